This is an optimization exercise on Yosys and OpenROAD, whose aim is small area, a short achievable clock period and few clock cycles, not a production implementation. RTL that was checked went through simulation tests only; none was proved equivalent to the original. The runs stand in the order in which they began. Some may have run side by side, so a run need not build on the results above it, and the first need not be the original design. The series may have gaps, and a smaller design here may also do less where the tests do not look. The RTL of runs 3 and 4 was laid out without a check of its function.

==> flow/config.mk <==
export PLATFORM = sky130hd
export DESIGN_NAME = blob_tracker_top
export DESIGN_NICKNAME = blob_tracker_top
export VERILOG_FILES = /design/flow/design.v
export SDC_FILE = /design/flow/constraint.sdc
export NUM_CORES = 4
export LEC_CHECK = 0
export CAP_MARGIN = 20
export CORE_MARGIN = 2
export CORE_UTILIZATION = 40
export SLEW_MARGIN = 20
==> flow/constraint.sdc <==
create_clock -name core_clock -period 8.0 [get_ports {crystal_clk_div_by_two}]
set_input_delay 1.6000 -clock core_clock [delete_from_list [all_inputs] [get_ports {crystal_clk_div_by_two}]]
set_output_delay 1.6000 -clock core_clock [all_outputs]
set_load 0.01 [all_outputs]
==> flow/design.v <==
`timescale 1ns/1ps
module blob_scanner (
	input  logic        crystal_clk_div_by_two,
	input  logic        reset,
	input  logic        start,
	input  logic        select_mode,	 
	input  logic [15:0] blob_count,
	output logic        req_valid,
	output logic [17:0] req_addr,
	input  logic        rsp_done,	 
	input  logic [31:0] rsp_rdata,
	output logic        cand_valid,
	output logic [2:0]  cand_color,
	output logic [15:0] cand_metric,
	output logic [15:0] cand_index,
	output logic        scan_done
);
	localparam NUM_COLORS   = 6;
	localparam MAX_HEIGHT   = 120;	 
	localparam ADDR_W       = 18;
	localparam [ADDR_W-1:0] RECORD_BASE = 18'h00100;	 
	localparam [1:0] SCAN_IDLE = 2'd0, SCAN_COLOR = 2'd1, SCAN_SHAPE = 2'd2, SCAN_FINISHED = 2'd3;
	logic [1:0]        state;
	logic [15:0]       index;
	logic [ADDR_W-1:0] record_addr;	 
	logic [2:0]        color;
	logic [15:0]       metric;
	logic              no_color;
	logic              last_record;
	logic              advance;
	assign no_color    = (rsp_rdata[7:0] == 8'd0) || (rsp_rdata[7:0] > NUM_COLORS);
	assign last_record = (index == blob_count - 1'b1);
	assign advance     = rsp_done && ((state == SCAN_SHAPE) || no_color);
	assign scan_done   = (state == SCAN_FINISHED);
	always_comb begin
		if (select_mode) begin
			metric = {8'd0, rsp_rdata[23:16]};
			if (metric > MAX_HEIGHT)
				metric = 16'd0;	 
		end else begin
			metric = rsp_rdata[15:0];
		end
	end
	assign req_valid = (state == SCAN_COLOR) || (state == SCAN_SHAPE);
	assign req_addr  = (state == SCAN_SHAPE) ? record_addr + 18'd1 : record_addr;
	always_ff @(posedge crystal_clk_div_by_two) begin
		cand_valid <= 1'b0;	 
		if (reset || !start) begin
			state <= SCAN_IDLE;
		end else begin
			case (state)
				SCAN_IDLE: begin
					index       <= 16'd0;
					record_addr <= RECORD_BASE;
					state       <= (blob_count == 16'd0) ? SCAN_FINISHED : SCAN_COLOR;
				end
				SCAN_COLOR: begin
					if (rsp_done && !no_color) begin
						color <= rsp_rdata[2:0] - 3'd1;	 
						state <= SCAN_SHAPE;
					end
				end
				SCAN_SHAPE: begin
					if (rsp_done) begin
						cand_valid  <= 1'b1;
						cand_color  <= color;
						cand_metric <= metric;
						cand_index  <= index;
					end
				end
				default: ;
			endcase
			if (advance) begin
				index       <= index + 1'b1;
				record_addr <= record_addr + 18'd3;
				state       <= last_record ? SCAN_FINISHED : SCAN_COLOR;
			end
		end
	end
endmodule
`timescale 1ns/1ps
module blob_rank_table (
	input  logic         crystal_clk_div_by_two,
	input  logic         reset,
	input  logic         start,
	input  logic [15:0]  minimum_blob_size,
	input  logic         cand_valid,
	input  logic [2:0]   cand_color,
	input  logic [15:0]  cand_metric,
	input  logic [15:0]  cand_index,
	output logic [575:0] entries
);
	localparam NUM_COLORS = 6;
	localparam NUM_RANKS  = 3;
	localparam ENTRY_W    = 32;
	logic [2:0]           row;
	logic                 accept;
	logic [NUM_RANKS-1:0] beats;	 
	logic [ENTRY_W-1:0]   fresh;
	logic [NUM_RANKS*ENTRY_W-1:0] row_entries;
	logic [NUM_RANKS*ENTRY_W-1:0] new_row;
	assign row    = (cand_color < NUM_COLORS) ? cand_color : 3'd0;
	assign accept = cand_valid && (cand_color < NUM_COLORS) && (cand_metric > minimum_blob_size);
	assign fresh  = {cand_metric, cand_index};
	always_comb begin
		row_entries = '0;
		for (int c = 0; c < NUM_COLORS; c++) begin
			if (row == c)
				row_entries = entries[c*NUM_RANKS*ENTRY_W +: NUM_RANKS*ENTRY_W];
		end
	end
	always_comb begin
		for (int r = 0; r < NUM_RANKS; r++) begin
			beats[r] = cand_metric > row_entries[r*ENTRY_W + 16 +: 16];
		end
	end
	always_comb begin
		new_row = row_entries;
		if (beats[0])
			new_row[0 +: ENTRY_W] = fresh;
		for (int r = 1; r < NUM_RANKS; r++) begin
			if (beats[r])
				new_row[r*ENTRY_W +: ENTRY_W] = beats[r-1] ?
					row_entries[(r-1)*ENTRY_W +: ENTRY_W] : fresh;
		end
	end
	always_ff @(posedge crystal_clk_div_by_two) begin
		if (reset || !start) begin
			entries <= '0;
		end else if (accept) begin
			for (int c = 0; c < NUM_COLORS; c++) begin
				if (row == c)
					entries[c*NUM_RANKS*ENTRY_W +: NUM_RANKS*ENTRY_W] <= new_row;
			end
		end
	end
endmodule
`timescale 1ns/1ps
module centroid_reporter (
	input  logic         crystal_clk_div_by_two,
	input  logic         reset,
	input  logic         start,
	input  logic         scan_done,
	input  logic         report_mode,	 
	input  logic [575:0] entries,
	output logic         req_valid,
	output logic         req_write,
	output logic [17:0]  req_addr,
	output logic [31:0]  req_wdata,
	input  logic         rsp_done,	 
	input  logic [31:0]  rsp_rdata,
	output logic [191:0] centroids,	 
	output logic         done
);
	localparam NUM_RANKS     = 3;
	localparam NUM_REPORTS   = 6;
	localparam WORD_CENTROID = 2;
	localparam ADDR_W        = 18;
	localparam [ADDR_W-1:0] RECORD_BASE = 18'h00100;	 
	localparam ENTRY_W       = 32;
	localparam [2:0] REP_IDLE = 3'd0, REP_SELECT = 3'd1, REP_READ = 3'd2, REP_WRITE = 3'd3,
			REP_FINISHED = 3'd4;
	logic [2:0]         state;
	logic [2:0]         slot;
	logic [2:0]         slot_color;
	logic [1:0]         slot_rank;
	logic [ENTRY_W-1:0] slot_entry;
	logic [15:0]        slot_metric;
	logic [15:0]        slot_index;
	logic               last_slot;
	logic [ADDR_W-1:0]  addr;
	logic [31:0]        cleared;	 
	always_comb begin
		if (report_mode) begin
			slot_color = (slot < NUM_RANKS) ? 3'd0 : 3'd1;
			slot_rank  = (slot < NUM_RANKS) ? slot[1:0] : 2'(slot - 3'd3);
		end else begin
			slot_color = slot;
			slot_rank  = 2'd0;
		end
		slot_entry = '0;
		for (int c = 0; c < 2; c++)
			for (int r = 0; r < NUM_RANKS; r++)
				if (slot_color == c && slot_rank == r)
					slot_entry = entries[(c*NUM_RANKS + r)*ENTRY_W +: ENTRY_W];
		for (int c = 2; c < 6; c++)
			if (slot_color == c && slot_rank == 0)
				slot_entry = entries[(c*NUM_RANKS)*ENTRY_W +: ENTRY_W];
	end
	assign slot_metric = slot_entry[31:16];
	assign slot_index  = slot_entry[15:0];
	assign last_slot   = (slot == NUM_REPORTS - 1);
	assign done        = (state == REP_FINISHED) && start;
	assign req_valid = (state == REP_READ) || (state == REP_WRITE);
	assign req_write = (state == REP_WRITE);
	assign req_addr  = addr;
	assign req_wdata = cleared;
	always_ff @(posedge crystal_clk_div_by_two) begin
		if (reset || !start) begin
			state     <= REP_IDLE;
			slot      <= 3'd0;
			centroids <= '0;
		end else begin
			case (state)
				REP_IDLE: begin
					if (scan_done)
						state <= REP_SELECT;
				end
				REP_SELECT: begin
					if (slot_metric == 16'd0) begin	 
						slot  <= slot + 1'b1;
						state <= last_slot ? REP_FINISHED : REP_SELECT;
					end else begin
						addr  <= RECORD_BASE + slot_index * 18'd3 + WORD_CENTROID;
						state <= REP_READ;
					end
				end
				REP_READ: begin
					if (rsp_done) begin
						for (int i = 0; i < NUM_REPORTS; i++)
							if (slot == i)
								centroids[i*32 +: 32] <= rsp_rdata;
						cleared                  <= {rsp_rdata[31:16], 16'h0000};
						state                    <= REP_WRITE;
					end
				end
				REP_WRITE: begin
					if (rsp_done) begin
						slot  <= slot + 1'b1;
						state <= last_slot ? REP_FINISHED : REP_SELECT;
					end
				end
				default: ;	 
			endcase
		end
	end
endmodule
`timescale 1ns/1ps
module mem_arbiter (
	input  logic        crystal_clk_div_by_two,
	input  logic        reset,
	input  logic        scan_valid,
	input  logic [17:0] scan_addr,
	output logic        scan_done,
	input  logic        report_valid,
	input  logic        report_write,
	input  logic [17:0] report_addr,
	input  logic [31:0] report_wdata,
	output logic        report_done,
	output logic        psel,
	output logic        penable,
	output logic        pwrite,
	output logic [17:0] paddr,
	output logic [31:0] pwdata,
	input  logic        pready
);
	localparam [1:0] APB_IDLE = 2'd0, APB_SETUP = 2'd1, APB_ACCESS = 2'd2;
	logic [1:0]  state;	 
	logic [1:0]  phase;	 
	logic        owner;	 
	logic        owner_q;
	logic        owner_valid;
	logic        stale;	 
	logic        xfer_done;
	logic        sel_write;
	logic [17:0] sel_addr;
	logic [31:0] sel_wdata;
	logic        held_write;	 
	logic [17:0] held_addr;
	logic [31:0] held_wdata;
	logic        access;
	assign access = (state == APB_ACCESS);
	always_comb begin
		if (access)
			phase = APB_ACCESS;
		else if (scan_valid || report_valid)
			phase = APB_SETUP;
		else
			phase = APB_IDLE;
	end
	assign owner       = (phase == APB_SETUP) ? !scan_valid : owner_q;	 
	assign sel_write   = owner ? report_write : 1'b0;
	assign sel_addr    = owner ? report_addr : scan_addr;
	assign sel_wdata   = owner ? report_wdata : 32'd0;
	assign owner_valid = owner_q ? report_valid : scan_valid;
	assign xfer_done   = access && pready && owner_valid && !stale;
	assign psel    = (phase != APB_IDLE);
	assign penable = (phase == APB_ACCESS);
	assign pwrite  = access ? held_write : sel_write;
	assign paddr   = access ? held_addr : sel_addr;
	assign pwdata  = access ? held_wdata : sel_wdata;
	assign scan_done   = xfer_done && !owner_q;
	assign report_done = xfer_done && owner_q;
	always_ff @(posedge crystal_clk_div_by_two) begin
		if (reset) begin
			state   <= APB_IDLE;
			owner_q <= 1'b0;
			stale   <= 1'b0;
		end else begin
			case (phase)
				APB_SETUP: begin
					state   <= APB_ACCESS;
					owner_q <= owner;
					stale   <= 1'b0;
				end
				APB_ACCESS: begin
					if (pready)
						state <= APB_IDLE;	 
					if (!owner_valid)
						stale <= 1'b1;
				end
				default: ;
			endcase
		end
	end
	always_ff @(posedge crystal_clk_div_by_two) begin
		if (phase == APB_SETUP) begin
			held_write <= sel_write;
			held_addr  <= sel_addr;
			held_wdata <= sel_wdata;
		end
	end
endmodule
`timescale 1ns/1ps
module blob_tracker_top (
	input  logic          crystal_clk_div_by_two,
	input  logic          reset,
	input  logic          start,
	input  logic          select_mode,	 
	input  logic          report_mode,	 
	input  logic [15:0]   minimum_blob_size,
	input  logic [15:0]   blob_count,
	output logic          psel,
	output logic          penable,
	output logic          pwrite,
	output logic [17:0]   paddr,
	output logic [31:0]   pwdata,
	input  logic [31:0]   prdata,
	input  logic          pready,
	output logic [191:0]  centroids,	 
	output logic          done
);
	logic         scan_valid;
	logic [17:0]  scan_addr;
	logic         scan_rsp_done;
	logic         report_valid;
	logic         report_write;
	logic [17:0]  report_addr;
	logic [31:0]  report_wdata;
	logic         report_rsp_done;
	logic         cand_valid;
	logic [2:0]   cand_color;
	logic [15:0]  cand_metric;
	logic [15:0]  cand_index;
	logic [575:0] entries;
	logic         scan_done;
	blob_scanner u_scanner (
		.crystal_clk_div_by_two (crystal_clk_div_by_two),
		.reset                  (reset),
		.start                  (start),
		.select_mode            (select_mode),
		.blob_count             (blob_count),
		.req_valid              (scan_valid),
		.req_addr               (scan_addr),
		.rsp_done               (scan_rsp_done),
		.rsp_rdata              (prdata),
		.cand_valid             (cand_valid),
		.cand_color             (cand_color),
		.cand_metric            (cand_metric),
		.cand_index             (cand_index),
		.scan_done              (scan_done)
	);
	blob_rank_table u_rank_table (
		.crystal_clk_div_by_two (crystal_clk_div_by_two),
		.reset                  (reset),
		.start                  (start),
		.minimum_blob_size      (minimum_blob_size),
		.cand_valid             (cand_valid),
		.cand_color             (cand_color),
		.cand_metric            (cand_metric),
		.cand_index             (cand_index),
		.entries                (entries)
	);
	centroid_reporter u_reporter (
		.crystal_clk_div_by_two (crystal_clk_div_by_two),
		.reset                  (reset),
		.start                  (start),
		.scan_done              (scan_done),
		.report_mode            (report_mode),
		.entries                (entries),
		.req_valid              (report_valid),
		.req_write              (report_write),
		.req_addr               (report_addr),
		.req_wdata              (report_wdata),
		.rsp_done               (report_rsp_done),
		.rsp_rdata              (prdata),
		.centroids              (centroids),
		.done                   (done)
	);
	mem_arbiter u_arbiter (
		.crystal_clk_div_by_two (crystal_clk_div_by_two),
		.reset                  (reset),
		.scan_valid             (scan_valid),
		.scan_addr              (scan_addr),
		.scan_done              (scan_rsp_done),
		.report_valid           (report_valid),
		.report_write           (report_write),
		.report_addr            (report_addr),
		.report_wdata           (report_wdata),
		.report_done            (report_rsp_done),
		.psel                   (psel),
		.penable                (penable),
		.pwrite                 (pwrite),
		.paddr                  (paddr),
		.pwdata                 (pwdata),
		.pready                 (pready)
	);
endmodule
==> flow/run.sh <==
#!/bin/bash
# synth_recipe.tcl (not shown) runs the flow's synth.tcl, then flattens the netlist and writes it again
# the make line also repeats each setting of config.mk as NAME=value (left out here)
make -C /OpenROAD-flow-scripts/flow DESIGN_CONFIG=/design/flow/config.mk WORK_HOME=/design/flow/orfs CLKGATE_MAP_FILE= SYNTH_SCRIPT=/design/flow/synth_recipe.tcl finish
==> out/qor.csv, run 1 <==
metric,value,unit
run status,no timing/DRC/antenna violations,
GRT Residual Overflow,0,
largest fanout on the critical path,11,
"EDFF count, synth",141,
hold path startpoint,u_scanner.color[2],
FF-to-FF Start,u_reporter.slot[0],
fin crit period,6.31,ns
floorplan core area,109000,um^2
nets,5449,
initial antenna violation count,11,
Area Overhead vs Synth,17.7,%
cts hold-fix bufs,0,
Synth area leaders,"dfxtp_1, edfxtp_1, nand2_1",
Pre-antenna DRT Iters,6,
TNS Setup,0,ns
Worst-path clk slew,0.06,ns
Seq cells post-synth,921,
cts repair resizes,0,
Top-Level Pins,316,
Slew @ Worst Pin,1.18,ns
GRT Overall Usage,29.7,%
routability congestion estimate,0.983,
worst setup path startpoint,report_mode,
Die Area,113000,um^2
Starting Density,40.5,%
yosys warns,4,
register area share after synthesis,44.9,%
CP top delay family,compound AO/OA/AOI/OAI gates,
first-pass GRT wire length,258,mm
TritonCTS clock tree,built,
setup repair after global routing missed its margin,no,
crit path cell chain,"clkdlybuf4s50_1, nor2_1, and3_1, a221oi_1, nand3_1, a221oi_1, inv_1, ha_1, fa_1, a21o_1, a21oi_1, o21bai_1, a31oi_1, o21ai_0, o41ai_1, o21bai_1, a21oi_1, xnor2_1",
Slew Limit Headroom,21.3,%
"Primary FF master, synth",dfxtp_1,
CP max stage delay,0.89,ns
WL/cell,25.3,um
post-synth top area cell,dfxtp_1,
# port buffers,299,
CP max-delay cell,clkdlybuf4s50_1,
Tcrit/Tclk final,78.8,%
# setup viols final,0,
Post-Syn Instances,5206,
fillers,10500,
share of the synthesized area in the top cell type,35.3,%
vias in the first global route,40000,
clock buffer count from CTS,102,
die span in x,336,um
Mean Syn Cell Area,8.49,um^2
starting DRC count in detailed routing,4914,
fin. max-slew vios,0,
CP startpoint kind,input port,
Hold Fails Final Rpt,0,
post-CTS setup buffer count,0,
Post-synth ARST share,0,%
Hold Crit Class,reg -> reg,
f_max,159,MHz
Clock Path Buffers,3,
CP Data Arrival Time,6.75,ns
CP endpoint kind,flop,
vias per cell,6.10,
H-tree levels,3,
num rows,121,
Layout Skew,0.0458,ns
WP data required,8.45,ns
post-synth cell types,84,
drt total wl,173,mm
Final HPWL DP,113,mm
clk root buf,clkbuf_16,
DRC,0,
WP buf/inv,2,
DR vias,41700,
# Max-Cap Violations,0,
clock latency on the worst-skew pair,0.72,ns
final antenna-violating net count,0,
Setup Crit Path Kind,in -> reg,
Mapped Area,44200,um^2
pin count of the biggest net entering global routing,173,
share of cells above drive strength 1,8.21,%
Die Y,336,um
# diodes,0,
Sink Count,921,
[stage by stage]
step	cell area (um^2)	hold WS (ns)	instances	setup WS, ns	utilization, %
2_1_floorplan	44200	0.400	5221	2.19	-
3_3_place_gp	48400	0.402	6644	1.22	44.3
3_5_place_dp	48400	0.409	6645	1.15	44.4
4_1_cts	52000	0.425	6837	1.86	47.6
5_1_grt	52000	0.433	6838	1.39	47.6
6_report	52000	0.421	6838	1.69	47.6
[Yosys cell counts, types with 7 or more instances]
library cell	number
o31ai_1	10
a221o_1	29
nand4_1	26
nor2_1	287
a2bb2oi_1	64
a21oi_1	538
nor3_1	34
o21a_1	9
xnor2_1	51
xor2_1	39
mux2_2	89
nand3_1	194
nand2b_1	54
a222oi_1	14
o21ai_0	526
a21o_1	18
a211oi_1	94
buf_1	26
o221ai_1	52
dfxtp_1	780
nor4_1	14
mux2i_1	133
nor2b_1	33
o211ai_1	23
a221oi_1	19
clkbuf_1	351
buf_2	68
o22ai_1	178
edfxtp_1	141
buf_4	20
or3_1	14
nand2_1	736
a22o_1	7
a22oi_1	48
a31oi_1	16
ha_1	104
a32oi_1	63
and3_1	74
inv_1	115
and2_1	33
[sequential cells by signal, indices dropped and copies added (netlist names), 2 cells and up]
signal / count
u_rank_table.entries: 576
u_reporter.centroids: 192
u_arbiter.held_addr: 18
u_reporter.addr: 18
u_scanner.record_addr: 18
u_arbiter.held_wdata: 16
u_reporter.cleared: 16
u_scanner.cand_index: 16
u_scanner.cand_metric: 16
u_scanner.index: 16
u_reporter.slot: 3
u_reporter.state: 3
u_scanner.cand_color: 3
u_scanner.color: 3
u_scanner.state: 2
[placed cells by master, fill, tap and decap left out, drive strengths merged, types with 34 or more instances in the layout]
master,netlist,routed
nand2,736,736
ha,104,104
and3,74,74
a211oi,94,94
and2,34,34
nor2,288,288
clkdlybuf4s50,0,299
mux2i,133,133
a22oi,48,48
o221ai,52,52
nor3,36,36
buf,119,121
mux2,90,90
dfxtp,780,780
o22ai,178,178
inv,118,120
a2bb2oi,64,64
o21ai,527,527
edfxtp,141,141
xor2,39,39
a32oi,63,63
a21oi,539,539
nand3,194,194
xnor2,51,51
nand2b,54,54
clkbuf,352,150
[routing by layer]
layer / vias up / track usage, % / share of wire, %
met3: 403 / 9.00 / 12
met2: 2285 / 46.1 / 44
met5: - / 0 / 0.064
li1: 18900 / - / -
met1: 20100 / 39.0 / 41
met4: 16 / 10.5 / 3.3
[path summary, 6_finish.rpt]
check | endpoint | slack, ns | cells after the start
worst max register to register | u_reporter.addr[16] | 2.00 | 19
worst max-delay path | u_reporter.addr[16] | 1.69 | 18
worst min-delay path | u_scanner.cand_color[2] | 0.42 | 0
worst min register to register | u_scanner.cand_color[2] | 0.42 | 0
[final cells by class]
cell class | instances | area, um^2 | area share (%)
well taps | 1476 | 1850 | 3.55
clock buffers | 150 | 2990 | 5.74
multi-input cells | 3711 | 22300 | 42.8
flip-flops and latches | 921 | 19900 | 38.2
repair buffers | 420 | 4050 | 7.78
clock inverters | 42 | 554 | 1.07
inverters | 118 | 445 | 0.857
[cell families after synthesis]
| kind of cell | count (synthesis) | synth area share, % |
|---|---|---|
| flops | 921 | 44.9 |
| simple gates | 1527 | 15.4 |
| compound gates | 1750 | 24.1 |
| fa+ha+maj | 105 | 2.99 |
| mux | 223 | 5.32 |
| buf+inv | 589 | 5.45 |
| other cells | 1 | 0.00849 |
| xor+xnor | 90 | 1.78 |
[worst register-to-register path, stage by stage, from the launching register on]
cell	delay, ns
dfxtp_2	0.60
inv_1	0.38
ha_1	0.49
buf_4	0.33
nor2b_1	0.15
mux2_4	0.32
and2_4	0.27
a221oi_1	0.59
inv_1	0.11
ha_1	0.34
fa_1	0.41
a21o_1	0.20
a21oi_1	0.22
o21bai_1	0.12
a31oi_1	0.23
o21ai_0	0.17
o41ai_1	0.45
o21bai_1	0.11
a21oi_1	0.18
xnor2_1	0.07
Testbench counts, summed over its fixed seeds: cycles 24,596.
Power of run 1 is not shown: the default activity estimate is doubtful for this run.
==> run 2: changes to the inputs <==
==> flow/design.v (replaced) <==
`timescale 1ns/1ps
`timescale 1ns/1ps
`timescale 1ns/1ps
`timescale 1ns/1ps
`timescale 1ns/1ps
module blob_tracker_top (
	input  logic          crystal_clk_div_by_two,
	input  logic          reset,
	input  logic          start,
	input  logic          select_mode,	 
	input  logic          report_mode,	 
	input  logic [15:0]   minimum_blob_size,
	input  logic [15:0]   blob_count,
	output logic          psel,
	output logic          penable,
	output logic          pwrite,
	output logic [17:0]   paddr,
	output logic [31:0]   pwdata,
	input  logic [31:0]   prdata,
	input  logic          pready,
	output logic [191:0]  centroids,	 
	output logic          done
);
	localparam [1:0] PH_IDLE = 2'd0, PH_SCAN = 2'd1, PH_REP = 2'd2, PH_DONE = 2'd3;
	localparam [7:0] MAX_HEIGHT = 8'd120;	 
	logic [1:0]   ph;
	logic         w1;	 
	logic         ins;	 
	logic         sel_q;	 
	logic         rmode_q;	 
	logic [2:0]   code;	 
	logic [15:0]  mreg;	 
	logic [15:0]  nidx;	 
	logic         lastq;	 
	logic [2:0]   k;	 
	logic         rrow;	 
	logic         rdp;	 
	logic [191:0] slots;
	assign centroids = slots;
	assign pwdata    = {mreg, 16'h0000};
	assign done      = (ph == PH_DONE);
	logic cpl;	 
	logic bus_free;	 
	assign cpl      = psel && penable && pready;
	assign bus_free = !psel || (penable && pready);
	logic [7:0] pcode;
	logic       rel;
	assign pcode = prdata[7:0];
	assign rel = rmode_q ? (pcode[7:2] == 6'd0 && (pcode[1] ^ pcode[0]))
	                     : (pcode[7:3] == 5'd0 && pcode[2:0] != 3'd0 && pcode[2:0] != 3'd7);
	logic [15:0] pmetric;
	always_comb begin
		if (sel_q)
			pmetric = (prdata[23:16] > MAX_HEIGHT) ? 16'd0 : {8'd0, prdata[23:16]};
		else
			pmetric = prdata[15:0];
	end
	logic [5:0] beats;
	always_comb
		for (int s = 0; s < 6; s++)
			beats[s] = mreg > slots[32*s+16 +: 16];
	logic cand_row;	 
	assign cand_row = rmode_q ? (code == 3'd2) : (code >= 3'd4);
	logic [5:0] ld;	 
	logic [5:0] sh;	 
	logic [31:0] fresh;
	logic        cur_row;	 
	logic [15:0] tail_n;
	logic        tail_full;
	logic [17:0] rep_addr;	 
	logic        rot;	 
	assign cur_row   = rrow ^ (k >= 3'd3);
	assign tail_n    = cur_row ? slots[5*32 +: 16] : slots[2*32 +: 16];
	assign tail_full = (tail_n != 16'd0);
	assign rep_addr  = 18'h000ff + {1'b0, tail_n, 1'b0} + {2'b0, tail_n};
	assign rot = (ph == PH_REP) && (rdp ? cpl : (k != 3'd6 && !tail_full && !ins));
	logic scan_end;
	assign scan_end = (ph == PH_SCAN) && cpl && lastq && (w1 || !rel);
	always_comb begin
		ld = 6'd0;
		sh = 6'd0;
		if (ph == PH_IDLE) begin
			ld = 6'b111111;
		end else begin
			if (ins) begin
				if (!rmode_q) begin
					for (int s = 0; s < 6; s++)
						if (code == 3'(s + 1) && beats[s])
							ld[s] = 1'b1;
				end else begin
					for (int r = 0; r < 2; r++)
						if (cand_row == r) begin
							ld[3*r]   = beats[3*r];
							sh[3*r+1] = beats[3*r];
							ld[3*r+1] = beats[3*r+1] && !beats[3*r];
							sh[3*r+2] = beats[3*r+1];
							ld[3*r+2] = beats[3*r+2] && !beats[3*r+1];
						end
				end
			end
			if (rot) begin
				ld[3*cur_row]   = 1'b1;
				sh[3*cur_row+1] = 1'b1;
				sh[3*cur_row+2] = 1'b1;
			end
		end
	end
	always_comb begin
		if (ph == PH_IDLE)
			fresh = {minimum_blob_size, 16'd0};
		else if (ins || ph != PH_REP)
			fresh = {mreg, nidx};
		else
			fresh = rdp ? prdata : 32'd0;
	end
	always_ff @(posedge crystal_clk_div_by_two) begin
		for (int s = 0; s < 6; s++) begin
			if (sh[s])
				slots[32*s +: 32] <= slots[32*(s-1) +: 32];
			else if (ld[s])
				slots[32*s +: 32] <= fresh;
		end
	end
	logic [15:0] nidx_d;
	always_comb begin
		nidx_d = nidx;
		if (ph == PH_IDLE)
			nidx_d = 16'd1;
		else if (ph == PH_SCAN && (ins || (cpl && !w1 && !rel)))
			nidx_d = nidx + 16'd1;
	end
	always_ff @(posedge crystal_clk_div_by_two) begin
		nidx  <= nidx_d;
		lastq <= (nidx_d == blob_count);
	end
	always_ff @(posedge crystal_clk_div_by_two) begin
		if (reset) begin
			psel    <= 1'b0;
			penable <= 1'b0;
		end else if (psel && !penable) begin
			penable <= 1'b1;
		end else if (bus_free) begin
			psel    <= 1'b0;
			penable <= 1'b0;
		end
		ins <= 1'b0;
		if (reset || !start) begin
			ph <= PH_IDLE;
		end else begin
			case (ph)
				PH_IDLE: begin
					sel_q   <= select_mode;
					rmode_q <= report_mode;
					paddr   <= 18'h00100;
					w1      <= 1'b0;
					k       <= 3'd0;
					rdp     <= 1'b0;
					if (blob_count == 16'd0) begin
						ph   <= PH_REP;
						rrow <= 1'b0;
					end else if (bus_free) begin
						ph     <= PH_SCAN;
						psel   <= 1'b1;
						pwrite <= 1'b0;
					end
				end
				PH_SCAN: begin
					if (cpl) begin
						if (!w1) begin
							code <= pcode[2:0];
							if (rel) begin
								w1    <= 1'b1;
								paddr <= paddr + 18'd1;
								psel  <= 1'b1;
							end else if (!lastq) begin
								paddr <= paddr + 18'd3;
								psel  <= 1'b1;
							end
						end else begin
							mreg <= pmetric;
							ins  <= 1'b1;
							w1   <= 1'b0;
							if (!lastq) begin
								paddr <= paddr + 18'd2;
								psel  <= 1'b1;
							end
						end
					end
					if (scan_end) begin
						ph   <= PH_REP;
						rrow <= !cand_row;
						if ((cand_row ? slots[2*32 +: 16] : slots[5*32 +: 16]) != 16'd0) begin
							paddr <= 18'h000ff + {1'b0, cand_row ? slots[2*32 +: 16] : slots[5*32 +: 16], 1'b0}
							       + {2'b0, cand_row ? slots[2*32 +: 16] : slots[5*32 +: 16]};
							psel  <= 1'b1;
							rdp   <= 1'b1;
						end
					end
				end
				PH_REP: begin
					if (rdp) begin
						if (cpl) begin
							mreg   <= prdata[31:16];
							pwrite <= 1'b1;
							psel   <= 1'b1;
							rdp    <= 1'b0;
							k      <= k + 3'd1;
						end
					end else if (k != 3'd6) begin
						if (tail_full) begin
							if (bus_free) begin
								paddr  <= rep_addr;
								pwrite <= 1'b0;
								psel   <= 1'b1;
								rdp    <= 1'b1;
							end
						end else if (!ins) begin
							k <= k + 3'd1;
						end
					end else if (bus_free) begin
						ph <= PH_DONE;
					end
				end
				default: ;	 
			endcase
		end
	end
endmodule
==> run 2 against run 1 <==
  * Still clean on timing, DRC and antenna
  * Clock-buffer cell count fell by 117
  * Setup slack improved by 1.3 ns
  * Core utilization rose by 3.3 points
  * Sequential share of layout area fell by 4.4 points
  * Final cell count fell by 60%
  * Synthesized cell count fell by 65%
  * Worst hold slack improved by 0.13 ns
  * Register-to-register slack improved by 0.98 ns
  * Critical path depth fell by 5
  * Area after synthesis fell by 60%
  * Critical path type is now reg -> reg
  * Critical endpoint is now slots[159]
  * Largest cell class unchanged
  * Highest routed layer is now met4
==> out/qor.csv, run 2 <==
metric,value,unit
WP data required,8.32,ns
most frequent cells in the layout,"clkdlybuf4s50_1, edfxtp_1, nand2_1, ha_1, inv_1",
post-CTS setup buffer count,0,
R2R cell count,13,
fin crit period,5.02,ns
"count leader, synth",edfxtp_1,
floorplan core area,44100,um^2
Clock Path Buffers,3,
fillers,4145,
Die Y,215,um
Slew Limit Headroom,22.7,%
vias in the first global route,14700,
Hold Crit Class,reg -> reg,
largest family of logic cells by synthesized area,simple AND/OR/NAND/NOR gates,
Sink Count,260,
worst setup path startpoint,k[0],
Top Registers,"slots x192, paddr x18",
Commonest cells post-synth,"edfxtp_1, nand2_1, ha_1, inv_1, o21ai_0",
clock buffer count from CTS,30,
cts hold-fix bufs,0,
GRT Residual Overflow,0,
DR vias,15200,
Setup Crit Path Kind,reg -> reg,
CP Data Arrival Time,5.34,ns
Post-synth ARST share,0,%
xor and xnor area share after synthesis,3.82,%
"EDFF count, synth",238,
largest fanout on the critical path,40,
# Max-Cap Violations,0,
clock latency on the worst-skew pair,0.57,ns
first-pass GRT wire length,91.0,mm
hold path startpoint,ph[0],
run status,no timing/DRC/antenna violations,
post-synth cell types,90,
initial antenna violation count,0,
share of the synthesized area in the top cell type,40.0,%
GRT Overall Usage,25.5,%
register area share after synthesis,42.5,%
yosys warns,2,
# diodes,0,
nets,2322,
starting DRC count in detailed routing,1370,
Hold Path Depth,2,
Hold Fails Final Rpt,0,
CP endpoint kind,flop,
Simple-Gate Fraction of Synth Area,15.2,%
final antenna-violating net count,0,
routability congestion estimate,0.933,
post-synthesis adder-cell area fraction,11.2,%
Mean Syn Cell Area,9.76,um^2
CP max-delay cell,and2_1,
pin count of the biggest net entering global routing,83,
"commonest non-fill, non-tap cell in the layout",clkdlybuf4s50_1,
CP startpoint kind,flop,
Final HPWL DP,47.0,mm
Slew @ Worst Pin,1.15,ns
Layout Skew,0.0156,ns
WL/cell,22.4,um
Top-Level Pins,316,
DRC,0,
crit path cell chain,"ha_1, ha_1, a211oi_4, xnor2_2, buf_4, mux2i_2, inv_2, or4_4, o21ai_2, nand2_2, o22ai_4, and2_1, mux2_1",
max reg flops,192,
clk root buf,clkbuf_16,
TNS Setup,0,ns
fin. max-slew vios,0,
# port buffers,299,
f_max,199,MHz
Compound-Gate Fraction of Synth Area,14.5,%
reg2reg end,slots[159],
Pre-antenna DRT Iters,6,
# setup viols final,0,
"Primary FF master, synth",edfxtp_1,
WP buf/inv,2,
Post-Syn Instances,1830,
die span in x,215,um
cts repair resizes,0,
H-tree levels,1,
R2R Setup Slk,2.98,ns
Final Util,50.9,%
TritonCTS clock tree,built,
share of cells above drive strength 1,6.19,%
CP max stage delay,0.70,ns
Tcrit/Tclk final,62.8,%
register bank with the most flops,slots,
Area Overhead vs Synth,25.7,%
worst hold endpoint,ph[0],
num rows,77,
CP most frequent cell,ha_1,
FF-to-FF Start,k[0],
drt total wl,60.6,mm
Mapped Area,17900,um^2
CP top delay family,simple AND/OR/NAND/NOR gates,
Seq cells post-synth,260,
Die Area,46400,um^2
Starting Density,40.5,%
post-synth top area cell,edfxtp_1,
Worst-path clk slew,0.06,ns
mux share of post-synthesis cell area,7.10,%
Synth area leaders,"edfxtp_1, ha_1, nand2_1",
setup repair after global routing missed its margin,no,
vias per cell,5.60,
## run 2: cell count changes in the layout (fill, tap and decap cells not counted), sizes merged, moves of 86 or more
| cell | change |
|---|---|
| buf | -101 |
| o21ai | -400 |
| nor2 | -198 |
| a21oi | -441 |
| dfxtp | -758 |
| edfxtp | +97 |
| clkbuf | -117 |
| nand3 | -134 |
| a211oi | -86 |
| nand2 | -526 |
| o22ai | -166 |
## run 2: cells by family after synthesis
family,count (synthesis)
adder cells (fa/ha/maj),160
XOR/XNOR,77
other,1
buffers and inverters,246
multiplexers,119
AND/OR/NAND/NOR,563
flip-flops,260
AO/OA/AOI/OAI,404
## run 2: final cells by class
class                   count  area, um^2  share of cell area [%]
clock inverters            22         240                    1.07
well taps                 592         741                    3.30
inverters                 142         533                    2.37
flip-flops and latches    260        7590                    33.8
repair buffers            319        3160                    14.1
clock buffers              33         783                    3.49
multi-input cells        1339        9410                    41.9
## run 2: worst max path at each step
stage / endpoint / slack [ns] / cells past startpoint
2_1_floorplan: slots[160] / 1.86 / 9
3_3_place_gp: slots[153] / 2.81 / 13
3_5_place_dp: slots[159] / 2.68 / 13
4_1_cts: slots[159] / 2.66 / 13
5_1_grt: slots[159] / 2.54 / 15
6_report: slots[159] / 2.98 / 13
## run 2: metal layers
| layer | GRT usage (%) | routed length [um] |
|---|---|---|
| met5 | 0 | 0 |
| met4 | 10.1 | 2440 |
| met2 | 39.7 | 27000 |
| met3 | 4.49 | 4330 |
| met1 | 35.3 | 26900 |
## run 2: metrics by stage
| stage | hold WS [ns] | instance area [um^2] | instances | worst slack, ns |
|---|---|---|---|---|
| CTS | 0.544 | 22400 | 2705 | 2.66 |
| floorplan | 0.509 | 17900 | 1845 | 1.86 |
| detailed placement | 0.535 | 21400 | 2650 | 2.68 |
| global route | 0.587 | 22500 | 2707 | 2.54 |
| global placement | 0.523 | 21400 | 2650 | 2.81 |
| finish | 0.551 | 22500 | 2707 | 2.98 |
## run 2: worst min-delay path, delay by kind of cell (launching register included)
kind | cells | cell delay (ns)
AND/OR/NAND/NOR | 1 | 0.11
flip-flops | 1 | 0.34
AO/OA/AOI/OAI | 1 | 0.05
Testbench counts for the RTL of run 2, summed over its fixed seeds: cycles 21,336.
Power of run 2 is not shown: the default activity estimate is doubtful for this run.
==> run 3: changes to the inputs <==
--- a/flow/design.v
+++ b/flow/design.v
@@ -33,7 +33,7 @@
 	logic [15:0]  nidx;	 
 	logic         lastq;	 
 	logic [2:0]   k;	 
-	logic         rrow;	 
+	logic         cur_row;	 
 	logic         rdp;	 
 	logic [191:0] slots;
 	assign centroids = slots;
@@ -56,20 +56,18 @@
 			pmetric = prdata[15:0];
 	end
 	logic [5:0] beats;
-	always_comb
-		for (int s = 0; s < 6; s++)
-			beats[s] = mreg > slots[32*s+16 +: 16];
+	for (genvar s = 0; s < 6; s++) begin : g_cmp
+		bt_gt16 u_gt (.a(mreg), .b(slots[32*s+16 +: 16]), .gt(beats[s]));
+	end
 	logic cand_row;	 
 	assign cand_row = rmode_q ? (code == 3'd2) : (code >= 3'd4);
 	logic [5:0] ld;	 
 	logic [5:0] sh;	 
 	logic [31:0] fresh;
-	logic        cur_row;	 
 	logic [15:0] tail_n;
 	logic        tail_full;
 	logic [17:0] rep_addr;	 
 	logic        rot;	 
-	assign cur_row   = rrow ^ (k >= 3'd3);
 	assign tail_n    = cur_row ? slots[5*32 +: 16] : slots[2*32 +: 16];
 	assign tail_full = (tail_n != 16'd0);
 	assign rep_addr  = 18'h000ff + {1'b0, tail_n, 1'b0} + {2'b0, tail_n};
@@ -121,17 +119,24 @@
 				slots[32*s +: 32] <= fresh;
 		end
 	end
-	logic [15:0] nidx_d;
-	always_comb begin
-		nidx_d = nidx;
-		if (ph == PH_IDLE)
-			nidx_d = 16'd1;
-		else if (ph == PH_SCAN && (ins || (cpl && !w1 && !rel)))
-			nidx_d = nidx + 16'd1;
-	end
+	logic [15:0] nidx_inc;
+	logic        next_rec;	 
+	logic        eq_cur, eq_inc, eq_one;
+	assign nidx_inc = nidx + 16'd1;
+	assign next_rec = (ph == PH_SCAN) && (ins || (cpl && !w1 && !rel));
+	assign eq_cur   = (nidx == blob_count);
+	assign eq_inc   = (nidx_inc == blob_count);
+	assign eq_one   = (blob_count == 16'd1);
 	always_ff @(posedge crystal_clk_div_by_two) begin
-		nidx  <= nidx_d;
-		lastq <= (nidx_d == blob_count);
+		if (ph == PH_IDLE) begin
+			nidx  <= 16'd1;
+			lastq <= eq_one;
+		end else if (next_rec) begin
+			nidx  <= nidx_inc;
+			lastq <= eq_inc;
+		end else begin
+			lastq <= eq_cur;
+		end
 	end
 	always_ff @(posedge crystal_clk_div_by_two) begin
 		if (reset) begin
@@ -156,8 +161,8 @@
 					k       <= 3'd0;
 					rdp     <= 1'b0;
 					if (blob_count == 16'd0) begin
-						ph   <= PH_REP;
-						rrow <= 1'b0;
+						ph      <= PH_REP;
+						cur_row <= 1'b0;
 					end else if (bus_free) begin
 						ph     <= PH_SCAN;
 						psel   <= 1'b1;
@@ -187,8 +192,8 @@
 						end
 					end
 					if (scan_end) begin
-						ph   <= PH_REP;
-						rrow <= !cand_row;
+						ph      <= PH_REP;
+						cur_row <= !cand_row;
 						if ((cand_row ? slots[2*32 +: 16] : slots[5*32 +: 16]) != 16'd0) begin
 							paddr <= 18'h000ff + {1'b0, cand_row ? slots[2*32 +: 16] : slots[5*32 +: 16], 1'b0}
 							       + {2'b0, cand_row ? slots[2*32 +: 16] : slots[5*32 +: 16]};
@@ -205,6 +210,8 @@
 							psel   <= 1'b1;
 							rdp    <= 1'b0;
 							k      <= k + 3'd1;
+							if (k == 3'd2)
+								cur_row <= !cur_row;
 						end
 					end else if (k != 3'd6) begin
 						if (tail_full) begin
@@ -216,6 +223,8 @@
 							end
 						end else if (!ins) begin
 							k <= k + 3'd1;
+							if (k == 3'd2)
+								cur_row <= !cur_row;
 						end
 					end else if (bus_free) begin
 						ph <= PH_DONE;
@@ -226,3 +235,30 @@
 		end
 	end
 endmodule
+module bt_gt16 (
+	input  logic [15:0] a,
+	input  logic [15:0] b,
+	output logic        gt
+);
+	logic [15:0] g0, l0;
+	logic [7:0]  g1, l1;
+	logic [3:0]  g2, l2;
+	logic [1:0]  g3, l3;
+	always_comb begin
+		g0 = a & ~b;
+		l0 = ~a & b;
+		for (int i = 0; i < 8; i++) begin
+			g1[i] = g0[2*i+1] | (~l0[2*i+1] & g0[2*i]);
+			l1[i] = l0[2*i+1] | (~g0[2*i+1] & l0[2*i]);
+		end
+		for (int i = 0; i < 4; i++) begin
+			g2[i] = g1[2*i+1] | (~l1[2*i+1] & g1[2*i]);
+			l2[i] = l1[2*i+1] | (~g1[2*i+1] & l1[2*i]);
+		end
+		for (int i = 0; i < 2; i++) begin
+			g3[i] = g2[2*i+1] | (~l2[2*i+1] & g2[2*i]);
+			l3[i] = l2[2*i+1] | (~g2[2*i+1] & l2[2*i]);
+		end
+		gt = g3[1] | (~l3[1] & g3[0]);
+	end
+endmodule
--- a/flow/config.mk
+++ b/flow/config.mk
@@ -5,7 +5,9 @@
 export SDC_FILE = /design/flow/constraint.sdc
 export NUM_CORES = 4
 export LEC_CHECK = 0
+export ABC_CLOCK_PERIOD_IN_PS = 3000
 export CAP_MARGIN = 20
 export CORE_MARGIN = 2
 export CORE_UTILIZATION = 40
+export SETUP_SLACK_MARGIN = 5
 export SLEW_MARGIN = 20
==> run 3 against run 2 <==
  * Still clean on timing, DRC and antenna
  * Final cell count increased by 10%
  * First-iteration DRC count increased by 38%
  * Synthesized cell count decreased by 3.3%
  * Via count increased by 14%
  * Non-clock buffer count increased by 336
  * Area after synthesis decreased by 3.3%
  * Register-to-register slack improved by 1.4 ns
  * Critical endpoint is now paddr[14]
==> out/qor.csv, run 3 <==
metric,value,unit
share of cells above drive strength 1,32.3,%
clock latency on the worst-skew pair,0.59,ns
die span in x,212,um
CP Data Arrival Time,3.97,ns
Slew @ Worst Pin,0.959,ns
fin crit period,3.66,ns
post-synth top area cell,edfxtp_1,
Slew Limit Headroom,36.0,%
clk root buf,clkbuf_16,
final setup margin,4.34,ns
num rows,76,
most frequent cells in the layout,"edfxtp_1, buf_4, nand2_1, dlygate4sd2_1, nor2_1",
vias in the first global route,16400,
f_max,273,MHz
CP endpoint kind,flop,
WP data required,8.31,ns
nets,2522,
Layout Skew,0.0239,ns
WL/cell,25.1,um
GRT Residual Overflow,0,
Setup Crit Path Kind,reg -> reg,
pre-CTS WS,3.09,ns
Clock Path Buffers,3,
clock buffer count from CTS,30,
Post-Syn Instances,1769,
fillers,3367,
CP startpoint kind,flop,
# port buffers,299,
register area share after synthesis,43.9,%
# setup viols final,0,
"EDFF count, synth",238,
run status,no timing/DRC/antenna violations,
yosys warns,3,
Hold Crit Class,reg -> reg,
H-tree levels,1,
GRT Overall Usage,31.3,%
Die Y,212,um
TritonCTS clock tree,built,
final antenna-violating net count,0,
starting DRC count in detailed routing,1884,
max reg flops,192,
"count leader, synth",edfxtp_1,
Seq cells post-synth,260,
Final Non-Filler Cells,2991,
Worst-path clk slew,0.07,ns
DR vias,17300,
floorplan core area,42900,um^2
TNS Setup,0,ns
setup repair after global routing missed its margin,yes,
Starting Density,40.3,%
# Max-Cap Violations,0,
initial antenna violation count,5,
Top Registers,"slots x192, paddr x18",
"commonest non-fill, non-tap cell in the layout",edfxtp_1,
Tcrit/Tclk final,45.8,%
Die Area,44900,um^2
"Primary FF master, synth",edfxtp_1,
Pre-antenna DRT Iters,6,
largest fanout on the critical path,5,
Synth area leaders,"edfxtp_1, ha_1, nand2_1",
Mean Syn Cell Area,9.76,um^2
Final HPWL DP,46.4,mm
post-synth cell types,87,
Sink Count,260,
DRC,0,
Final Util,63.2,%
vias per cell,5.78,
Hold Fails Final Rpt,0,
fin. max-slew vios,0,
Commonest cells post-synth,"edfxtp_1, nand2_1, o21ai_0, nor2_1, inv_1",
register bank with the most flops,slots,
drt total wl,75.0,mm
pin count of the biggest net entering global routing,87,
routability congestion estimate,0.903,
Top-Level Pins,316,
Post-synth ARST share,0,%
share of the synthesized area in the top cell type,41.4,%
first-pass GRT wire length,105,mm
Area Overhead vs Synth,56.9,%
placed cell count,2587,
Mapped Area,17300,um^2
## run 3: cell families (layout without fill, tap and decap cells)
kind of cell / count (synthesis) / in the layout / share of synthesized area (%)
adders and majority gates: 116 / 116 / 7.84
and+or+nand+nor: 598 / 605 / 16.6
DFF: 260 / 260 / 43.9
muxes: 140 / 140 / 8.69
xor gates and xnor gates: 72 / 72 / 3.65
other: 1 / 19 / 0.0217
buffers and inverters: 206 / 818 / 5.15
AOI/OAI and AO/OA: 376 / 376 / 14.1
## run 3: layer usage
layer	vias to the layer above	GRT usage (%)	part of all wire, %
met5	-	0	0.017
met4	2	12.8	4.8
met3	189	5.27	8.7
met2	981	50.8	47
met1	8433	41.5	40
li1	7691	-	-
## run 3: path summary, 6_finish.rpt
path | end | startpoint | slack [ns] | cells past startpoint
worst min-delay path | ph[0] | ph[0] | 0.54 | 2
worst max register to register | paddr[14] | rmode_q | 4.34 | 19
worst min register to register | ph[0] | ph[0] | 0.54 | 2
worst max-delay path | paddr[14] | rmode_q | 4.34 | 19
## run 3: stage by stage
step / area [um^2] / hold slack (ns)
2_1_floorplan: 18000 / 0.501
3_3_place_gp: 21200 / 0.527
3_5_place_dp: 21200 / 0.541
4_1_cts: 25600 / 0.554
5_1_grt: 27100 / 0.577
6_report: 27100 / 0.543
## run 3: layout make-up
class / instances / area [um^2] / share of cell area [%]
flip-flops and latches: 260 / 7600 / 28.0
well taps: 585 / 732 / 2.70
clock inverters: 14 / 151 / 0.559
diodes: 3 / 7.51 / 0.0277
inverters: 108 / 435 / 1.61
repair buffers: 655 / 6570 / 24.2
clock buffers: 41 / 866 / 3.19
multi-input cells: 1325 / 10700 / 39.7
## run 3: critical path: stages, from the launching register on
cell and delay [ns]:
edfxtp_1 0.38, buf_6 0.14, buf_12 0.12, nor2b_4 0.18, buf_12 0.13, nor2_4 0.04
buf_12 0.14, buf_6 0.13, nor3_1 0.22, nor2_1 0.13, ha_1 0.33, a21oi_2 0.20
o21ai_2 0.08, o21ai_2 0.14, nand2_1 0.08, a21o_1 0.16, a221o_1 0.33, a21oi_2 0.15
xnor2_1 0.14, o221ai_1 0.14
## run 3: what timing repair did
item	4_1_cts	5_1_grt
hold buffers	0	0
endpoints found under the setup margin	616	413
cloned	24	7
pin swaps	97	89
setup buffers	240	75
resized for setup	635	226
Power of run 3 is not shown: the default activity estimate is doubtful for this run.
==> run 4: changes to the inputs <==
--- a/flow/config.mk
+++ b/flow/config.mk
@@ -5,9 +5,7 @@
 export SDC_FILE = /design/flow/constraint.sdc
 export NUM_CORES = 4
 export LEC_CHECK = 0
-export ABC_CLOCK_PERIOD_IN_PS = 3000
 export CAP_MARGIN = 20
 export CORE_MARGIN = 2
 export CORE_UTILIZATION = 40
-export SETUP_SLACK_MARGIN = 5
 export SLEW_MARGIN = 20
==> run 4 against run 3 <==
  * Via count fell by 13%
  * Sequential share of layout area rose by 6.7 points
  * Final cell count fell by 11%
==> out/qor.csv, run 4 <==
metric,value,unit
Tcrit/Tclk final,59.4,%
WL/cell,23.4,um
post-synth top area cell,edfxtp_1,
# setup viols final,0,
final instance area,21800,um^2
die span in x,212,um
CP Data Arrival Time,5.04,ns
Area Overhead vs Synth,26.3,%
most frequent cells in the layout,"clkdlybuf4s50_1, edfxtp_1, nand2_1, o21ai_0, nor2_1",
Hold Fails Final Rpt,0,
share of cells above drive strength 1,7.08,%
pin count of the biggest net entering global routing,87,
final antenna-violating net count,0,
cts repair resizes,0,
# port buffers,299,
run status,no timing/DRC/antenna violations,
vias per cell,5.65,
Die Y,212,um
GRT Residual Overflow,0,
placed instance area,20800,um^2
Seq cells post-synth,260,
Post-Syn Instances,1769,
CP endpoint kind,flop,
Die Area,44900,um^2
TNS Setup,0,ns
Post-synth ARST share,0,%
post-synth cell types,87,
Pre-antenna DRT Iters,5,
# Max-Cap Violations,0,
GRT Overall Usage,27.2,%
"EDFF count, synth",238,
share of the synthesized area in the top cell type,41.4,%
clock buffer count from CTS,30,
"count leader, synth",edfxtp_1,
Top-Level Pins,316,
initial antenna violation count,4,
Hold Crit Class,reg -> reg,
Top Registers,"slots x192, paddr x18",
post-CTS setup buffer count,0,
nets,2180,
Setup Crit Path Kind,reg -> reg,
Slew Limit Headroom,24.1,%
fillers,3920,
drt total wl,62.1,mm
starting DRC count in detailed routing,1327,
cts hold-fix bufs,0,
vias in the first global route,14400,
max reg flops,192,
Sink Count,260,
"Primary FF master, synth",edfxtp_1,
DRC,0,
num rows,76,
Commonest cells post-synth,"edfxtp_1, nand2_1, o21ai_0, nor2_1, inv_1",
Final HPWL DP,46.6,mm
Clock Path Buffers,3,
Starting Density,40.3,%
DR vias,15000,
register bank with the most flops,slots,
fin crit period,4.75,ns
yosys warns,3,
largest fanout on the critical path,27,
TritonCTS clock tree,built,
H-tree levels,1,
Layout Skew,0.0508,ns
routability congestion estimate,0.900,
Final Non-Filler Cells,2650,
clk root buf,clkbuf_16,
first-pass GRT wire length,91.5,mm
placed cell count,2591,
Worst-path clk slew,0.06,ns
Synth area leaders,"edfxtp_1, ha_1, nand2_1",
setup repair after global routing missed its margin,no,
floorplan core area,42900,um^2
CP startpoint kind,flop,
"commonest non-fill, non-tap cell in the layout",clkdlybuf4s50_1,
Hold WS,0.549,ns
Mapped Area,17300,um^2
WP data required,8.29,ns
register area share after synthesis,43.9,%
f_max,211,MHz
Mean Syn Cell Area,9.76,um^2
clock latency on the worst-skew pair,0.61,ns
Slew @ Worst Pin,1.13,ns
fin. max-slew vios,0,
run 4: cell count changes in the layout (fill, tap and decap cells not counted), sizes merged, moves of 2 or more:
cell,before,now
buf,373,21
clkdlybuf4s50,48,299
dlygate4sd2,193,0
clkbuf,59,33
clkdlybuf4s15,12,0
dlymetal6s2s,11,0
clkinv,11,19
nand2,234,231
or2,9,6
clkinvlp,3,1
run 4: final cells by class:
cell class	instances	area, um^2	share of cell area [%]
multi-input cells	1318	8940	41.0
flip-flops and latches	260	7590	34.8
repair buffers	320	3150	14.4
clock buffers	33	762	3.49
well taps	585	732	3.35
inverters	108	405	1.86
clock inverters	22	235	1.08
diodes	4	10.0	0.0459
run 4: logic make-up (layout without fill, tap and decap cells):
logic type / after synthesis / in the layout / share of synthesized area, %
simple gates: 598 / 598 / 16.6
fa+ha+maj: 116 / 116 / 7.84
mux: 140 / 140 / 8.69
flops: 260 / 260 / 43.9
buf+inv: 206 / 483 / 5.15
compound gates: 376 / 376 / 14.1
xor+xnor: 72 / 72 / 3.65
other cells: 1 / 20 / 0.0217
run 4: routing by layer:
metal	global-route usage (%)	vias up	share of wire, %
met5	0	-	0
met4	10.5	0	4.1
met3	4.36	113	7.6
met2	43.7	663	46
met1	36.7	7245	42
li1	-	6964	-
run 4: final timing paths:
kind                            startpoint  slack (ns)  cells past startpoint         to
worst max-delay path               rmode_q        3.25                     13  paddr[11]
worst min-delay path                 ph[0]        0.55                      2      ph[0]
worst max register to register     rmode_q        3.25                     13  paddr[11]
worst min register to register       ph[0]        0.55                      2      ph[0]
run 4: critical path, stage by stage, from the launching register on:
cell and delay (ns):
edfxtp_1 0.69, and4bb_1 0.40, or2_1 0.77, o21ai_0 0.19, o21ai_0 0.14, ha_1 0.33
a21o_1 0.21, or3_1 0.30, a211o_1 0.33, nand3_1 0.18, a21oi_1 0.15, or4_1 0.42
a31oi_1 0.24, o32ai_1 0.11
run 4: per-stage QoR:
| stage | utilization, % | setup slack [ns] |
|---|---|---|
| 6_report | 50.9 | 3.25 |
| 5_1_grt | 50.9 | 2.93 |
| 4_1_cts | 50.8 | 3.29 |
| 3_5_place_dp | 48.5 | 2.81 |
| 3_3_place_gp | 48.5 | 2.83 |
| 2_1_floorplan | - | 2.89 |
Power of run 4 is not shown: the default activity estimate is doubtful for this run.
==> run 5: changes to the inputs <==
==> flow/design.v (replaced) <==
`timescale 1ns/1ps
`timescale 1ns/1ps
`timescale 1ns/1ps
`timescale 1ns/1ps
`timescale 1ns/1ps
module blob_tracker_top (
	input  logic          crystal_clk_div_by_two,
	input  logic          reset,
	input  logic          start,
	input  logic          select_mode,	 
	input  logic          report_mode,	 
	input  logic [15:0]   minimum_blob_size,
	input  logic [15:0]   blob_count,
	output logic          psel,
	output logic          penable,
	output logic          pwrite,
	output logic [17:0]   paddr,
	output logic [31:0]   pwdata,
	input  logic [31:0]   prdata,
	input  logic          pready,
	output logic [191:0]  centroids,	 
	output logic          done
);
	localparam [1:0] PH_IDLE = 2'd0, PH_SCAN = 2'd1, PH_REP = 2'd2, PH_DONE = 2'd3;
	localparam [7:0] MAX_HEIGHT = 8'd120;	 
	logic [1:0]   ph;
	logic         w1;	 
	logic         ins;	 
	logic         okq;	 
	logic         sel_q;	 
	logic         rmode_q;	 
	logic [2:0]   code;	 
	logic         crow;	 
	logic [15:0]  mreg;	 
	logic [15:0]  nidx;	 
	logic         lastq;	 
	logic         lastw;	 
	logic [2:0]   k;	 
	logic         cur_row;	 
	logic         rdp;	 
	logic [191:0] slots;
	assign centroids = slots;
	assign pwdata    = {mreg, 16'h0000};
	assign done      = (ph == PH_DONE);
	logic cpl;	 
	logic bus_free;	 
	assign cpl      = psel && penable && pready;
	assign bus_free = !psel || (penable && pready);
	logic [7:0] pcode;
	logic       rel;
	logic       prow;
	assign pcode = prdata[7:0];
	assign rel   = rmode_q ? (pcode[7:2] == 6'd0 && (pcode[1] ^ pcode[0]))
	                       : (pcode[7:3] == 5'd0 && pcode[2:0] != 3'd0 && pcode[2:0] != 3'd7);
	assign prow  = rmode_q ? pcode[1] : pcode[2];	 
	logic [2:0] cmp;
	for (genvar j = 0; j < 3; j++) begin : g_cmp
		bt_gt16 u_gt (
			.a  (mreg),
			.b  (crow ? slots[32*(j+3)+16 +: 16] : slots[32*j+16 +: 16]),
			.gt (cmp[j])
		);
	end
	logic [5:0]  ld;	 
	logic [5:0]  sh;	 
	logic [31:0] fresh;
	logic        en;	 
	assign en = ins && okq;
	logic [15:0] tail_n;
	logic        tail_full;
	logic        rot;	 
	assign tail_n    = cur_row ? slots[5*32 +: 16] : slots[2*32 +: 16];
	assign tail_full = (tail_n != 16'd0);
	assign rot = (ph == PH_REP) && (rdp ? cpl : (k != 3'd6 && !tail_full && !ins));
	logic [17:0] radr;
	assign radr = {1'b0, tail_n, 1'b0} + {2'b0, tail_n} + 18'h000ff;
	logic [15:0] ahi_inc;
	logic [2:0]  alo1, alo2, alo3;
	logic [17:0] ap1, ap2, ap3;
	assign ahi_inc = paddr[17:2] + 16'd1;
	assign alo1    = {1'b0, paddr[1:0]} + 3'd1;
	assign alo2    = {1'b0, paddr[1:0]} + 3'd2;
	assign alo3    = {1'b0, paddr[1:0]} + 3'd3;
	assign ap1     = {alo1[2] ? ahi_inc : paddr[17:2], alo1[1:0]};
	assign ap2     = {alo2[2] ? ahi_inc : paddr[17:2], alo2[1:0]};
	assign ap3     = {alo3[2] ? ahi_inc : paddr[17:2], alo3[1:0]};
	always_comb begin
		ld = 6'd0;
		sh = 6'd0;
		if (ph == PH_IDLE) begin
			ld = 6'b111111;
		end else begin
			if (en) begin
				if (!rmode_q) begin
					for (int s = 0; s < 6; s++)
						if (code == 3'(s + 1) && cmp[s % 3])
							ld[s] = 1'b1;
				end else begin
					for (int r = 0; r < 2; r++)
						if (crow == r) begin
							ld[3*r]   = cmp[0];
							sh[3*r+1] = cmp[0];
							ld[3*r+1] = cmp[1] && !cmp[0];
							sh[3*r+2] = cmp[1];
							ld[3*r+2] = cmp[2] && !cmp[1];
						end
				end
			end
			if (rot) begin
				ld[3*cur_row]   = 1'b1;
				sh[3*cur_row+1] = 1'b1;
				sh[3*cur_row+2] = 1'b1;
			end
		end
	end
	always_comb begin
		if (ph == PH_IDLE)
			fresh = {minimum_blob_size, 16'd0};
		else if (ph == PH_REP && !ins)
			fresh = rdp ? prdata : 32'd0;
		else
			fresh = {mreg, nidx};
	end
	always_ff @(posedge crystal_clk_div_by_two) begin
		for (int s = 0; s < 6; s++) begin
			if (sh[s])
				slots[32*s +: 32] <= slots[32*(s-1) +: 32];
			else if (ld[s])
				slots[32*s +: 32] <= fresh;
		end
	end
	always_ff @(posedge crystal_clk_div_by_two) begin
		if (ph == PH_IDLE)
			nidx <= 16'd0;
		else if (ph == PH_SCAN && cpl && !w1)
			nidx <= nidx + 16'd1;
		lastq <= (nidx + 16'd1 == blob_count);
	end
	always_ff @(posedge crystal_clk_div_by_two) begin
		if (reset) begin
			psel    <= 1'b0;
			penable <= 1'b0;
		end else if (psel && !penable) begin
			penable <= 1'b1;
		end else if (bus_free) begin
			psel    <= 1'b0;
			penable <= 1'b0;
		end
		ins <= 1'b0;
		if (reset || !start) begin
			ph <= PH_IDLE;
		end else begin
			case (ph)
				PH_IDLE: begin
					sel_q   <= select_mode;
					rmode_q <= report_mode;
					paddr   <= 18'h00100;
					w1      <= 1'b0;
					k       <= 3'd0;
					rdp     <= 1'b0;
					cur_row <= 1'b0;
					if (blob_count == 16'd0) begin
						ph <= PH_REP;
					end else if (bus_free) begin
						ph     <= PH_SCAN;
						psel   <= 1'b1;
						pwrite <= 1'b0;
					end
				end
				PH_SCAN: begin
					cur_row <= !crow;	 
					if (cpl) begin
						if (!w1) begin
							code  <= pcode[2:0];
							crow  <= prow;
							lastw <= lastq;
							w1    <= rel;
							paddr <= rel ? ap1 : lastq ? radr : ap3;
							psel  <= 1'b1;
						end else begin
							mreg  <= sel_q ? {8'd0, prdata[23:16]} : prdata[15:0];
							okq   <= !(sel_q && prdata[23:16] > MAX_HEIGHT);
							ins   <= 1'b1;
							w1    <= 1'b0;
							paddr <= lastw ? radr : ap2;
							psel  <= 1'b1;
						end
						if (w1 ? lastw : (lastq && !rel)) begin
							ph      <= PH_REP;
							cur_row <= cur_row;
							rdp     <= tail_full;
							psel    <= tail_full;
						end
					end
				end
				PH_REP: begin
					if (rdp) begin
						if (cpl) begin
							mreg   <= prdata[31:16];
							pwrite <= 1'b1;
							psel   <= 1'b1;
							rdp    <= 1'b0;
							k      <= k + 3'd1;
							if (k == 3'd2)
								cur_row <= !cur_row;
						end
					end else if (k != 3'd6) begin
						if (tail_full) begin
							if (bus_free) begin
								paddr  <= radr;
								pwrite <= 1'b0;
								psel   <= 1'b1;
								rdp    <= 1'b1;
							end
						end else if (!ins) begin
							k <= k + 3'd1;
							if (k == 3'd2)
								cur_row <= !cur_row;
						end
					end else if (bus_free) begin
						ph <= PH_DONE;
					end
				end
				default: ;	 
			endcase
		end
	end
endmodule
module bt_gt16 (
	input  logic [15:0] a,
	input  logic [15:0] b,
	output logic        gt
);
	logic [15:0] g0, l0;
	logic [7:0]  g1, l1;
	logic [3:0]  g2, l2;
	logic [1:0]  g3, l3;
	always_comb begin
		g0 = a & ~b;
		l0 = ~a & b;
		for (int i = 0; i < 8; i++) begin
			g1[i] = g0[2*i+1] | (~l0[2*i+1] & g0[2*i]);
			l1[i] = l0[2*i+1] | (~g0[2*i+1] & l0[2*i]);
		end
		for (int i = 0; i < 4; i++) begin
			g2[i] = g1[2*i+1] | (~l1[2*i+1] & g1[2*i]);
			l2[i] = l1[2*i+1] | (~g1[2*i+1] & l1[2*i]);
		end
		for (int i = 0; i < 2; i++) begin
			g3[i] = g2[2*i+1] | (~l2[2*i+1] & g2[2*i]);
			l3[i] = l2[2*i+1] | (~g2[2*i+1] & l2[2*i]);
		end
		gt = g3[1] | (~l3[1] & g3[0]);
	end
endmodule
==> flow/flow/run.sh (new file) <==
#!/bin/bash
set -euo pipefail
export BUFFER_PORTS_ARGS="-buffer_cell sky130_fd_sc_hd__buf_1"
bash standard.sh > standard.log 2>&1
==> flow/standard.sh (new file) <==
#!/bin/bash
# synth_recipe.tcl (not shown) runs the flow's synth.tcl, then flattens the netlist and writes it again
# the make line also repeats each setting of config.mk as NAME=value (left out here)
make -C /OpenROAD-flow-scripts/flow DESIGN_CONFIG=/design/flow/config.mk WORK_HOME=/design/flow/orfs CLKGATE_MAP_FILE= SYNTH_SCRIPT=/design/flow/synth_recipe.tcl "${@:-finish}"
--- a/flow/config.mk
+++ b/flow/config.mk
@@ -8,4 +8,5 @@
 export CAP_MARGIN = 20
 export CORE_MARGIN = 2
 export CORE_UTILIZATION = 40
+export SETUP_SLACK_MARGIN = 4.5
 export SLEW_MARGIN = 20
removed: flow/run.sh
==> run 5 against run 4 <==
  * Still clean
  * Clock-buffer cell count fell by 1
  * Design area fell by 13%
  * Setup slack improved by 1.3 ns
  * Critical path depth fell by 1
  * Final cell count fell by 12%
==> out/qor.csv, run 5 <==
metric,value,unit
vias per cell,5.66,
share of cells above drive strength 1,12.8,%
Top Metal Used,met5,
setup repair after global routing missed its margin,yes,
nets,1899,
Mapped Area,15500,um^2
GRT Residual Overflow,0,
starting DRC count in detailed routing,1225,
Clock Path Buffers,3,
post-synth top area cell,edfxtp_1,
pin count of the biggest net entering global routing,87,
fin crit period,3.45,ns
die span in x,201,um
Mean Syn Cell Area,10.4,um^2
Die Y,201,um
Post-synth ARST share,0,%
GRT Overall Usage,25.6,%
Top Registers,"slots x192, paddr x18",
most frequent cells in the layout,"buf_1, edfxtp_1, nand2_1, o21ai_0, nand3_1",
first-pass GRT wire length,79.2,mm
"Primary FF master, synth",edfxtp_1,
Hold Fails Final Rpt,0,
max reg flops,192,
vias in the first global route,12900,
"commonest non-fill, non-tap cell in the layout",buf_1,
register bank with the most flops,slots,
num rows,72,
# Max-Cap Violations,0,
"count leader, synth",edfxtp_1,
share of the synthesized area in the top cell type,46.7,%
met3 WL post-DR,4.33,mm
Compound-Gate Fraction of Synth Area,12.4,%
post-synth cell types,77,
clock latency on the worst-skew pair,0.55,ns
WP data required,8.30,ns
Hold Crit Class,reg -> reg,
Slew @ Worst Pin,0.842,ns
TNS Setup,0,ns
Top-Level Pins,316,
TritonCTS clock tree,built,
H-tree levels,1,
Worst-path clk slew,0.07,ns
floorplan core area,38500,um^2
Synth area leaders,"edfxtp_1, o21ai_0, ha_1",
Pre-antenna DRT Iters,6,
Seq cells post-synth,263,
"EDFF count, synth",241,
CP endpoint kind,flop,
# port buffers,299,
WL/cell,23.1,um
M1 WL,21.3,mm
register area share after synthesis,49.6,%
initial antenna violation count,3,
Sink Count,263,
fin. max-slew vios,0,
routability congestion estimate,0.929,
Tcrit/Tclk final,43.1,%
CP Data Arrival Time,3.75,ns
cts hold-fix bufs,0,
xor and xnor area share after synthesis,3.34,%
DR vias,13100,
Commonest cells post-synth,"edfxtp_1, nand2_1, o21ai_0, nand3_1, nor2_1",
largest family of logic cells by synthesized area,simple AND/OR/NAND/NOR gates,
f_max,290,MHz
Layout Skew,0.0207,ns
DRC,0,
Die Area,40300,um^2
Starting Density,40.3,%
Slew Limit Headroom,43.8,%
Simple-Gate Fraction of Synth Area,15.4,%
clock buffer count from CTS,28,
Final HPWL DP,39.0,mm
yosys warns,3,
CP startpoint kind,flop,
mux share of post-synthesis cell area,10.2,%
post-synthesis adder-cell area fraction,4.22,%
final antenna-violating net count,0,
Area Overhead vs Synth,21.9,%
drt total wl,53.6,mm
clk root buf,clkbuf_16,
# setup viols final,0,
routed wire length on met2,26.1,mm
largest fanout on the critical path,16,
run status,no timing/DRC/antenna violations,
Setup Crit Path Kind,reg -> reg,
Post-Syn Instances,1485,
==> run 5: cell count changes in the layout (fill, tap and decap cells not counted), sizes merged, moves of 14 or more <==
cell / change
nand2b: -14
mux2i: -23
xnor2: -15
a31oi: -20
inv: -45
nand2: -72
nor2b: -24
nand3: +62
clkdlybuf4s50: -299
buf: +320
maj3: -39
ha: -24
mux2: +23
nor2: -36
==> run 5: worst max-delay path, cell delays in order, from the launching register on <==
cell and delay (ns):
edfxtp_1 0.39, buf_4 0.16, buf_12 0.16, mux2i_4 0.23
a2111oi_4 0.37, nor4b_1 0.10, o221ai_1 0.24, o211ai_1 0.20
a211oi_4 0.48, o21ai_4 0.13, and2_4 0.22, clkbuf_16 0.19
mux2_4 0.29
==> run 5: per-stage QoR <==
step           util (%)  area (um^2)  setup slack [ns]  hold WS, ns  instances
6_report           49.1        18900              4.55        0.518       2322
3_5_place_dp       44.4        17100              2.88        0.504       2236
3_3_place_gp       44.2        17000              2.97        0.501       2234
5_1_grt            49.1        18900              4.37        0.540       2321
2_1_floorplan         -        15700              4.51        0.445       1500
4_1_cts            48.3        18600              4.47        0.514       2314
==> run 5: routing by layer <==
layer	track usage, %	up-vias
li1	-	6020
met1	32.8	6456
met2	43.8	572
met3	4.82	87
met4	7.88	4
met5	0	-
==> run 5: path summary, 6_finish.rpt <==
path,startpoint,endpoint,slack (ns),cells past startpoint
max,crow,slots[181],4.55,12
min,nidx[1],nidx[1],0.52,2
max reg2reg,crow,slots[181],4.55,12
min reg2reg,nidx[1],nidx[1],0.52,2
==> run 5: layout make-up <==
cell class | instances | area (um^2)
fill | 3605 | 19600
sequential | 263 | 7680
multi-input combinational | 1084 | 7570
timing repair buffer | 344 | 1740
clock buffer | 32 | 737
tap | 518 | 648
clock inverter | 20 | 279
inverter | 60 | 225
antenna | 1 | 2.50
==> run 5: timing repair <==
item,4_1_cts,5_1_grt
hold endpoints to repair,0,0
endpoints found under the setup margin,366,327
resized for setup,44,51
pin swaps,14,15
setup buffers,19,5
gates cloned,7,2
==> run 5: cells by family (layout without fill, tap and decap cells) <==
logic type	Yosys count	after routing
AOI/OAI and AO/OA	311	315
DFF	263	263
buffers and inverters	158	456
muxes	140	140
and+or+nand+nor	500	501
adders and majority gates	53	53
other	1	17
xor gates and xnor gates	59	59
Testbench counts for the RTL of run 5, summed over its fixed seeds: cycles 21,339.
Power of run 5 is not shown: the default activity estimate is doubtful for this run.
==> run 6: changes to the inputs <==
--- a/flow/design.v
+++ b/flow/design.v
@@ -154,7 +154,6 @@
 				PH_IDLE: begin
 					sel_q   <= select_mode;
 					rmode_q <= report_mode;
-					paddr   <= 18'h00100;
 					w1      <= 1'b0;
 					k       <= 3'd0;
 					rdp     <= 1'b0;
@@ -163,6 +162,7 @@
 						ph <= PH_REP;
 					end else if (bus_free) begin
 						ph     <= PH_SCAN;
+						paddr  <= 18'h00100;
 						psel   <= 1'b1;
 						pwrite <= 1'b0;
 					end
==> run 6 against run 5 <==
  * Critical endpoint is now slots[173]
  * Core utilization grew 2.5 points
  * Non-clock buffer count grew 40
  * Sequential cell count is the same
  * First-iteration DRC count shrank 14%
  * Design area grew 3.1%
  * Synthesized cell count shrank 5.1%
  * Critical path depth grew 1
  * Worst hold slack gained 0.038 ns
  * Die area shrank 0.94%
==> out/qor.csv, run 6 <==
metric,value,unit
floorplan core area,37800,um^2
"Primary FF master, synth",edfxtp_1,
# setup viols final,0,
Top Metal Used,met4,
Slew Limit Headroom,41.1,%
most frequent cells in the layout,"buf_1, edfxtp_1, nand2_1, mux2i_1, nor2_1",
crit path cell chain,"buf_6, buf_8, mux2i_4, o22ai_2, nor4_2, o21ai_0, a211oi_1, nor3_1, maj3_2, maj3_2, o311ai_4, buf_6, clkbuf_16",
post-synth cell types,80,
nets,1872,
Slew @ Worst Pin,0.874,ns
starting DRC count in detailed routing,1058,
clock latency on the worst-skew pair,0.58,ns
clock buffer count from CTS,31,
Area Overhead vs Synth,26.9,%
CP startpoint kind,flop,
Hold Crit Class,reg -> reg,
fin crit period,3.50,ns
Tcrit/Tclk final,43.8,%
fillers,3444,
Top Registers,"slots x192, paddr x18",
Synth area leaders,"edfxtp_1, mux2i_1, nand2_1",
register area share after synthesis,50.0,%
DRC,0,
final antenna-violating net count,0,
worst setup path startpoint,crow,
R2R cell count,13,
"commonest non-fill, non-tap cell in the layout",buf_1,
Die Y,200,um
TNS Setup,0,ns
vias in the first global route,11900,
WL/cell,23.1,um
"count leader, synth",edfxtp_1,
FF-to-FF Start,crow,
TritonCTS clock tree,built,
Die Area,39900,um^2
met3 WL post-DR,3.97,mm
f_max,286,MHz
share of the synthesized area in the top cell type,47.2,%
Setup Crit Path Kind,reg -> reg,
setup repair after global routing missed its margin,yes,
routability congestion estimate,0.871,
multi-input gate area in the final layout,7730,um^2
CP Data Arrival Time,3.79,ns
initial antenna violation count,2,
register bank with the most flops,slots,
largest fanout on the critical path,8,
Post-Syn Instances,1410,
pin count of the biggest net entering global routing,82,
pre-CTS WS,2.90,ns
num rows,71,
run status,no timing/DRC/antenna violations,
final setup margin,4.50,ns
Starting Density,40.6,%
"EDFF count, synth",241,
Hold Fails Final Rpt,0,
drt total wl,53.1,mm
clk root buf,clkbuf_16,
GRT Overall Usage,24.8,%
Final HPWL DP,37.1,mm
# Max-Cap Violations,0,
Worst-path clk slew,0.06,ns
routed wire length on met2,25.4,mm
Seq cells post-synth,263,
Mapped Area,15300,um^2
fin. max-slew vios,0,
post-synth top area cell,edfxtp_1,
Pre-antenna DRT Iters,6,
Layout Skew,0.0130,ns
CP max stage delay,0.41,ns
Mean Syn Cell Area,10.9,um^2
WP data required,8.29,ns
M1 WL,21.4,mm
Clock Path Buffers,3,
Post-synth ARST share,0,%
share of cells above drive strength 1,17.5,%
Top-Level Pins,316,
Sink Count,263,
Commonest cells post-synth,"edfxtp_1, nand2_1, mux2i_1, nor2_1, mux2_2",
first-pass GRT wire length,73.6,mm
CP max-delay cell,edfxtp_1,
GRT Residual Overflow,0,
DR vias,12700,
max reg flops,192,
yosys warns,3,
H-tree levels,1,
hold path startpoint,nidx[9],
die span in x,200,um
vias per cell,5.56,
# port buffers,299,
Seq. cell area,7680,um^2
Hold Path Depth,2,
CP endpoint kind,flop,
run 6: cell families after synthesis:
family | Yosys count | share of synthesized area, %
simple gates | 446 | 13.6
buf+inv | 148 | 4.54
flops | 263 | 50.0
compound gates | 225 | 9.49
mux | 203 | 14.0
fa+ha+maj | 54 | 4.32
xor+xnor | 70 | 4.00
other cells | 1 | 0.0244
run 6: critical path, delay by kind of cell, from the launching register on:
| family | cells | cell delay, ns |
|---|---|---|
| buf+inv | 4 | 0.62 |
| flops | 1 | 0.41 |
| simple gates | 2 | 0.38 |
| mux | 1 | 0.26 |
| compound gates | 4 | 0.86 |
| fa+ha+maj | 2 | 0.65 |
run 6: metrics by stage:
stage          hold WS, ns  std cells  instance area (um^2)  utilization, %
5_1_grt              0.580       2291                 19500            51.5
2_1_floorplan        0.469       1425                 15600               -
3_5_place_dp         0.535       2165                 17000            45.0
3_3_place_gp         0.526       2165                 17000            45.0
6_report             0.556       2292                 19500            51.6
4_1_cts              0.551       2250                 18500            48.9
run 6: final cells by class:
cell class                 instances  area share [%]
multi-input combinational       1017            39.7
sequential                       263            39.4
timing repair buffer             384            11.2
clock buffer                      32            4.00
tap                              511            3.28
clock inverter                    25            1.20
inverter                          57            1.10
antenna                            3          0.0386
run 6: repair_timing:
action,CTS,global route
cloned,2,9
setup buffers,26,30
pin swaps,9,44
hold endpoints to repair,0,0
gates resized for setup,42,106
hold buffers,0,0
setup endpoints to repair,350,238
run 6: per-layer routing:
metal,GRT usage (%),vias up
met2,41.7,577
met3,3.93,106
met4,9.52,0
met1,32.3,6230
met5,0,-
li1,-,5834
run 6: path summary, 6_finish.rpt:
kind | to | slack [ns]
worst max-delay path | slots[173] | 4.50
worst max register to register | slots[173] | 4.50
worst min-delay path | nidx[9] | 0.56
worst min register to register | nidx[9] | 0.56
Testbench counts for the RTL of run 6, summed over its fixed seeds: cycles 21,339.
Power of run 6 is not shown: the default activity estimate is doubtful for this run.
==> run 7: changes to the inputs <==
--- a/flow/design.v
+++ b/flow/design.v
@@ -26,6 +26,10 @@
 	logic [1:0]   ph;
 	logic         w1;	 
 	logic         ins;	 
+	logic         ins2;	 
+	logic [2:0]   beats;	 
+	logic [17:0]  radr_q;	 
+	logic         stale;	 
 	logic         okq;	 
 	logic         sel_q;	 
 	logic         rmode_q;	 
@@ -39,6 +43,7 @@
 	logic         cur_row;	 
 	logic         rdp;	 
 	logic [191:0] slots;
+	logic [5:0]   full;	 
 	assign centroids = slots;
 	assign pwdata    = {mreg, 16'h0000};
 	assign done      = (ph == PH_DONE);
@@ -53,7 +58,7 @@
 	assign rel   = rmode_q ? (pcode[7:2] == 6'd0 && (pcode[1] ^ pcode[0]))
 	                       : (pcode[7:3] == 5'd0 && pcode[2:0] != 3'd0 && pcode[2:0] != 3'd7);
 	assign prow  = rmode_q ? pcode[1] : pcode[2];	 
-	logic [2:0] cmp;
+	logic [2:0] cmp;	 
 	for (genvar j = 0; j < 3; j++) begin : g_cmp
 		bt_gt16 u_gt (
 			.a  (mreg),
@@ -65,13 +70,13 @@
 	logic [5:0]  sh;	 
 	logic [31:0] fresh;
 	logic        en;	 
-	assign en = ins && okq;
+	assign en = ins2 && okq;
 	logic [15:0] tail_n;
 	logic        tail_full;
 	logic        rot;	 
 	assign tail_n    = cur_row ? slots[5*32 +: 16] : slots[2*32 +: 16];
-	assign tail_full = (tail_n != 16'd0);
-	assign rot = (ph == PH_REP) && (rdp ? cpl : (k != 3'd6 && !tail_full && !ins));
+	assign tail_full = cur_row ? full[5] : full[2];
+	assign rot = (ph == PH_REP) && (rdp ? cpl : (k != 3'd6 && !tail_full && !ins && !ins2));
 	logic [17:0] radr;
 	assign radr = {1'b0, tail_n, 1'b0} + {2'b0, tail_n} + 18'h000ff;
 	logic [15:0] ahi_inc;
@@ -93,16 +98,16 @@
 			if (en) begin
 				if (!rmode_q) begin
 					for (int s = 0; s < 6; s++)
-						if (code == 3'(s + 1) && cmp[s % 3])
+						if (code == 3'(s + 1) && beats[s % 3])
 							ld[s] = 1'b1;
 				end else begin
 					for (int r = 0; r < 2; r++)
 						if (crow == r) begin
-							ld[3*r]   = cmp[0];
-							sh[3*r+1] = cmp[0];
-							ld[3*r+1] = cmp[1] && !cmp[0];
-							sh[3*r+2] = cmp[1];
-							ld[3*r+2] = cmp[2] && !cmp[1];
+							ld[3*r]   = beats[0];
+							sh[3*r+1] = beats[0];
+							ld[3*r+1] = beats[1] && !beats[0];
+							sh[3*r+2] = beats[1];
+							ld[3*r+2] = beats[2] && !beats[1];
 						end
 				end
 			end
@@ -116,17 +121,20 @@
 	always_comb begin
 		if (ph == PH_IDLE)
 			fresh = {minimum_blob_size, 16'd0};
-		else if (ph == PH_REP && !ins)
+		else if (ph == PH_REP && !ins2)
 			fresh = rdp ? prdata : 32'd0;
 		else
 			fresh = {mreg, nidx};
 	end
 	always_ff @(posedge crystal_clk_div_by_two) begin
 		for (int s = 0; s < 6; s++) begin
-			if (sh[s])
+			if (sh[s]) begin
 				slots[32*s +: 32] <= slots[32*(s-1) +: 32];
-			else if (ld[s])
+				full[s]           <= full[s-1];
+			end else if (ld[s]) begin
 				slots[32*s +: 32] <= fresh;
+				full[s]           <= (ph != PH_IDLE);	 
+			end
 		end
 	end
 	always_ff @(posedge crystal_clk_div_by_two) begin
@@ -146,7 +154,11 @@
 			psel    <= 1'b0;
 			penable <= 1'b0;
 		end
-		ins <= 1'b0;
+		ins    <= 1'b0;
+		ins2   <= ins;
+		beats  <= cmp;
+		radr_q <= radr;
+		stale  <= rot && !rdp;
 		if (reset || !start) begin
 			ph <= PH_IDLE;
 		end else begin
@@ -171,21 +183,27 @@
 					cur_row <= !crow;	 
 					if (cpl) begin
 						if (!w1) begin
-							code  <= pcode[2:0];
-							crow  <= prow;
+							if (rel) begin
+								code <= pcode[2:0];
+								crow <= prow;
+							end
 							lastw <= lastq;
 							w1    <= rel;
-							paddr <= rel ? ap1 : lastq ? radr : ap3;
+							paddr <= rel ? ap1 : lastq ? radr_q : ap3;
 							psel  <= 1'b1;
 						end else begin
 							mreg  <= sel_q ? {8'd0, prdata[23:16]} : prdata[15:0];
 							okq   <= !(sel_q && prdata[23:16] > MAX_HEIGHT);
 							ins   <= 1'b1;
 							w1    <= 1'b0;
-							paddr <= lastw ? radr : ap2;
-							psel  <= 1'b1;
-						end
-						if (w1 ? lastw : (lastq && !rel)) begin
+							paddr <= ap2;
+							psel  <= !lastw;	 
+							if (lastw) begin
+								ph      <= PH_REP;
+								cur_row <= cur_row;
+							end
+						end
+						if (!w1 && lastq && !rel) begin
 							ph      <= PH_REP;
 							cur_row <= cur_row;
 							rdp     <= tail_full;
@@ -206,13 +224,13 @@
 						end
 					end else if (k != 3'd6) begin
 						if (tail_full) begin
-							if (bus_free) begin
-								paddr  <= radr;
+							if (bus_free && !stale) begin
+								paddr  <= radr_q;
 								pwrite <= 1'b0;
 								psel   <= 1'b1;
 								rdp    <= 1'b1;
 							end
-						end else if (!ins) begin
+						end else if (!ins && !ins2) begin
 							k <= k + 3'd1;
 							if (k == 3'd2)
 								cur_row <= !cur_row;
==> flow/flow/run.sh (replaced) <==
#!/bin/bash
set -euo pipefail
export BUFFER_PORTS_ARGS="-buffer_cell sky130_fd_sc_hd__buf_1"
export CTS_ARGS="-sink_clustering_enable -repair_clock_nets -dont_use_dummy_load -sink_clustering_size 30 -sink_clustering_max_diameter 100"
bash standard.sh > standard.log 2>&1
--- a/flow/config.mk
+++ b/flow/config.mk
@@ -8,5 +8,5 @@
 export CAP_MARGIN = 20
 export CORE_MARGIN = 2
 export CORE_UTILIZATION = 40
-export SETUP_SLACK_MARGIN = 4.5
+export SETUP_SLACK_MARGIN = 5
 export SLEW_MARGIN = 20
==> run 7 against run 6 <==
  * Clock-buffer cell count decreased by 17
  * Still clean
  * Clock skew increased by 0.064 ns
  * Core utilization is 3.5 points lower
  * Largest cell class is now registers
  * Maximum frequency is 14% higher
  * Sequential share of layout area grew 5.1 points
  * Die area grew 3.4%
==> out/qor.csv, run 7 <==
metric,value,unit
Top Registers,"slots x192, paddr x18, radr_q x18",
Mean Syn Cell Area,10.9,um^2
fin. max-slew vios,0,
Top-Level Pins,316,
first-pass GRT wire length,73.8,mm
Seq cells post-synth,292,
"Primary FF master, synth",edfxtp_1,
f_max,326,MHz
Synth area leaders,"edfxtp_1, dfxtp_1, o21ai_0",
post-synth top area cell,edfxtp_1,
final setup margin,4.94,ns
Area Overhead vs Synth,17.8,%
TNS Setup,0,ns
clock buffer count from CTS,15,
cts hold-fix bufs,0,
H-tree levels,1,
met3 Resource Use GR,3.55,%
post-synth cell types,75,
most frequent cells in the layout,"buf_1, edfxtp_1, nand2_1, o21ai_0, nand3_1",
multi-input gate area in the final layout,7440,um^2
Seq. cell area,8320,um^2
final antenna-violating net count,0,
vias per cell,5.61,
WP data required,8.23,ns
# Max-Cap Violations,0,
pin count of the biggest net entering global routing,66,
share of the synthesized area in the top cell type,46.7,%
run status,no timing/DRC/antenna violations,
DRC,0,
clk root buf,clkbuf_16,
initial antenna violation count,5,
die span in x,203,um
Mapped Area,15900,um^2
max reg flops,192,
CP Data Arrival Time,3.30,ns
Pre-antenna DRT Iters,6,
Slew Limit Headroom,44.1,%
Commonest cells post-synth,"edfxtp_1, nand2_1, o21ai_0, nand3_1, nor2_1",
most used routing layer,met2,
floorplan core area,38900,um^2
Die Area,41300,um^2
CP startpoint kind,input port,
pre-CTS WS,3.85,ns
setup repair after global routing missed its margin,yes,
Post-Syn Instances,1454,
DR vias,12600,
starting DRC count in detailed routing,1174,
met2 Usage GRT,39.7,%
register area share after synthesis,52.4,%
Die Y,203,um
Sink Count,292,
share of cells above drive strength 1,12.9,%
yosys warns,4,
GRT Overall Usage,23.7,%
"count leader, synth",edfxtp_1,
nets,1841,
met1 usage,30.9,%
WL/cell,22.7,um
drt total wl,51.2,mm
num rows,72,
"commonest non-fill, non-tap cell in the layout",buf_1,
# port buffers,299,
"EDFF count, synth",247,
CP endpoint kind,flop,
Layout Skew,0.0766,ns
Final HPWL DP,35.8,mm
# setup viols final,0,
routability congestion estimate,0.912,
largest fanout on the critical path,8,
Tcrit/Tclk final,38.3,%
Slew @ Worst Pin,0.839,ns
final instance area,18700,um^2
fin crit period,3.06,ns
placed instance area,17500,um^2
register bank with the most flops,slots,
Hold Fails Final Rpt,0,
vias in the first global route,11800,
Hold Crit Class,reg -> reg,
TritonCTS clock tree,built,
Setup Crit Path Kind,in -> reg,
Worst-path clk slew,0.12,ns
clock latency on the worst-skew pair,0.51,ns
GRT Residual Overflow,0,
Clock Path Buffers,3,
Post-synth ARST share,0,%
fillers,3663,
Starting Density,40.8,%
[run 7: changes by cell type after synthesis, moves of 14 or more]
cell / previous run / this run
a22oi_1: 5 / 21
clkbuf_1: 46 / 63
dfxtp_1: 22 / 45
mux2_2: 58 / 44
mux2_4: 0 / 21
mux2i_1: 120 / 56
nand2_1: 200 / 143
nand3_1: 48 / 90
o21ai_0: 56 / 133
[run 7: metal layers]
metal | share of wire (%) | routed length (um) | vias to the layer above
met2 | 49 | 24900 | 553
met5 | 0.025 | 13 | -
met1 | 40 | 20600 | 6113
li1 | - | - | 5858
met4 | 4.1 | 2100 | 2
met3 | 7.0 | 3580 | 102
[run 7: layout make-up]
| cell class | instances | share of cell area [%] |
|---|---|---|
| inverter | 61 | 1.32 |
| antenna | 5 | 0.0669 |
| timing repair buffer | 339 | 8.85 |
| multi-input combinational | 1021 | 39.8 |
| clock buffer | 15 | 2.01 |
| sequential | 292 | 44.5 |
| tap | 518 | 3.47 |
[run 7: path summary, 6_finish.rpt]
kind | startpoint | to | slack (ns) | cells after the start
worst max-delay path | prdata[0] | paddr[9] | 4.94 | 10
worst min-delay path | ins | ins2 | 0.36 | 0
worst max register to register | cur_row | slots[85] | 5.10 | 9
worst min register to register | ins | ins2 | 0.36 | 0
[run 7: per-stage QoR]
stage	hold slack, ns	utilization, %	std cells
final	0.360	48.0	2251
after global placement	0.339	45.0	2192
after floorplan	0.332	-	1469
after global routing	0.365	48.0	2250
after detailed placement	0.340	45.0	2192
after CTS	0.360	47.5	2239
[run 7: cells by family after synthesis]
group	count (synthesis)	share of synthesized area, %
AO/OA/AOI/OAI	314	12.4
adder cells (fa/ha/maj)	51	3.86
other	1	0.0236
flip-flops	292	52.4
multiplexers	141	10.1
XOR/XNOR	67	3.70
AND/OR/NAND/NOR	423	12.7
buffers and inverters	165	4.90
[run 7: repair_timing]
action                     CTS  global route
setup endpoints to repair  439           148
cloned                       9             2
setup buffers               23             4
pin swaps                   13            13
gates resized for setup     42            47
[run 7: critical path: stages]
cell      delay (ns)
buf_12          0.10
inv_8           0.03
ha_4            0.24
nand2b_4        0.10
nand3_2         0.09
or3_4           0.44
nand3b_1        0.11
o211ai_1        0.14
a21oi_4         0.28
buf_12          0.16
Testbench counts for the RTL of run 7, summed over its fixed seeds: cycles 21,489.
Power of run 7 is not shown: the default activity estimate is doubtful for this run.
==> run 8: changes to the inputs <==
--- a/flow/design.v
+++ b/flow/design.v
@@ -76,7 +76,7 @@
 	logic        rot;	 
 	assign tail_n    = cur_row ? slots[5*32 +: 16] : slots[2*32 +: 16];
 	assign tail_full = cur_row ? full[5] : full[2];
-	assign rot = (ph == PH_REP) && (rdp ? cpl : (k != 3'd6 && !tail_full && !ins && !ins2));
+	assign rot = (ph == PH_REP) && (rdp ? cpl : (k != 3'd6 && !tail_full && !ins2));
 	logic [17:0] radr;
 	assign radr = {1'b0, tail_n, 1'b0} + {2'b0, tail_n} + 18'h000ff;
 	logic [15:0] ahi_inc;
@@ -137,13 +137,38 @@
 			end
 		end
 	end
+	logic [15:0] nidx_inc;
+	assign nidx_inc = nidx + 16'd1;
 	always_ff @(posedge crystal_clk_div_by_two) begin
 		if (ph == PH_IDLE)
 			nidx <= 16'd0;
 		else if (ph == PH_SCAN && cpl && !w1)
-			nidx <= nidx + 16'd1;
-		lastq <= (nidx + 16'd1 == blob_count);
-	end
+			nidx <= nidx_inc;
+		lastq <= (nidx_inc == blob_count);
+	end
+	logic [17:0] paddr_nx;
+	logic        paddr_en;
+	always_comb begin
+		paddr_en = 1'b0;
+		paddr_nx = radr_q;
+		case (ph)
+			PH_IDLE: begin
+				paddr_en = bus_free && blob_count != 16'd0;
+				paddr_nx = 18'h00100;
+			end
+			PH_SCAN: begin
+				paddr_en = cpl;
+				paddr_nx = w1 ? ap2 : rel ? ap1 : lastq ? radr_q : ap3;
+			end
+			PH_REP: begin
+				paddr_en = !rdp && k != 3'd6 && tail_full && bus_free && !stale;
+			end
+			default: ;
+		endcase
+	end
+	always_ff @(posedge crystal_clk_div_by_two)
+		if (!reset && start && paddr_en)
+			paddr <= paddr_nx;
 	always_ff @(posedge crystal_clk_div_by_two) begin
 		if (reset) begin
 			psel    <= 1'b0;
@@ -174,7 +199,6 @@
 						ph <= PH_REP;
 					end else if (bus_free) begin
 						ph     <= PH_SCAN;
-						paddr  <= 18'h00100;
 						psel   <= 1'b1;
 						pwrite <= 1'b0;
 					end
@@ -189,14 +213,12 @@
 							end
 							lastw <= lastq;
 							w1    <= rel;
-							paddr <= rel ? ap1 : lastq ? radr_q : ap3;
 							psel  <= 1'b1;
 						end else begin
 							mreg  <= sel_q ? {8'd0, prdata[23:16]} : prdata[15:0];
 							okq   <= !(sel_q && prdata[23:16] > MAX_HEIGHT);
 							ins   <= 1'b1;
 							w1    <= 1'b0;
-							paddr <= ap2;
 							psel  <= !lastw;	 
 							if (lastw) begin
 								ph      <= PH_REP;
@@ -225,12 +247,11 @@
 					end else if (k != 3'd6) begin
 						if (tail_full) begin
 							if (bus_free && !stale) begin
-								paddr  <= radr_q;
 								pwrite <= 1'b0;
 								psel   <= 1'b1;
 								rdp    <= 1'b1;
 							end
-						end else if (!ins && !ins2) begin
+						end else if (!ins2) begin
 							k <= k + 3'd1;
 							if (k == 3'd2)
 								cur_row <= !cur_row;
==> flow/flow/run.sh (replaced) <==
#!/bin/bash
set -euo pipefail
export BUFFER_PORTS_ARGS="-buffer_cell sky130_fd_sc_hd__buf_1"
export CTS_ARGS="-sink_clustering_enable -repair_clock_nets -dont_use_dummy_load -sink_clustering_size 24 -sink_clustering_max_diameter 80"
bash standard.sh > standard.log 2>&1
--- a/flow/config.mk
+++ b/flow/config.mk
@@ -8,5 +8,5 @@
 export CAP_MARGIN = 20
 export CORE_MARGIN = 2
 export CORE_UTILIZATION = 40
-export SETUP_SLACK_MARGIN = 5
+export SETUP_SLACK_MARGIN = 4.8
 export SLEW_MARGIN = 20
==> run 8 against run 7 <==
  * Worst hold slack got worse by 0.031 ns
  * Clock-buffer cell count is 4 higher
  * Design area fell by 3.4%
  * Sequential cell count unchanged
  * Still clean
  * Sequential share of layout area rose by 1.5 points
  * Non-clock buffer count increased by 1
  * Final cell count rose by 0.53%
  * Die area shrank 2.9%
  * Clock skew fell by 0.040 ns
  * Critical path depth increased by 1
  * Area after synthesis down 3.0%
  * Register-to-register slack lost 0.21 ns
==> out/qor.csv, run 8 <==
metric,value,unit
Clock Path Buffers,3,
post-synth cell types,73,
largest fanout on the critical path,8,
Final HPWL DP,36.5,mm
register area share after synthesis,54.0,%
die span in x,200,um
CP startpoint kind,input port,
fin crit period,3.20,ns
CP max-delay cell,or4_4,
"EDFF count, synth",247,
Hold Crit Class,reg -> reg,
share of cells above drive strength 1,10.1,%
Hold Fails Final Rpt,0,
final antenna-violating net count,0,
Area Overhead vs Synth,17.2,%
reg2reg end,radr_q[17],
setup repair after global routing missed its margin,yes,
Seq cells post-synth,292,
WL/cell,22.2,um
vias per cell,5.70,
CP Data Arrival Time,3.44,ns
# setup viols final,0,
Commonest cells post-synth,"edfxtp_1, o21ai_0, nand2_1, nor2_1, nand3_1",
Mean Syn Cell Area,10.5,um^2
vias in the first global route,12100,
worst hold endpoint,ins2,
floorplan core area,37800,um^2
WP data required,8.24,ns
crit path cell chain,"buf_6, or4_4, nor3_4, buf_6, a211oi_2, buf_4, buf_6, buf_8, nand2_2, o21ai_1, a22o_1",
fin. max-slew vios,0,
TNS Setup,0,ns
DRC,0,
most frequent cells in the layout,"buf_1, edfxtp_1, o21ai_0, nand2_1, nor2_1",
cts hold-fix bufs,0,
Sink Count,292,
max reg flops,192,
Pre-antenna DRT Iters,5,
CP most frequent cell,buf_6,
TritonCTS clock tree,built,
Tcrit/Tclk final,40.0,%
# Max-Cap Violations,0,
clock buffer count from CTS,19,
Post-synth ARST share,0,%
clock latency on the worst-skew pair,0.52,ns
Mapped Area,15400,um^2
share of the synthesized area in the top cell type,48.1,%
GRT Overall Usage,23.5,%
register bank with the most flops,slots,
Die Y,200,um
GRT Residual Overflow,0,
Setup Crit Path Kind,in -> reg,
CP endpoint kind,flop,
num rows,71,
Hold Path Depth,0,
yosys warns,4,
nets,1862,
starting DRC count in detailed routing,1011,
R2R Setup Slk,4.89,ns
H-tree levels,1,
Slew @ Worst Pin,0.885,ns
"count leader, synth",edfxtp_1,
initial antenna violation count,3,
first-pass GRT wire length,72.3,mm
# port buffers,299,
run status,no timing/DRC/antenna violations,
Worst-path clk slew,0.07,ns
clk root buf,clkbuf_16,
Slew Limit Headroom,41.0,%
CP max stage delay,0.56,ns
drt total wl,50.3,mm
f_max,313,MHz
DR vias,12900,
Synth area leaders,"edfxtp_1, o21ai_0, dfxtp_1",
post-synth top area cell,edfxtp_1,
Starting Density,40.7,%
FF-to-FF Start,cur_row,
Post-Syn Instances,1472,
Die Area,40100,um^2
Layout Skew,0.0367,ns
Top Registers,"slots x192, paddr x18, radr_q x18",
"Primary FF master, synth",edfxtp_1,
pin count of the biggest net entering global routing,81,
R2R cell count,12,
hold path startpoint,ins,
"commonest non-fill, non-tap cell in the layout",buf_1,
routability congestion estimate,0.860,
Top-Level Pins,316,
run 8: critical path: cells and delay by family:
| family | cells | cell delay (ns) |
|---|---|---|
| simple gates | 3 | 0.85 |
| buf+inv | 5 | 0.68 |
| compound gates | 3 | 0.32 |
run 8: cell families (layout without fill, tap and decap cells):
| logic type | count (synthesis) | in the layout | synth area share [%] |
|---|---|---|---|
| buffers and inverters | 175 | 433 | 5.08 |
| flip-flops | 292 | 292 | 54.0 |
| multiplexers | 79 | 79 | 5.39 |
| AO/OA/AOI/OAI | 379 | 381 | 15.2 |
| other | 1 | 19 | 0.0243 |
| AND/OR/NAND/NOR | 444 | 446 | 13.5 |
| adder cells (fa/ha/maj) | 46 | 46 | 3.66 |
| XOR/XNOR | 56 | 56 | 3.18 |
run 8: final cells by class:
cell class	instances	area [um^2]
diodes	3	7.51
clock buffers	19	475
fillers	3562	19800
inverters	74	278
multi-input cells	1024	6760
flip-flops and latches	292	8320
well taps	511	639
repair buffers	340	1590
run 8: stage by stage:
| stage | hold WS (ns) | cells | utilization [%] | instance area [um^2] | setup slack (ns) |
|---|---|---|---|---|---|
| after floorplan | 0.310 | 1487 | - | 15600 | 4.52 |
| after global placement | 0.314 | 2211 | 44.8 | 16900 | 3.77 |
| after CTS | 0.329 | 2248 | 46.8 | 17700 | 4.78 |
| after detailed placement | 0.312 | 2212 | 44.8 | 17000 | 3.72 |
| final | 0.329 | 2263 | 47.7 | 18100 | 4.80 |
| after global routing | 0.337 | 2263 | 47.7 | 18100 | 4.75 |
run 8: worst max path at each step:
| stage | start | end | slack, ns | cells after the start |
|---|---|---|---|---|
| 5_1_grt | prdata[6] | paddr[16] | 4.75 | 11 |
| 6_report | prdata[6] | paddr[6] | 4.80 | 11 |
| 4_1_cts | prdata[4] | paddr[5] | 4.78 | 8 |
| 3_3_place_gp | pready | slots[159] | 3.77 | 8 |
| 2_1_floorplan | prdata[7] | paddr[10] | 4.52 | 6 |
| 3_5_place_dp | pready | slots[159] | 3.72 | 8 |
run 8: timing repair:
action,CTS,global route
gates cloned,4,2
endpoints found under the setup margin,230,171
resized for setup,36,65
setup buffers,13,10
pin swaps,4,27
run 8: metal layers:
layer / routed length [um] / up-vias / global-route usage [%]
li1: - / 5916 / -
met1: 19900 / 6235 / 30.5
met2: 24000 / 655 / 39.6
met3: 4220 / 94 / 2.99
met4: 2110 / 0 / 9.60
met5: 0 / - / 0
Testbench counts for the RTL of run 8, summed over its fixed seeds: cycles 21,470.
Power of run 8 is not shown: the default activity estimate is doubtful for this run.
==> run 9: changes to the inputs <==
--- a/flow/design.v
+++ b/flow/design.v
@@ -30,11 +30,11 @@
 	logic [2:0]   beats;	 
 	logic [17:0]  radr_q;	 
 	logic         stale;	 
-	logic         okq;	 
 	logic         sel_q;	 
 	logic         rmode_q;	 
 	logic [2:0]   code;	 
 	logic         crow;	 
+	assign crow = rmode_q ? code[1] : code[2];
 	logic [15:0]  mreg;	 
 	logic [15:0]  nidx;	 
 	logic         lastq;	 
@@ -70,7 +70,7 @@
 	logic [5:0]  sh;	 
 	logic [31:0] fresh;
 	logic        en;	 
-	assign en = ins2 && okq;
+	assign en = ins2;	 
 	logic [15:0] tail_n;
 	logic        tail_full;
 	logic        rot;	 
@@ -209,14 +209,13 @@
 						if (!w1) begin
 							if (rel) begin
 								code <= pcode[2:0];
-								crow <= prow;
 							end
 							lastw <= lastq;
 							w1    <= rel;
 							psel  <= 1'b1;
 						end else begin
-							mreg  <= sel_q ? {8'd0, prdata[23:16]} : prdata[15:0];
-							okq   <= !(sel_q && prdata[23:16] > MAX_HEIGHT);
+							mreg  <= !sel_q ? prdata[15:0] :
+							         (prdata[23:16] > MAX_HEIGHT) ? 16'd0 : {8'd0, prdata[23:16]};
 							ins   <= 1'b1;
 							w1    <= 1'b0;
 							psel  <= !lastw;	 
--- a/flow/config.mk
+++ b/flow/config.mk
@@ -8,5 +8,5 @@
 export CAP_MARGIN = 20
 export CORE_MARGIN = 2
 export CORE_UTILIZATION = 40
-export SETUP_SLACK_MARGIN = 4.8
+export SETUP_SLACK_MARGIN = 5
 export SLEW_MARGIN = 20
==> run 9 against run 8 <==
  * Area after synthesis decreased by 0.64%
  * Sequential share of layout area shrank 1.8 points
  * First-iteration DRC count increased by 28%
  * Synthesized cell count rose by 0.41%
  * Maximum frequency increased by 3.7%
  * Still clean on timing, DRC and antenna
==> out/qor.csv, run 9 <==
metric,value,unit
run status,no timing/DRC/antenna violations,
CP startpoint kind,flop,
drt total wl,49.6,mm
Hold WS,0.326,ns
die span in x,200,um
Starting Density,40.6,%
register area share after synthesis,53.9,%
Layout Skew,0.0588,ns
share of cells above drive strength 1,13.0,%
Final Util,49.6,%
vias per cell,5.51,
# port buffers,299,
"count leader, synth",edfxtp_1,
clock latency on the worst-skew pair,0.53,ns
Area Overhead vs Synth,22.0,%
TNS Setup,0,ns
Sink Count,290,
Post-Syn Instances,1478,
Clock Path Buffers,3,
Simple-Gate Fraction of Synth Area,14.1,%
fillers,3523,
WL/cell,21.5,um
final antenna-violating net count,0,
max reg flops,192,
post-synthesis adder-cell area fraction,4.72,%
Top Registers,"slots x192, paddr x18, radr_q x18",
Compound-Gate Fraction of Synth Area,14.0,%
TritonCTS clock tree,built,
GRT Residual Overflow,0,
CP Data Arrival Time,3.53,ns
floorplan core area,37700,um^2
largest fanout on the critical path,5,
Hold Crit Class,reg -> reg,
Setup Crit Path Kind,reg -> reg,
cts hold-fix bufs,0,
Die Y,200,um
# setup viols final,0,
Pre-antenna DRT Iters,6,
most frequent cells in the layout,"buf_1, edfxtp_1, o21ai_0, nand2_1, nand3_1",
Seq cells post-synth,290,
vias in the first global route,11500,
num rows,71,
setup repair after global routing missed its margin,yes,
Synth area leaders,"edfxtp_1, o21ai_0, dfxtp_1",
nets,1907,
"commonest non-fill, non-tap cell in the layout",buf_1,
post-synth top area cell,edfxtp_1,
Top-Level Pins,316,
Final HPWL DP,34.9,mm
xor and xnor area share after synthesis,3.55,%
Mean Syn Cell Area,10.4,um^2
Mapped Area,15300,um^2
register bank with the most flops,slots,
clock buffer count from CTS,18,
yosys warns,4,
DR vias,12700,
f_max,324,MHz
Slew @ Worst Pin,0.983,ns
"Primary FF master, synth",edfxtp_1,
Tcrit/Tclk final,38.5,%
clk root buf,clkbuf_16,
fin. max-slew vios,0,
DRC,0,
largest family of logic cells by synthesized area,simple AND/OR/NAND/NOR gates,
GRT Overall Usage,23.6,%
"EDFF count, synth",245,
Post-synth ARST share,0,%
CP endpoint kind,flop,
routability congestion estimate,0.896,
Worst-path clk slew,0.09,ns
Die Area,39900,um^2
Hold Fails Final Rpt,0,
Slew Limit Headroom,34.5,%
fin crit period,3.08,ns
starting DRC count in detailed routing,1299,
WP data required,8.44,ns
Commonest cells post-synth,"edfxtp_1, o21ai_0, nand2_1, nand3_1, inv_1",
H-tree levels,1,
mux share of post-synthesis cell area,4.66,%
initial antenna violation count,3,
# Max-Cap Violations,0,
pin count of the biggest net entering global routing,89,
share of the synthesized area in the top cell type,48.1,%
post-synth cell types,65,
first-pass GRT wire length,70.6,mm
==> run 9: what timing repair did <==
item | 4_1_cts | 5_1_grt
resized for setup | 46 | 57
setup buffers | 32 | 28
pin swaps | 20 | 34
cloned | 6 | 3
endpoints found under the hold margin | 0 | 0
setup endpoints to repair | 380 | 270
==> run 9: cells by family after synthesis <==
group	Yosys count
adder cells (fa/ha/maj)	61
buffers and inverters	180
AND/OR/NAND/NOR	457
flip-flops	290
multiplexers	68
XOR/XNOR	62
AO/OA/AOI/OAI	359
other	1
==> run 9: routing by layer <==
layer | vias up | routed length, um | GRT usage [%]
met2 | 572 | 23600 | 38.5
met1 | 6079 | 20600 | 32.1
li1 | 5962 | - | -
met3 | 95 | 3570 | 3.26
met4 | 2 | 1810 | 8.83
met5 | - | 15 | 0
==> run 9: layout make-up <==
class	count	area, um^2	area share, %
Tap cell	511	639	3.42
Multi-Input combinational cell	1027	7010	37.5
Inverter	83	324	1.73
Clock buffer	18	450	2.41
Timing Repair Buffer	376	2000	10.7
Antenna cell	1	2.50	0.0134
Sequential cell	290	8260	44.2
==> run 9: worst paths after layout <==
check,slack (ns),startpoint,to,cells past startpoint
worst min register to register,0.33,ins,ins2,0
worst max-delay path,4.92,cur_row,radr_q[14],15
worst max register to register,4.92,cur_row,radr_q[14],15
worst min-delay path,0.33,ins,ins2,0
==> run 9: through the flow <==
step	setup slack, ns	cells	area (um^2)
after floorplan	4.27	1493	15700
after global placement	3.90	2217	17000
after detailed placement	3.87	2218	17000
after CTS	4.92	2274	18100
after global routing	4.79	2306	18700
final	4.92	2306	18700
==> run 9: critical path, cell delays in order, from the launching register on <==
cell and delay [ns]:
edfxtp_1 0.44, buf_12 0.17, buf_12 0.13, mux2i_4 0.19, ha_4 0.28, inv_2 0.04, ha_4 0.24, o21a_1 0.11
o21ai_2 0.13, a31oi_2 0.06, o21a_1 0.23, o21ai_2 0.21, a21oi_4 0.10, a31oi_4 0.15, or4b_1 0.45, nand4_1 0.09
Testbench counts for the RTL of run 9, summed over its fixed seeds: cycles 21,470.
Power of run 9 is not shown: the default activity estimate is doubtful for this run.
==> run 10: changes to the inputs <==
--- a/flow/design.v
+++ b/flow/design.v
@@ -30,11 +30,11 @@
 	logic [2:0]   beats;	 
 	logic [17:0]  radr_q;	 
 	logic         stale;	 
+	logic         okq;	 
 	logic         sel_q;	 
 	logic         rmode_q;	 
 	logic [2:0]   code;	 
 	logic         crow;	 
-	assign crow = rmode_q ? code[1] : code[2];
 	logic [15:0]  mreg;	 
 	logic [15:0]  nidx;	 
 	logic         lastq;	 
@@ -70,7 +70,7 @@
 	logic [5:0]  sh;	 
 	logic [31:0] fresh;
 	logic        en;	 
-	assign en = ins2;	 
+	assign en = ins2 && okq;
 	logic [15:0] tail_n;
 	logic        tail_full;
 	logic        rot;	 
@@ -209,13 +209,14 @@
 						if (!w1) begin
 							if (rel) begin
 								code <= pcode[2:0];
+								crow <= prow;
 							end
 							lastw <= lastq;
 							w1    <= rel;
 							psel  <= 1'b1;
 						end else begin
-							mreg  <= !sel_q ? prdata[15:0] :
-							         (prdata[23:16] > MAX_HEIGHT) ? 16'd0 : {8'd0, prdata[23:16]};
+							mreg  <= sel_q ? {8'd0, prdata[23:16]} : prdata[15:0];
+							okq   <= !(sel_q && prdata[23:16] > MAX_HEIGHT);
 							ins   <= 1'b1;
 							w1    <= 1'b0;
 							psel  <= !lastw;	 
--- a/flow/config.mk
+++ b/flow/config.mk
@@ -8,5 +8,5 @@
 export CAP_MARGIN = 20
 export CORE_MARGIN = 2
 export CORE_UTILIZATION = 40
-export SETUP_SLACK_MARGIN = 5
+export SETUP_SLACK_MARGIN = 4.7
 export SLEW_MARGIN = 20
==> run 10 against run 9 <==
  * Setup slack worse by 0.15 ns
  * Sequential share of layout area rose by 2.6 points
  * Critical endpoint is now paddr[14]
  * Die area is 0.64% higher
  * Wire length down 2.9%
  * Critical path type is now in -> reg
==> out/qor.csv, run 10 <==
metric,value,unit
Die Area,40100,um^2
crit path cell chain,"buf_1, or4_4, nor3_4, nand2_4, a311oi_2, a21oi_1, a21boi_4, buf_12",
CP max-delay cell,or4_4,
Tcrit/Tclk final,40.4,%
setup repair after global routing missed its margin,no,
vias per cell,5.60,
# port buffers,299,
fillers,3670,
post-synth cell types,73,
CP endpoint kind,flop,
Post-synth ARST share,0,%
Final HPWL DP,35.8,mm
run status,no timing/DRC/antenna violations,
Slew Limit Headroom,30.2,%
Hold WS,0.347,ns
Starting Density,40.7,%
Mean Syn Cell Area,10.5,um^2
floorplan core area,37800,um^2
Final Non-Filler Cells,2252,
largest fanout on the critical path,16,
Top-Level Pins,316,
"commonest non-fill, non-tap cell in the layout",buf_1,
WL/cell,21.4,um
Hold Crit Class,reg -> reg,
die span in x,200,um
Area Overhead vs Synth,15.3,%
clock buffer count from CTS,18,
TritonCTS clock tree,built,
Die Y,200,um
Post-Syn Instances,1472,
vias in the first global route,12000,
WP data required,8.20,ns
"EDFF count, synth",247,
GRT Residual Overflow,0,
register area share after synthesis,54.0,%
R2R Setup Slk,4.83,ns
most frequent cells in the layout,"buf_1, edfxtp_1, o21ai_0, nand2_1, nor2_1",
CP Data Arrival Time,3.43,ns
register bank with the most flops,slots,
Hold Fails Final Rpt,0,
CP max stage delay,0.56,ns
clk root buf,clkbuf_16,
num rows,71,
placed instance area,16900,um^2
max reg flops,192,
# setup viols final,0,
TNS Setup,0,ns
share of cells above drive strength 1,7.75,%
H-tree levels,1,
Commonest cells post-synth,"edfxtp_1, o21ai_0, nand2_1, nor2_1, nand3_1",
Worst-path clk slew,0.08,ns
fin crit period,3.23,ns
nets,1854,
first-pass GRT wire length,71.5,mm
routability congestion estimate,0.914,
"count leader, synth",edfxtp_1,
Synth area leaders,"edfxtp_1, o21ai_0, dfxtp_1",
Mapped Area,15400,um^2
GRT Overall Usage,23.0,%
Seq cells post-synth,292,
Top Registers,"slots x192, paddr x18, radr_q x18",
final antenna-violating net count,0,
Setup Crit Path Kind,in -> reg,
Clock Path Buffers,3,
drt total wl,48.2,mm
post-synth top area cell,edfxtp_1,
# diodes,0,
DR vias,12600,
Layout Skew,0.0519,ns
Pre-antenna DRT Iters,6,
starting DRC count in detailed routing,983,
f_max,310,MHz
Slew @ Worst Pin,1.04,ns
pin count of the biggest net entering global routing,80,
CP startpoint kind,input port,
clock latency on the worst-skew pair,0.53,ns
yosys warns,4,
"Primary FF master, synth",edfxtp_1,
Sink Count,292,
DRC,0,
share of the synthesized area in the top cell type,48.1,%
# Max-Cap Violations,0,
placed cell count,2210,
fin. max-slew vios,0,
initial antenna violation count,0,
final instance area,17800,um^2
## run 10: final cells by class
class | instances | area (um^2) | area share (%)
Sequential cell | 292 | 8320 | 46.8
Clock buffer | 18 | 450 | 2.54
Multi-Input combinational cell | 1023 | 6580 | 37.1
Inverter | 74 | 278 | 1.56
Tap cell | 511 | 639 | 3.60
Timing Repair Buffer | 334 | 1490 | 8.41
## run 10: metal layers
metal	GRT usage, %	wire [um]	vias to the layer above
li1	-	-	5878
met2	38.2	22700	572
met1	31.3	20500	6091
met4	7.35	1590	0
met3	3.11	3400	79
met5	0	0	-
## run 10: cell families (layout without fill, tap and decap cells)
| family | Yosys count | in the layout | synth area share [%] |
|---|---|---|---|
| other cells | 1 | 16 | 0.0243 |
| compound gates | 379 | 381 | 15.2 |
| flops | 292 | 292 | 54.0 |
| simple gates | 444 | 445 | 13.5 |
| mux | 79 | 79 | 5.39 |
| fa+ha+maj | 46 | 46 | 3.66 |
| xor+xnor | 56 | 56 | 3.18 |
| buf+inv | 175 | 426 | 5.08 |
## run 10: path summary, 6_finish.rpt
kind / from / end / cells past startpoint
min: ins / ins2 / 0
max: prdata[7] / paddr[14] / 8
min reg2reg: ins / ins2 / 0
max reg2reg: ph[0] / slots[167] / 8
## run 10: critical path: cells and delay by family
kind	cells	cell delay (ns)
simple gates	3	0.96
compound gates	3	0.59
buf+inv	2	0.28
## run 10: metrics by stage
stage	setup WS [ns]	utilization [%]
after floorplan	4.52	-
after global placement	3.74	44.7
after CTS	4.66	46.4
final	4.77	46.9
after detailed placement	3.68	44.8
after global routing	4.68	46.9
## run 10: what timing repair did
| item | in CTS | in global routing |
|---|---|---|
| pin swaps | 3 | 1 |
| hold buffers | 0 | 0 |
| endpoints found under the setup margin | 293 | 186 |
| resized for setup | 21 | 16 |
| setup buffers | 9 | 11 |
| cloned | 2 | 2 |
Testbench counts for the RTL of run 10, summed over its fixed seeds: cycles 21,470.
Power of run 10 is not shown: the default activity estimate is doubtful for this run.
==> run 11: changes to the inputs <==
--- a/flow/design.v
+++ b/flow/design.v
@@ -28,13 +28,11 @@
 	logic         ins;	 
 	logic         ins2;	 
 	logic [2:0]   beats;	 
-	logic [17:0]  radr_q;	 
-	logic         stale;	 
-	logic         okq;	 
 	logic         sel_q;	 
 	logic         rmode_q;	 
 	logic [2:0]   code;	 
 	logic         crow;	 
+	assign crow = rmode_q ? code[1] : code[2];
 	logic [15:0]  mreg;	 
 	logic [15:0]  nidx;	 
 	logic         lastq;	 
@@ -44,6 +42,7 @@
 	logic         rdp;	 
 	logic [191:0] slots;
 	logic [5:0]   full;	 
+	logic [11:0]  hi;	 
 	assign centroids = slots;
 	assign pwdata    = {mreg, 16'h0000};
 	assign done      = (ph == PH_DONE);
@@ -53,11 +52,9 @@
 	assign bus_free = !psel || (penable && pready);
 	logic [7:0] pcode;
 	logic       rel;
-	logic       prow;
 	assign pcode = prdata[7:0];
 	assign rel   = rmode_q ? (pcode[7:2] == 6'd0 && (pcode[1] ^ pcode[0]))
 	                       : (pcode[7:3] == 5'd0 && pcode[2:0] != 3'd0 && pcode[2:0] != 3'd7);
-	assign prow  = rmode_q ? pcode[1] : pcode[2];	 
 	logic [2:0] cmp;	 
 	for (genvar j = 0; j < 3; j++) begin : g_cmp
 		bt_gt16 u_gt (
@@ -70,7 +67,7 @@
 	logic [5:0]  sh;	 
 	logic [31:0] fresh;
 	logic        en;	 
-	assign en = ins2 && okq;
+	assign en = ins2;	 
 	logic [15:0] tail_n;
 	logic        tail_full;
 	logic        rot;	 
@@ -78,7 +75,9 @@
 	assign tail_full = cur_row ? full[5] : full[2];
 	assign rot = (ph == PH_REP) && (rdp ? cpl : (k != 3'd6 && !tail_full && !ins2));
 	logic [17:0] radr;
-	assign radr = {1'b0, tail_n, 1'b0} + {2'b0, tail_n} + 18'h000ff;
+	assign radr = cur_row ? {hi[11:10], tail_n} : {hi[5:4], tail_n};
+	logic [17:0] cand_w2;
+	assign cand_w2 = paddr - 18'd1;
 	logic [15:0] ahi_inc;
 	logic [2:0]  alo1, alo2, alo3;
 	logic [17:0] ap1, ap2, ap3;
@@ -124,16 +123,18 @@
 		else if (ph == PH_REP && !ins2)
 			fresh = rdp ? prdata : 32'd0;
 		else
-			fresh = {mreg, nidx};
+			fresh = {mreg, cand_w2[15:0]};
 	end
 	always_ff @(posedge crystal_clk_div_by_two) begin
 		for (int s = 0; s < 6; s++) begin
 			if (sh[s]) begin
 				slots[32*s +: 32] <= slots[32*(s-1) +: 32];
 				full[s]           <= full[s-1];
+				hi[2*s +: 2]      <= hi[2*(s-1) +: 2];
 			end else if (ld[s]) begin
 				slots[32*s +: 32] <= fresh;
 				full[s]           <= (ph != PH_IDLE);	 
+				hi[2*s +: 2]      <= cand_w2[17:16];
 			end
 		end
 	end
@@ -146,11 +147,13 @@
 			nidx <= nidx_inc;
 		lastq <= (nidx_inc == blob_count);
 	end
+	logic        rd_go;	 
 	logic [17:0] paddr_nx;
 	logic        paddr_en;
+	assign rd_go = !rdp && k != 3'd6 && tail_full && bus_free && !ins;	 
 	always_comb begin
 		paddr_en = 1'b0;
-		paddr_nx = radr_q;
+		paddr_nx = radr;
 		case (ph)
 			PH_IDLE: begin
 				paddr_en = bus_free && blob_count != 16'd0;
@@ -158,10 +161,10 @@
 			end
 			PH_SCAN: begin
 				paddr_en = cpl;
-				paddr_nx = w1 ? ap2 : rel ? ap1 : lastq ? radr_q : ap3;
+				paddr_nx = w1 ? ap2 : rel ? ap1 : lastq ? radr : ap3;
 			end
 			PH_REP: begin
-				paddr_en = !rdp && k != 3'd6 && tail_full && bus_free && !stale;
+				paddr_en = rd_go;
 			end
 			default: ;
 		endcase
@@ -182,8 +185,6 @@
 		ins    <= 1'b0;
 		ins2   <= ins;
 		beats  <= cmp;
-		radr_q <= radr;
-		stale  <= rot && !rdp;
 		if (reset || !start) begin
 			ph <= PH_IDLE;
 		end else begin
@@ -209,14 +210,13 @@
 						if (!w1) begin
 							if (rel) begin
 								code <= pcode[2:0];
-								crow <= prow;
 							end
 							lastw <= lastq;
 							w1    <= rel;
 							psel  <= 1'b1;
 						end else begin
-							mreg  <= sel_q ? {8'd0, prdata[23:16]} : prdata[15:0];
-							okq   <= !(sel_q && prdata[23:16] > MAX_HEIGHT);
+							mreg  <= !sel_q ? prdata[15:0] :
+							         (prdata[23:16] > MAX_HEIGHT) ? 16'd0 : {8'd0, prdata[23:16]};
 							ins   <= 1'b1;
 							w1    <= 1'b0;
 							psel  <= !lastw;	 
@@ -246,7 +246,7 @@
 						end
 					end else if (k != 3'd6) begin
 						if (tail_full) begin
-							if (bus_free && !stale) begin
+							if (rd_go) begin
 								pwrite <= 1'b0;
 								psel   <= 1'b1;
 								rdp    <= 1'b1;
--- a/flow/config.mk
+++ b/flow/config.mk
@@ -8,5 +8,5 @@
 export CAP_MARGIN = 20
 export CORE_MARGIN = 2
 export CORE_UTILIZATION = 40
-export SETUP_SLACK_MARGIN = 4.7
+export SETUP_SLACK_MARGIN = 4.8
 export SLEW_MARGIN = 20
==> run 11 against run 10 <==
  * Largest cell class unchanged
  * Area after synthesis shrank 2.9%
  * Worst hold slack gained 0.0031 ns
  * Setup slack gained 0.11 ns
==> out/qor.csv, run 11 <==
metric,value,unit
run status,no timing/DRC/antenna violations,
WP data required,8.24,ns
setup repair after global routing missed its margin,yes,
yosys warns,5,
Sink Count,283,
die span in x,197,um
fin. max-slew vios,0,
vias per cell,5.67,
Slew Limit Headroom,28.1,%
DR vias,12600,
CP startpoint kind,input port,
routability congestion estimate,0.874,
f_max,321,MHz
Setup Crit Path Kind,in -> reg,
CP Data Arrival Time,3.36,ns
TNS Setup,0,ns
Seq cells post-synth,283,
post-synth cell types,65,
register bank with the most flops,slots,
clock latency on the worst-skew pair,0.51,ns
# diodes,0,
# setup viols final,0,
GRT Residual Overflow,0,
largest fanout on the critical path,6,
Die Area,39000,um^2
CP endpoint kind,flop,
Hold Fails Final Rpt,0,
Synth area leaders,"edfxtp_1, nand2_1, o21ai_0",
Clock Path Buffers,3,
pin count of the biggest net entering global routing,81,
fin crit period,3.12,ns
"count leader, synth",edfxtp_1,
fillers,3486,
Mapped Area,15000,um^2
# Max-Cap Violations,0,
most frequent cells in the layout,"buf_1, edfxtp_1, nand2_1, o21ai_0, nor2_1",
floorplan core area,36700,um^2
Hold Crit Class,reg -> reg,
Tcrit/Tclk final,38.9,%
Mean Syn Cell Area,10.1,um^2
Commonest cells post-synth,"edfxtp_1, nand2_1, o21ai_0, nor2_1, nand3_1",
Post-Syn Instances,1486,
final antenna-violating net count,0,
Area Overhead vs Synth,16.4,%
Top Registers,"slots x192, paddr x18",
Top-Level Pins,316,
share of cells above drive strength 1,7.19,%
WL/cell,22.1,um
"Primary FF master, synth",edfxtp_1,
worst setup path startpoint,prdata[1],
Pre-antenna DRT Iters,5,
register area share after synthesis,55.1,%
"EDFF count, synth",257,
Slew @ Worst Pin,1.08,ns
clock buffer count from CTS,17,
GRT Overall Usage,24.6,%
FF-to-FF Start,paddr[2],
first-pass GRT wire length,72.8,mm
drt total wl,49.0,mm
nets,1837,
Final HPWL DP,35.5,mm
max reg flops,192,
H-tree levels,1,
num rows,70,
DRC,0,
share of the synthesized area in the top cell type,51.6,%
starting DRC count in detailed routing,1179,
Die Y,197,um
post-synth top area cell,edfxtp_1,
cts hold-fix bufs,0,
initial antenna violation count,0,
hold path startpoint,ins,
vias in the first global route,12100,
Starting Density,40.8,%
Layout Skew,0.0210,ns
Final Util,47.4,%
clk root buf,clkbuf_16,
TritonCTS clock tree,built,
Worst-path clk slew,0.08,ns
Post-synth ARST share,0,%
# port buffers,299,
"commonest non-fill, non-tap cell in the layout",buf_1,
-- run 11: cell types whose count changed after synthesis, moves of 19 or more --
cell,delta
a21oi_1,+26
dfxtp_1,-19
ha_1,-28
inv_1,-19
nand2_1,+61
o21ai_0,-40
-- run 11: final timing paths --
path | to | slack (ns) | cells past startpoint
worst min register to register | ins2 | 0.35 | 0
worst max-delay path | paddr[13] | 4.88 | 11
worst min-delay path | ins2 | 0.35 | 0
worst max register to register | slots[78] | 4.95 | 11
-- run 11: layout make-up --
type / instances / area (um^2) / share of cell area [%]
inverters: 55 / 219 / 1.26
well taps: 468 / 586 / 3.36
flip-flops and latches: 283 / 8240 / 47.3
repair buffers: 335 / 1460 / 8.36
multi-input cells: 1062 / 6480 / 37.2
clock buffers: 17 / 425 / 2.44
-- run 11: cell families after synthesis --
logic type / count (synthesis) / share of synthesized area [%]
AO/OA/AOI/OAI: 340 / 13.4
XOR/XNOR: 63 / 3.69
adder cells (fa/ha/maj): 30 / 2.23
buffers and inverters: 164 / 4.74
flip-flops: 283 / 55.1
multiplexers: 59 / 3.99
other: 1 / 0.0251
AND/OR/NAND/NOR: 546 / 16.8
-- run 11: repair_timing --
action | CTS | global route
pin swaps | 6 | 6
setup buffers | 8 | 14
resized for setup | 26 | 21
endpoints found under the setup margin | 285 | 203
gates cloned | 7 | 1
-- run 11: routing by layer --
layer  global-route usage, %  share of wire [%]  routed length (um)  vias up
li1                        -                  -                   -     5877
met1                    31.9                 40               19400     6085
met2                    42.8                 49               24100      562
met3                    5.11                9.5                4650       53
met4                    4.82                1.7                 847        0
met5                       0                  0                   0        -
-- run 11: metrics by stage --
stage / cells / instance area [um^2] / hold slack (ns) / setup slack, ns
after floorplan: 1501 / 15200 / 0.322 / 4.73
after global placement: 2172 / 16500 / 0.327 / 3.95
after detailed placement: 2173 / 16500 / 0.334 / 3.85
after CTS: 2205 / 17200 / 0.350 / 4.67
after global routing: 2220 / 17400 / 0.368 / 4.79
final: 2220 / 17400 / 0.350 / 4.88
-- run 11: critical path, cell delays in order --
cell and delay (ns):
buf_2 0.19, inv_6 0.04, ha_4 0.26, nand2b_4 0.05, a221oi_4 0.39, or3b_4 0.22, buf_4 0.14, nor2_4 0.04
a21oi_4 0.15, buf_4 0.17, o22ai_1 0.09
Testbench counts for the RTL of run 11, summed over its fixed seeds: cycles 21,467.
Power of run 11 is not shown: the default activity estimate is doubtful for this run.
==> run 12: changes to the inputs <==
--- a/flow/config.mk
+++ b/flow/config.mk
@@ -8,5 +8,5 @@
 export CAP_MARGIN = 20
 export CORE_MARGIN = 2
 export CORE_UTILIZATION = 40
-export SETUP_SLACK_MARGIN = 4.8
+export SETUP_SLACK_MARGIN = 5
 export SLEW_MARGIN = 20
==> run 12 against run 11 <==
  * Clock-buffer cell count increased by 2
  * Setup slack improved by 0.11 ns
  * Final cell count increased by 0.99%
  * Clock skew increased by 0.016 ns
  * Core utilization increased by 1.1 points
  * Critical path depth unchanged
  * First-iteration DRC count decreased by 6.2%
  * Largest cell class unchanged
==> out/qor.csv, run 12 <==
metric,value,unit
Final HPWL DP,35.3,mm
Die Area,39000,um^2
Slew Limit Headroom,24.2,%
CP startpoint kind,flop,
Tcrit/Tclk final,37.5,%
largest fanout on the critical path,5,
Hold Fails Final Rpt,0,
clock buffer count from CTS,19,
nets,1858,
WP data required,8.21,ns
Mapped Area,15000,um^2
hold path startpoint,ins,
setup repair after global routing missed its margin,yes,
Pre-antenna DRT Iters,7,
GRT Residual Overflow,0,
DR vias,12700,
CP Data Arrival Time,3.21,ns
Top Registers,"slots x192, paddr x18",
most frequent cells in the layout,"buf_1, edfxtp_1, nand2_1, o21ai_0, nor2_1",
fin. max-slew vios,0,
# port buffers,299,
Die Y,197,um
Hold Path Depth,0,
GRT Overall Usage,24.7,%
Layout Skew,0.0373,ns
TritonCTS clock tree,built,
post-synth cell types,65,
final antenna-violating net count,0,
Synth area leaders,"edfxtp_1, nand2_1, o21ai_0",
num rows,70,
Seq cells post-synth,283,
"count leader, synth",edfxtp_1,
"Primary FF master, synth",edfxtp_1,
routability congestion estimate,0.858,
register bank with the most flops,slots,
Hold Crit Class,reg -> reg,
yosys warns,5,
clock latency on the worst-skew pair,0.53,ns
Commonest cells post-synth,"edfxtp_1, nand2_1, o21ai_0, nor2_1, nand3_1",
WL/cell,22.2,um
Top-Level Pins,316,
"commonest non-fill, non-tap cell in the layout",buf_1,
initial antenna violation count,0,
clk root buf,clkbuf_16,
Hold WS,0.353,ns
vias per cell,5.65,
Clock Path Buffers,3,
die span in x,197,um
share of cells above drive strength 1,9.42,%
starting DRC count in detailed routing,1106,
max reg flops,192,
Sink Count,283,
reg2reg end,slots[46],
fin crit period,3.00,ns
R2R Setup Slk,5.00,ns
pin count of the biggest net entering global routing,80,
CP endpoint kind,flop,
run status,no timing/DRC/antenna violations,
FF-to-FF Start,paddr[2],
Area Overhead vs Synth,19.0,%
TNS Setup,0,ns
post-synth top area cell,edfxtp_1,
floorplan core area,36700,um^2
drt total wl,49.8,mm
# Max-Cap Violations,0,
# setup viols final,0,
Starting Density,40.8,%
Post-synth ARST share,0,%
first-pass GRT wire length,73.2,mm
DRC,0,
Setup Crit Path Kind,reg -> reg,
R2R cell count,11,
worst hold endpoint,ins2,
Worst-path clk slew,0.08,ns
Post-Syn Instances,1486,
Slew @ Worst Pin,1.14,ns
f_max,333,MHz
share of the synthesized area in the top cell type,51.6,%
vias in the first global route,12100,
cts hold-fix bufs,0,
register area share after synthesis,55.1,%
"EDFF count, synth",257,
H-tree levels,1,
Mean Syn Cell Area,10.1,um^2
run 12: cell types whose count changed in the layout (fill, tap and decap cells not counted), moves of 3 or more:
cell	delta
buf_1	-3
nand2_1	-3
buf_4	+11
a211oi_2	+4
a211oi_1	-5
buf_6	+7
run 12: how the worst max path moves through the flow:
stage	cells past startpoint	slack (ns)	from	endpoint
finish	11	5.00	paddr[2]	slots[46]
CTS	8	4.87	rmode_q	beats[1]
global placement	7	4.04	pready	slots[188]
floorplan	10	4.73	prdata[0]	paddr[0]
detailed placement	7	3.91	pready	slots[189]
global route	8	4.91	rmode_q	beats[1]
run 12: metal layers:
layer	global-route usage, %	share of wire [%]	vias to the layer above
met1	32.0	39	6123
met2	42.3	49	542
met4	6.52	2.7	0
met5	0	0	-
li1	-	-	5909
met3	4.90	9.4	86
run 12: stage by stage:
step,area [um^2],std cells,worst slack [ns],utilization (%)
after floorplan,15300,1501,4.73,-
after global placement,16500,2172,4.04,45.1
after detailed placement,16500,2172,3.91,45.1
after CTS,17400,2217,4.87,47.4
after global routing,17800,2241,4.91,48.5
final,17800,2242,5.00,48.5
run 12: cell type report:
type,count,area [um^2]
multi-input cells,1064,6640
diodes,1,2.50
repair buffers,352,1640
well taps,468,586
inverters,55,219
clock buffers,19,475
flip-flops and latches,283,8240
fillers,3482,18900
run 12: cells by family after synthesis:
logic type      count (synthesis)  synth area share (%)
mux                            59                  3.99
xor+xnor                       63                  3.69
other cells                     1                0.0251
compound gates                340                  13.4
buf+inv                       164                  4.74
flops                         283                  55.1
simple gates                  546                  16.8
fa+ha+maj                      30                  2.23
run 12: timing repair:
| action | 4_1_cts | 5_1_grt |
|---|---|---|
| endpoints found under the setup margin | 317 | 221 |
| resized for setup | 40 | 43 |
| gates cloned | 8 | 3 |
| setup buffers | 18 | 21 |
| pin swaps | 14 | 11 |
run 12: critical path, cell delays in order (launching register included):
cell      delay (ns)
edfxtp_1        0.46
inv_1           0.09
ha_2            0.18
nand2_2         0.05
or4_4           0.43
or4_4           0.44
or4_4           0.47
nor2_4          0.12
xor2_2          0.08
a22oi_2         0.15
buf_6           0.16
a211oi_2        0.06
Power of run 12 is not shown: the default activity estimate is doubtful for this run.

separate check: timing with driven ports:
The results above use ideal ports. As a check the final layouts listed here were re-extracted and re-timed, cells and wires unchanged. Step 1 (the two cells are an assumption about what drives the block):
set clk [get_ports {crystal_clk_div_by_two}]
set_driving_cell -lib_cell sky130_fd_sc_hd__clkbuf_16 $clk
set_driving_cell -lib_cell sky130_fd_sc_hd__buf_2 [delete_from_list [all_inputs] $clk]
Step 2 adds t to the input delays and takes it off the output delays; t is the mean of the earliest and latest rising clock arrival at the registers after step 1. Input paths then give back, and output paths get back, about the clock's delay inside the block. Slacks: ideal ports / drivers / drivers and shift; pairs: ideal ports / drivers.
run	t, ns	slack for setup (ns)	clock arrival spread, ns	slew at the worst register clock pin (ns)	pins driven straight from the clock port
run 1	0.772	1.694 / 1.631 / 0.859	0.046 / 0.046	0.07 / 0.07	1
run 2	0.623	2.977 / 2.977 / 2.822	0.016 / 0.015	0.07 / 0.07	1
run 3	0.636	4.339 / 4.339 / 4.000	0.024 / 0.024	0.07 / 0.07	1
run 4	0.639	3.250 / 3.250 / 2.747	0.050 / 0.051	0.07 / 0.07	1
run 5	0.592	4.551 / 4.551 / 4.059	0.022 / 0.022	0.07 / 0.07	1
run 6	0.627	4.498 / 4.498 / 4.057	0.013 / 0.013	0.07 / 0.07	1
run 7	0.530	4.936 / 4.933 / 4.402	0.076 / 0.077	0.12 / 0.12	1
run 8	0.552	4.803 / 4.822 / 4.270	0.036 / 0.036	0.10 / 0.10	1
run 9	0.549	4.917 / 4.917 / 4.371	0.059 / 0.059	0.10 / 0.10	1
run 10	0.556	4.770 / 4.801 / 4.244	0.055 / 0.055	0.10 / 0.10	1
run 11	0.546	4.884 / 4.909 / 4.362	0.025 / 0.025	0.09 / 0.09	1
run 12	0.562	4.999 / 4.982 / 4.486	0.037 / 0.038	0.10 / 0.10	1
After both steps setup and hold are still met in every run listed. The setup slack of run 1, which loses most, moves by -0.063 ns with the drivers and by -0.835 ns with both steps.
